Context: an optimization exercise on an open-source flow, tuned for small area. The choices shown serve that exercise and are no tape-out recipe. At most, simulation tests tie the RTL to the original design; equivalence was not proved. The runs stand in the order in which they began. Some may have run side by side, so a run need not build on the results above it, and the first need not be the original design. Some runs may be left out. An edit can pass the tests and still lose a function that they never use. For runs 2 and 3, only the layout was checked, not whether the RTL still works. Power figures rest on the tool's default switching activity, not on a simulated workload.

===== flow/design.v =====
`timescale 1ns/1ps
module freecell_top (
    input  logic       clock,
    input  logic       arst_n,
    input  logic       cfg_write,
    input  logic [2:0] cfg_cells,
    input  logic       cfg_empty_any,
    input  logic       deal_valid,
    input  logic [2:0] deal_col,
    input  logic [5:0] deal_card,
    input  logic       move_valid,
    input  logic [3:0] move_src,
    input  logic [3:0] move_dst,
    input  logic [3:0] view_loc,
    output logic       move_done,
    output logic       move_ok,
    output logic       win,
    output logic [5:0] view_card,
    output logic [15:0] accepted_count,
    output logic [15:0] rejected_count
);
    localparam int RL = 19;
    function automatic logic [4:0] pos19(input logic [4:0] j, input logic [4:0] p);
        logic [5:0] s;
        s = {1'b0, j} + {1'b0, p};
        pos19 = (s >= 6'd19) ? 5'(s - 6'd19) : s[4:0];
    endfunction
    function automatic logic [4:0] wp_hit(input logic [4:0] p);
        wp_hit = '0;
        case (p)
            5'd18: wp_hit[0] = 1'b1;
            5'd3:  wp_hit[1] = 1'b1;
            5'd7:  wp_hit[2] = 1'b1;
            5'd11: wp_hit[3] = 1'b1;
            5'd15: wp_hit[4] = 1'b1;
            default: ;
        endcase
    endfunction
    function automatic logic red(input logic [1:0] s);
        red = (s == 2'd0) || (s == 2'd3);
    endfunction
    logic [4:0]  ph;
    logic [47:0] Tv;           
    logic [39:0] Dv;           
    logic [5:0]  fcell [4];
    logic [3:0]  home [4];
    logic [1:0]  lim;          
    logic        any;
    logic        m1, m2, ex, d1;
    logic [3:0]  src_q, dst_q;
    logic        cfgok_q;
    logic [5:0]  SC;
    logic        p_need, q_need, w_need, r_need;
    logic [5:0]  H;
    logic [4:0]  H_slot;
    logic [2:0]  H_col;
    logic        H_valid;
    logic [3:0]  msel;
    logic [5:0]  mcard;
    assign msel = m1 ? src_q : ((m2 || d1) ? dst_q : view_loc);
    always_comb begin
        if (!msel[3])
            mcard = Tv[6*msel[2:0] +: 6];
        else if (!msel[2])
            mcard = fcell[msel[1:0]];
        else if (home[msel[1:0]] != 4'd0)
            mcard = {msel[1:0], home[msel[1:0]]};
        else
            mcard = 6'd0;
    end
    assign view_card = mcard;
    logic [2:0] dsel;
    logic [4:0] dep_d;
    logic       d_fit, d_ne;
    logic [4:0] posD;
    logic [4:0] dhit;
    logic       dalign;
    assign dsel   = deal_valid ? deal_col : dst_q[2:0];
    assign dep_d  = Dv[5*dsel +: 5];
    assign d_fit  = dep_d != 5'd20;
    assign d_ne   = dep_d != 5'd0;
    assign posD   = pos19(5'(dep_d - 5'd1), ph);
    assign dhit   = wp_hit(posD);
    assign dalign = |dhit;
    logic [2:0] rs;
    logic [4:0] dep_s;
    logic [4:0] posR;
    logic       ralign, rtap;
    assign rs     = src_q[2:0];
    assign dep_s  = Dv[5*rs +: 5];
    assign posR   = pos19(5'(dep_s - 5'd2), ph);
    assign ralign = (posR == 5'd0) || (posR == 5'd10);
    assign rtap   = posR == 5'd10;
    logic [4:0] posH;
    logic [4:0] hhit;
    logic       halign;
    assign posH   = pos19(H_slot, ph);
    assign hhit   = wp_hit(posH);
    assign halign = |hhit;
    logic legal;
    always_comb begin
        legal = 1'b0;
        if (!win && src_q[3:2] != 2'b11 && SC[3:0] != 4'd0 && src_q != dst_q) begin
            if (dst_q[3:2] == 2'b10)
                legal = (mcard[3:0] == 4'd0) && cfgok_q;
            else if (dst_q[3:2] == 2'b11)
                legal = (SC[5:4] == dst_q[1:0]) && (SC[3:0] == 4'(mcard[3:0] + 4'd1));
            else if (mcard[3:0] != 4'd0)
                legal = (red(SC[5:4]) != red(mcard[5:4]))
                     && (4'(SC[3:0] + 4'd1) == mcard[3:0]) && d_fit;
            else
                legal = cfgok_q || (SC[3:0] == 4'd13);
        end
    end
    logic q_fire, p_fire;
    logic dir_act;
    logic [5:0] tapbus, qval, TB;
    logic [47:0] tap0v, tap10v;
    assign q_fire  = ex && q_need && (!r_need || ralign);
    assign p_fire  = ex && p_need && !q_fire && (!w_need || dalign);
    assign dir_act = (deal_valid && d_fit && d_ne)
                  || (d1 && d_fit && d_ne)
                  || (ex && p_need && w_need && !q_fire);
    assign tapbus = rtap ? tap10v[6*rs +: 6] : tap0v[6*rs +: 6];
    assign qval   = r_need ? tapbus : 6'd0;
    assign TB     = q_fire ? qval : SC;
    for (genvar c = 0; c < 8; c++) begin : g_col
        logic [6*RL-1:0] r;
        logic [5:0] t;
        logic [4:0] dep;
        logic       t_en, inc, dec;
        logic       hs;
        logic [5:0] wd;
        logic [4:0] wen;
        assign inc  = (p_fire && !dst_q[3] && dst_q[2:0] == 3'(c))
                   || (d1 && d_fit && dst_q[2:0] == 3'(c));
        assign dec  = q_fire && !src_q[3] && rs == 3'(c);
        assign t_en = inc || dec;
        always_ff @(posedge clock or negedge arst_n) begin
            if (!arst_n) begin
                t   <= 6'd0;
                dep <= 5'd0;
            end else begin
                if (t_en) t <= TB;
                if (inc) dep <= dep + 5'd1;
                else if (dec) dep <= dep - 5'd1;
            end
        end
        assign hs  = H_valid && halign && H_col == 3'(c);
        assign wd  = hs ? H : t;
        assign wen = ({5{dir_act && dsel == 3'(c)}} & dhit)
                   | ({5{H_valid && H_col == 3'(c)}} & hhit);
        always_ff @(posedge clock) begin
            for (int k = 0; k < RL; k++) begin
                if (k % 4 == 0 && wen[k / 4])
                    r[6*k +: 6] <= wd;
                else
                    r[6*k +: 6] <= r[6*((k + RL - 1) % RL) +: 6];
            end
        end
        assign Tv[6*c +: 6]     = t;
        assign Dv[5*c +: 5]     = dep;
        assign tap0v[6*c +: 6]  = r[0 +: 6];
        assign tap10v[6*c +: 6] = r[60 +: 6];
    end
    logic all_kings;
    assign all_kings = (home[0] == 4'd13) && (home[1] == 4'd13)
                    && (home[2] == 4'd13) && (home[3] == 4'd13);
    always_ff @(posedge clock or negedge arst_n) begin
        if (!arst_n) begin
            ph        <= 5'd0;
            m1        <= 1'b0;
            m2        <= 1'b0;
            ex        <= 1'b0;
            d1        <= 1'b0;
            p_need    <= 1'b0;
            q_need    <= 1'b0;
            H_valid   <= 1'b0;
            move_done <= 1'b0;
            move_ok   <= 1'b0;
            win       <= 1'b0;
            lim       <= 2'd3;
            any       <= 1'b1;
            for (int i = 0; i < 4; i++) begin
                fcell[i] <= 6'd0;
                home[i] <= 4'd0;
            end
        end else begin
            ph <= (ph == 5'd18) ? 5'd0 : ph + 5'd1;
            if (cfg_write) begin
                lim <= (cfg_cells == 3'd0) ? 2'd0 : (cfg_cells >= 3'd4) ? 2'd3 : 2'(cfg_cells - 3'd1);
                any <= cfg_empty_any;
            end
            m1 <= move_valid;
            m2 <= m1;
            d1 <= deal_valid;
            move_done <= 1'b0;
            move_ok   <= 1'b0;
            win       <= win || all_kings;
            if (d1 && d_fit && d_ne && !dalign)
                H_valid <= 1'b1;
            else if (halign)
                H_valid <= 1'b0;
            if (m2) begin
                if (legal) begin
                    ex     <= 1'b1;
                    p_need <= 1'b1;
                    q_need <= 1'b1;
                end else
                    move_done <= 1'b1;
            end
            if (ex) begin
                if (q_fire) q_need <= 1'b0;
                if (p_fire) p_need <= 1'b0;
                if ((q_fire || !q_need) && (p_fire || !p_need)) begin
                    ex        <= 1'b0;
                    move_done <= 1'b1;
                    move_ok   <= 1'b1;
                end
            end
            if (q_fire && src_q[3:2] == 2'b10)
                fcell[src_q[1:0]] <= 6'd0;
            if (p_fire && dst_q[3:2] == 2'b10)
                fcell[dst_q[1:0]] <= SC;
            if (p_fire && dst_q[3:2] == 2'b11)
                home[dst_q[1:0]] <= SC[3:0];
        end
    end
    always_ff @(posedge clock) begin
        if (move_valid) begin
            src_q   <= move_src;
            dst_q   <= move_dst;
            cfgok_q <= move_dst[3] ? (move_dst[1:0] <= lim) : any;
        end else if (deal_valid)
            dst_q <= {1'b0, deal_col};
        if (deal_valid)
            SC <= deal_card;
        else if (m1)
            SC <= mcard;
        if (m2) begin
            w_need <= !dst_q[3] && (mcard[3:0] != 4'd0);
            r_need <= !src_q[3] && (dep_s >= 5'd2);
        end
        if (d1) begin
            H      <= mcard;
            H_slot <= 5'(dep_d - 5'd1);
            H_col  <= dst_q[2:0];
        end
    end
    always_ff @(posedge clock or negedge arst_n) begin
        if (!arst_n) begin
            accepted_count <= 16'd0;
            rejected_count <= 16'd0;
        end else if (move_done) begin
            if (move_ok)
                accepted_count <= accepted_count + 16'd1;
            else
                rejected_count <= rejected_count + 16'd1;
        end
    end
endmodule

===== flow/run.sh =====
#!/bin/bash
# synth_recipe.tcl (not shown) runs the flow's synth.tcl, then flattens the netlist and writes it again
# the make line also repeats each setting of config.mk as NAME=value (left out here)
make -C /OpenROAD-flow-scripts/flow DESIGN_CONFIG=/design/flow/config.mk WORK_HOME=/design/flow/orfs CLKGATE_MAP_FILE= SYNTH_SCRIPT=/design/flow/synth_recipe.tcl finish

===== flow/config.mk =====
export PLATFORM = sky130hd
export DESIGN_NAME = freecell_top
export DESIGN_NICKNAME = freecell_top
export VERILOG_FILES = /design/flow/design.v
export SDC_FILE = /design/flow/constraint.sdc
export NUM_CORES = 4
export LEC_CHECK = 0
export ABC_AREA = 1
export CAP_MARGIN = 20
export CORE_MARGIN = 2
export CORE_UTILIZATION = 40
export SLEW_MARGIN = 20

===== flow/constraint.sdc =====
create_clock -name core_clock -period 10.0 [get_ports {clock}]
set_input_delay 2.0000 -clock core_clock [delete_from_list [all_inputs] [get_ports {clock}]]
set_output_delay 2.0000 -clock core_clock [all_outputs]
set_load 0.01 [all_outputs]

==> reports/qor.yml, run 1 <==
cells_and_area:
  seq_area_um2: 23600
  layout.nets: 3937
  area_delta_synth_final_pct: 15.9
  layout_common_cells: "nand2_1, dfxtp_1, nand3_1, inv_1, dfrtp_1"
  multi_input_area_um2: 11200
  antenna_cells: 0
  final_area_um2: 41600
  final.fill_count: 8290
  final_common_cell: "nand2_1"
  drive_gt1_share_pct: 6.99
die:
  core_um2: 88600
  die_area_um2: 92100
  ioPinCount: 71
  die_h_um: 303
  rows: 109
  initial_core_util_pct: 40.5
  die_x_um: 303
timing:
  tns_ps: 0
  hold_violations: 0
  worst_pin_slew_ps: 1220
  hold_ws_ps: 295
  clock-skew-final_ps: 37.8
  grt_setup_unrepaired: "false"
  fmax_mhz: 124
  fin_crit_sh_pct: 80.7
  max-slew-margin-rel_pct: 18.4
  slew_violations: 0
  period_minus_slack_ps: 8070
  setup_viol: 0
power:
  p_clk_share_pct: 27.9
  combPwrFrac_pct: 25.1
  max-vdd-ir-drop_mv: 0.190
  p_leak_nw: 18.7
  p_seq_share_pct: 47.0
  p_int_w: 0.00952
  pwr_density_cell_nw_per_um2: 348
  swShare_pct: 34.3
  p_switching_w: 0.00498
clock_tree:
  hold_buffers: 0
  clock_sinks: 1121
  cts_setup_buffers: 0
  postCtsResizedCells: 0
  root_buffer: "clkbuf_16"
  clockBufferDepth: 3
  cts_tree: "done"
  htreeDepth: 3
  clk-insertion-delay-late_ps: 690
  cts.clk_slew.worst_paths_ps: 60
  cts_inserted_buffers: 107
synth:
  synth_edf_count: 31
  synth.distinct_cells: 60
  synthFlopType: "dfxtp_1"
  syn_avg_cell_area_um2: 9.70
  yosysWarnings: 3
  yosys-top-cells-area: "dfxtp_1, nand2_1, dfrtp_1"
  postSynthCellCount: 3699
  synth_top_area_share_pct: 50.9
  ys_seq_area_share_pct: 65.9
  synthArstFlopShare_pct: 15.9
  synth_area_leader_cell: "dfxtp_1"
  syn_area_um2: 35900
  ys_ff_latch: 1121
  synth_nets: 3793
placement:
  dp.final_hpwl_um: 65800
  gp_congestion: 0.945
  placed_cell_area_um2: 38000
  io_buffers: 70
worst_setup_path:
  crit_path_max_incr_delay_ps: 1020
  cpMaxStageDelayCell: "clkdlybuf4s50_1"
  worstSetupEndpointType: "flop"
  cp_max_fo: 21
  critPathArrivalTime_ps: 8680
  crit_type: "primary input to flop"
  required_ps: 10610
  crit_top_cell: "nand2_1"
  critPathLaunchType: "primary input"
hold_path:
  hold_path_class: "flop to flop"
grt:
  grt_pass1_wl_um: 141000
  grt.overflow.total: 0
  grt_use_total_pct: 20.3
  first_global_vias: 23500
  antenna_found_initial: 1
  grt_max_degree: 72
drt:
  ant_nets: 0
  drc: 0
  detail_route.first_pass.iterations: 7
  dr.first_iter.drc_count: 2331
  drt_wl_total_um: 93200
  vias_per_cell: 4.94
  wire_per_inst_um: 18.3
  vias: 25200
run_status:
  status: "complete, no violations"
run:
  maxCapViolCount: 0
routing by layer:
layer  vias to the layer above  track usage, %  part of all wire [%]  wire length [um]
met5                         -               0                     0                 0
met4                         0            7.49                   3.6              3380
met3                       192            3.43                   6.7              6200
met2                       867            31.2                    44             40600
met1                     11900            28.7                    46             43000
li1                      12300               -                     -                 -
cells in the mapped netlist (2+ instances only):
library cell / count
dfrtp_1: 175
nor3b_2: 2
o21ai_1: 29
nand3_2: 2
o2111ai_1: 2
o22ai_1: 19
nand3b_1: 17
clkinv_1: 4
inv_1: 202
xnor2_1: 23
o32ai_1: 5
o21ai_2: 9
a21oi_1: 38
a22oi_1: 5
clkbuf_1: 25
and2_1: 2
o311ai_0: 7
xor2_1: 56
nand2_2: 12
a31oi_1: 5
o221ai_1: 8
buf_4: 7
buf_2: 19
nand4_1: 25
dfxtp_1: 912
fa_1: 10
nand3_1: 398
dfstp_2: 3
or2_2: 9
inv_2: 11
and3_1: 2
nor2_2: 13
nor3_1: 16
o211ai_1: 6
nand2_1: 1254
nor2_1: 91
buf_6: 5
mux2_2: 3
ha_1: 54
a21o_1: 4
o21ai_0: 161
edfxtp_1: 31
logic make-up after synthesis:
family	synth area share, %
buf+inv	3.11
compound gates	4.88
flops	65.9
xor+xnor	1.93
mux	0.0942
simple gates	21.6
fa+ha+maj	2.44
stage by stage:
| step | cells | power, W | util [%] | setup slack (ps) |
|---|---|---|---|---|
| floorplan | 3699 | 0.00886 | - | 3370 |
| global placement | 4898 | 0.0104 | 42.8 | 1440 |
| detailed placement | 4898 | 0.0105 | 42.8 | 1290 |
| CTS | 5097 | 0.0146 | 46.9 | 1990 |
| global route | 5098 | 0.0153 | 46.9 | 1380 |
| finish | 5098 | 0.0145 | 46.9 | 1930 |
power groups by stage:
stage               Combinational (W)  Sequential (W)  Clock (W)
floorplan                     0.00228         0.00658          0
global placement              0.00355         0.00687          0
detailed placement            0.00359         0.00688          0
CTS                           0.00361         0.00682    0.00413
global route                  0.00400         0.00696    0.00432
finish                        0.00364         0.00681    0.00405
path summary, 6_finish.rpt:
| kind | from | to | slack (ps) | cells after the start |
|---|---|---|---|---|
| min in group asynchronous | arst_n | accepted_count[7] | 1310 | 1 |
| hold reg to reg | g_col[3].r[12] | g_col[3].r[18] | 290 | 0 |
| max in group asynchronous | arst_n | fcell[3][2] | 6660 | 3 |
| setup reg to reg | src_q[1] | g_col[6].dep[4] | 3140 | 32 |
| hold / removal | g_col[3].r[12] | g_col[3].r[18] | 290 | 0 |
| setup / recovery | deal_valid | g_col[6].dep[4] | 1930 | 32 |
area by class of cell:
class	count	area share, %
multi-input cells	2304	26.9
inverters	217	1.96
clock inverters	43	0.984
flip-flops and latches	1121	56.9
clock buffers	156	7.74
well taps	1165	3.50
repair buffers	92	2.08
sequential cells by signal, summed over array words and instances (netlist names), 2 cells and up:
name            flops
H_slot              5
g_col.dep          40
rejected_count     16
home               16
accepted_count     16
g_col.r           912
H_col               3
H                   6
src_q               4
g_col.t            48
SC                  6
ph                  5
fcell              24
lim                 2
dst_q               4
worst max-delay path: cells and delay by family:
family | cells | cell delay (ps)
AOI/OAI and AO/OA | 6 | 1260
xor gates and xnor gates | 1 | 170
adders and majority gates | 4 | 1300
buffers and inverters | 4 | 1330
and+or+nand+nor | 17 | 2610
==> inputs of run 2 (changes only) <==
==> flow/design.v (replaced) <==
`timescale 1ns/1ps
module freecell_top (
    input  logic       clock,
    input  logic       arst_n,
    input  logic       cfg_write,
    input  logic [2:0] cfg_cells,
    input  logic       cfg_empty_any,
    input  logic       deal_valid,
    input  logic [2:0] deal_col,
    input  logic [5:0] deal_card,
    input  logic       move_valid,
    input  logic [3:0] move_src,
    input  logic [3:0] move_dst,
    input  logic [3:0] view_loc,
    output logic       move_done,
    output logic       move_ok,
    output logic       win,
    output logic [5:0] view_card,
    output logic [15:0] accepted_count,
    output logic [15:0] rejected_count
);
    localparam int RL = 19;
    function automatic logic [4:0] wp_hit(input logic [5:0] s);
        wp_hit = '0;
        case (s)
            6'd0, 6'd19, 6'd38: wp_hit[0] = 1'b1;
            6'd4, 6'd23:        wp_hit[1] = 1'b1;
            6'd8, 6'd27:        wp_hit[2] = 1'b1;
            6'd12, 6'd31:       wp_hit[3] = 1'b1;
            6'd16, 6'd35:       wp_hit[4] = 1'b1;
            default: ;
        endcase
    endfunction
    function automatic logic red(input logic [1:0] s);
        red = (s == 2'd0) || (s == 2'd3);
    endfunction
    logic [4:0]  ph;
    logic [47:0] Tv;           
    logic [39:0] Dv;           
    logic [7:0]  Ev;           
    logic [5:0]  fcell [4];
    logic [3:0]  home [4];
    logic [1:0]  lim;          
    logic        any;
    logic        m1, m2, ex, d1;
    logic [3:0]  src_q, dst_q;
    logic        cfgok_q;
    logic [5:0]  SC;
    logic        p_need, q_need, w_need, r_need;
    logic [5:0]  H;
    logic [4:0]  H_wp;         
    logic [2:0]  H_col;
    logic        H_valid, H_wait;
    logic [3:0]  msel;
    logic [5:0]  mcard;
    assign msel = m1 ? src_q : ((m2 || d1) ? dst_q : view_loc);
    always_comb begin
        if (!msel[3])
            mcard = Ev[msel[2:0]] ? 6'd0 : Tv[6*msel[2:0] +: 6];
        else if (!msel[2])
            mcard = fcell[msel[1:0]];
        else if (home[msel[1:0]] != 4'd0)
            mcard = {msel[1:0], home[msel[1:0]]};
        else
            mcard = 6'd0;
    end
    assign view_card = mcard;
    logic       src_sel;
    logic [2:0] xsel;
    logic [4:0] dep_x;
    logic       x_fit, x_ne;
    logic [5:0] posX;
    logic [4:0] xhit;
    logic       xalign;
    logic       ralign, rtap;
    assign src_sel = m1 || (ex && !p_need);
    assign xsel    = deal_valid ? deal_col : (src_sel ? src_q[2:0] : dst_q[2:0]);
    assign dep_x   = Dv[5*xsel +: 5];
    assign x_fit   = dep_x != 5'd20;
    assign x_ne    = dep_x != 5'd0;
    assign posX    = {1'b0, dep_x} + {1'b0, ph};
    assign xhit    = wp_hit(posX);
    assign xalign  = |xhit;
    assign ralign  = (posX == 6'd2) || (posX == 6'd21) || (posX == 6'd12) || (posX == 6'd31);
    assign rtap    = (posX == 6'd12) || (posX == 6'd31);
    logic legal;
    always_comb begin
        legal = 1'b0;
        if (!win && src_q[3:2] != 2'b11 && SC[3:0] != 4'd0 && src_q != dst_q) begin
            if (dst_q[3:2] == 2'b10)
                legal = (mcard[3:0] == 4'd0) && cfgok_q;
            else if (dst_q[3:2] == 2'b11)
                legal = (SC[5:4] == dst_q[1:0]) && (SC[3:0] == 4'(mcard[3:0] + 4'd1));
            else if (mcard[3:0] != 4'd0)
                legal = (red(SC[5:4]) != red(mcard[5:4]))
                     && (4'(SC[3:0] + 4'd1) == mcard[3:0]) && x_fit;
            else
                legal = cfgok_q || (SC[3:0] == 4'd13);
        end
    end
    logic wn2;                  
    logic p_fire, q_fire;
    logic dir_act;
    logic [5:0] tapbus, TB;
    logic [47:0] tap0v, tap10v;
    assign wn2     = !dst_q[3] && (mcard[3:0] != 4'd0);
    assign p_fire  = (m2 && legal && (!wn2 || xalign))
                  || (ex && p_need && (!w_need || xalign));
    assign q_fire  = ex && !p_need && q_need && (!r_need || ralign);
    assign dir_act = ((deal_valid || d1) && x_fit && x_ne)
                  || (m2 && legal && wn2)
                  || (ex && p_need && w_need);
    assign tapbus = rtap ? tap10v[6*src_q[2:0] +: 6] : tap0v[6*src_q[2:0] +: 6];
    assign TB     = q_fire ? tapbus : SC;
    for (genvar c = 0; c < 8; c++) begin : g_col
        logic [6*RL-1:0] r;
        logic [5:0] t;
        logic [4:0] dep;
        logic       inc, dec;
        logic       hs;
        logic [5:0] wd;
        logic [4:0] wen;
        assign inc = (p_fire && !dst_q[3] && dst_q[2:0] == 3'(c))
                  || (d1 && x_fit && dst_q[2:0] == 3'(c));
        assign dec = q_fire && !src_q[3] && src_q[2:0] == 3'(c);
        always_ff @(posedge clock or negedge arst_n) begin
            if (!arst_n)
                dep <= 5'd0;
            else if (inc)
                dep <= dep + 5'd1;
            else if (dec)
                dep <= dep - 5'd1;
        end
        always_ff @(posedge clock) begin
            if (inc || dec) t <= TB;
        end
        assign hs  = H_valid && !H_wait && H_col == 3'(c);
        assign wd  = hs ? H : t;
        assign wen = ({5{dir_act && xsel == 3'(c)}} & xhit) | ({5{hs}} & H_wp);
        always_ff @(posedge clock) begin
            for (int k = 0; k < RL; k++) begin
                if (k % 4 == 0 && wen[k / 4])
                    r[6*k +: 6] <= wd;
                else
                    r[6*k +: 6] <= r[6*((k + RL - 1) % RL) +: 6];
            end
        end
        assign Tv[6*c +: 6]     = t;
        assign Dv[5*c +: 5]     = dep;
        assign Ev[c]            = dep == 5'd0;
        assign tap0v[6*c +: 6]  = r[0 +: 6];
        assign tap10v[6*c +: 6] = r[60 +: 6];
    end
    logic all_kings;
    assign all_kings = (home[0] == 4'd13) && (home[1] == 4'd13)
                    && (home[2] == 4'd13) && (home[3] == 4'd13);
    logic [4:0] hit1, hit2;
    assign hit1 = wp_hit(6'(posX + 6'd1));
    assign hit2 = wp_hit(6'(posX + 6'd2));
    always_ff @(posedge clock or negedge arst_n) begin
        if (!arst_n) begin
            ph        <= 5'd0;
            m1        <= 1'b0;
            m2        <= 1'b0;
            ex        <= 1'b0;
            d1        <= 1'b0;
            p_need    <= 1'b0;
            q_need    <= 1'b0;
            H_valid   <= 1'b0;
            move_done <= 1'b0;
            move_ok   <= 1'b0;
            win       <= 1'b0;
            lim       <= 2'd3;
            any       <= 1'b1;
            for (int i = 0; i < 4; i++) begin
                fcell[i] <= 6'd0;
                home[i]  <= 4'd0;
            end
        end else begin
            ph <= (ph == 5'd18) ? 5'd0 : ph + 5'd1;
            if (cfg_write) begin
                lim <= (cfg_cells == 3'd0) ? 2'd0 : (cfg_cells >= 3'd4) ? 2'd3 : 2'(cfg_cells - 3'd1);
                any <= cfg_empty_any;
            end
            m1 <= move_valid;
            m2 <= m1;
            d1 <= deal_valid;
            move_done <= 1'b0;
            move_ok   <= 1'b0;
            win       <= win || all_kings;
            if (d1 && x_fit && x_ne && !xalign && (hit1 != 5'd0 || hit2 != 5'd0))
                H_valid <= 1'b1;
            else if (!H_wait)
                H_valid <= 1'b0;
            if (m2) begin
                if (legal) begin
                    ex     <= 1'b1;
                    p_need <= !p_fire;
                    q_need <= 1'b1;
                end else
                    move_done <= 1'b1;
            end
            if (ex) begin
                if (p_fire) p_need <= 1'b0;
                if (q_fire) begin
                    q_need    <= 1'b0;
                    ex        <= 1'b0;
                    move_done <= 1'b1;
                    move_ok   <= 1'b1;
                end
            end
            if (q_fire && src_q[3:2] == 2'b10)
                fcell[src_q[1:0]] <= 6'd0;
            if (p_fire && dst_q[3:2] == 2'b10)
                fcell[dst_q[1:0]] <= SC;
            if (p_fire && dst_q[3:2] == 2'b11)
                home[dst_q[1:0]] <= SC[3:0];
        end
    end
    always_ff @(posedge clock) begin
        if (move_valid) begin
            src_q   <= move_src;
            dst_q   <= move_dst;
            cfgok_q <= move_dst[3] ? (move_dst[1:0] <= lim) : any;
        end else if (deal_valid)
            dst_q <= {1'b0, deal_col};
        if (deal_valid)
            SC <= deal_card;
        else if (m1)
            SC <= mcard;
        if (m1)
            r_need <= !src_q[3] && (dep_x >= 5'd2);
        if (m2)
            w_need <= wn2;
        if (d1) begin
            H      <= mcard;
            H_col  <= dst_q[2:0];
            H_wait <= hit1 == 5'd0;
            H_wp   <= (hit1 != 5'd0) ? hit1 : hit2;
        end else
            H_wait <= 1'b0;
    end
    always_ff @(posedge clock or negedge arst_n) begin
        if (!arst_n) begin
            accepted_count <= 16'd0;
            rejected_count <= 16'd0;
        end else if (move_done) begin
            if (move_ok)
                accepted_count <= accepted_count + 16'd1;
            else
                rejected_count <= rejected_count + 16'd1;
        end
    end
endmodule
--- a/flow/config.mk
+++ b/flow/config.mk
@@ -9,4 +9,5 @@
 export CAP_MARGIN = 20
 export CORE_MARGIN = 2
 export CORE_UTILIZATION = 40
+export CTS_BUF_LIST = sky130_fd_sc_hd__clkbuf_4
 export SLEW_MARGIN = 20
==> run 2 against run 1 <==
  * Largest cell class unchanged
  * Worst hold slack got worse by 47 ps
  * Clock power fell by 9.6%
  * Still clean on timing, DRC and antenna
  * Count of clock-buffer cells in the layout rose by 248
==> reports/qor.yml, run 2 <==
run_status:
  status: "complete, no violations"
worst_setup_path:
  r2r_cells: 25  # -22%
  crit_type: "primary input to flop"
  r2r_end: "g_col[1].t[3]"
  worstSetupEndpointType: "flop"
  critPathArrivalTime_ps: 8370  # -310 ps
  r2r-start: "src_q[2]"
  critPathLaunchType: "primary input"
  rrSetupSlack_ps: 2860  # -280 ps
  required_ps: 10710  # +100 ps
  cp_max_fo: 34  # +62%
synth:
  syn_avg_cell_area_um2: 9.98  # +2.9%
  yosys-top-cells-area: "dfxtp_1, dfrtp_1, nand2_1"
  synth.distinct_cells: 58  # -3.3%
  synthFlopType: "dfxtp_1"
  synth_edf_count: 79  # +150%
  yosysWarnings: 3  # unchanged
  synth_top_cells_by_count: "dfxtp_1, nand2_1, inv_1"
  synth_top_area_share_pct: 51.8  # +0.89 points
  postSynthCellCount: 3535  # -4.4%
  ys_ff_latch: 1122  # +0.089%
  synthArstFlopShare_pct: 11.6  # -4.3 points
  syn_area_um2: 35300  # -1.6%
  synth_nets: 3592  # -5.3%
  synth_most_common_cell: "dfxtp_1"
  ys_seq_area_share_pct: 67.7  # +1.8 points
  synth_area_leader_cell: "dfxtp_1"
clock_tree:
  cts.clk_slew.worst_paths_ps: 70  # about the same
  postCtsResizedCells: 0  # unchanged
  root_buffer: "clkbuf_4"
  clk-insertion-delay-late_ps: 1120  # +430 ps
  cts_setup_buffers: 0  # unchanged
  cts_tree: "done"
  hold_buffers: 0  # unchanged
  clockBufferDepth: 4  # +1
  htreeDepth: 5  # +2
  clock_sinks: 1122  # +0.089%
  cts_inserted_buffers: 295  # +180%
timing:
  fin_crit_sh_pct: 76.6  # -4.1 points
  grt_setup_unrepaired: "false"
  fmax_mhz: 131  # +5.4%
  slew_violations: 0  # unchanged
  period_minus_slack_ps: 7660  # -414 ps
  clock-skew-final_ps: 95.1  # +57.3 ps
  max-slew-margin-rel_pct: 24.4  # +6.1 points
  setup_viol: 0  # unchanged
  hold_violations: 0  # unchanged
  tns_ps: 0  # unchanged
  worst_pin_slew_ps: 1120  # -98.7 ps
die:
  die_h_um: 301  # -0.80%
  core_um2: 87200  # -1.7%
  die_x_um: 301  # -0.80%
  ioPinCount: 71  # unchanged
  die_area_um2: 90600  # -1.6%
  initial_core_util_pct: 40.5  # about the same
  rows: 108  # -0.92%
drt:
  wire_per_inst_um: 16.5  # -9.7%
  drt_wl_total_um: 85100  # -8.7%
  vias_per_cell: 4.73  # -4.3%
  vias: 24400  # -3.2%
  drc: 0  # unchanged
  ant_nets: 0  # unchanged
  detail_route.first_pass.iterations: 7  # unchanged
  dr.first_iter.drc_count: 1987  # -15%
cells_and_area:
  top_register: "g_col.r"
  area_delta_synth_final_pct: 14.6
  largest_register_ffs: 912  # unchanged
  layout.nets: 3871  # -1.7%
  final_core_util_pct: 46.4  # -0.51 points
  layout_common_cells: "dfxtp_1, nand2_1, inv_1, clkbuf_4, o21ai_0"
  drive_gt1_share_pct: 12.9  # +5.9 points
  final_common_cell: "dfxtp_1"
  final_area_um2: 40400  # -2.8%
  final.fill_count: 8353  # +0.76%
  reg_top3: "g_col.r x912, g_col.t x48, g_col.dep x40"
placement:
  io_buffers: 70  # unchanged
  gp_congestion: 0.959  # +1.4%
  placed_cell_area_um2: 37000  # -2.4%
  dp.final_hpwl_um: 58700  # -11%
power:
  max-vdd-ir-drop_mv: 0.125  # -34%
  pwr_density_cell_nw_per_um2: 314  # -9.9%
  p_leak_nw: 18.4  # -1.7%
grt:
  antenna_found_initial: 3  # +2
  grt.overflow.total: 0  # unchanged
  grt_use_total_pct: 19.0  # -1.3 points
  grt_max_degree: 80  # +11%
  first_global_vias: 23800  # +1.3%
  grt_pass1_wl_um: 132000  # -6.1%
hold_path:
  holdPathStages: 0  # unchanged
  whs_endpoint: "g_col[7].r[54]"
  hold_path_class: "flop to flop"
  hold_start: "g_col[7].r[48]"
run:
  maxCapViolCount: 0  # unchanged
## run 2: cell count changes after synthesis, sizes merged, moves of 28 or more
cell    change
nand2     -454
o21ai     +256
nand3     -248
inv       +247
dfrtp      -48
edfxtp     +48
nor2       +38
a22o       +36
buf        +29
ha         -28
## run 2: kinds of logic (layout without fill, tap and decap cells)
kind of cell    after synthesis  in the layout  synth area share, %
flops                      1122           1122                 67.7
compound gates              580            580                 9.21
buf+inv                     557           1016                 6.28
xor+xnor                     57             57                 1.41
mux                           2              2               0.0638
other cells                   0              4                    0
fa+ha+maj                    27             27                0.978
simple gates               1190           1190                 14.3
## run 2: worst max path at each step
| stage | from | endpoint | slack [ps] | cells past startpoint |
|---|---|---|---|---|
| 2_1_floorplan | deal_valid | g_col[5].dep[4] | 3360 | 36 |
| 3_3_place_gp | deal_valid | g_col[2].t[0] | 1630 | 27 |
| 3_5_place_dp | deal_valid | g_col[3].t[0] | 1500 | 27 |
| 4_1_cts | deal_valid | g_col[3].t[0] | 2670 | 27 |
| 5_1_grt | deal_valid | g_col[2].dep[2] | 1780 | 30 |
| 6_report | deal_valid | g_col[1].t[3] | 2340 | 27 |
## run 2: final cells by class
| type | instances | area (um^2) | share of cell area, % |
|---|---|---|---|
| Clock buffer | 404 | 3030 | 7.50 |
| Sequential cell | 1122 | 23900 | 59.1 |
| Antenna cell | 4 | 10.0 | 0.0247 |
| Timing Repair Buffer | 78 | 762 | 1.88 |
| Inverter | 461 | 1740 | 4.29 |
| Tap cell | 1155 | 1450 | 3.57 |
| Multi-Input combinational cell | 1856 | 9190 | 22.7 |
| Clock inverter | 73 | 363 | 0.897 |
## run 2: metrics by stage
stage	hold WS, ps	instances	setup WS, ps	total power, W
2_1_floorplan	310	3535	3360	0.00818
3_3_place_gp	310	4672	1630	0.00904
3_5_place_dp	312	4672	1500	0.00910
4_1_cts	244	5149	2670	0.0128
5_1_grt	237	5153	1780	0.0135
6_report	248	5153	2340	0.0127
## run 2: per-layer routing
layer	vias to the layer above	wire [um]	global-route usage [%]
li1	12000	-	-
met1	11300	38900	25.2
met2	845	37200	28.8
met3	180	6130	5.39
met4	2	2860	8.48
met5	-	15	0
## run 2: report_power, final
group          internal, W  total [W]  switching (W)
logic             0.000723    0.00221        0.00149
clock network      0.00193    0.00366        0.00173
registers          0.00621    0.00683       0.000624
total              0.00886     0.0127        0.00384
## run 2: critical path, cell delays in order
cell and delay [ps]:
clkdlybuf4s50_1 790, inv_1 250, nand3_1 220, nand2_2 320, o21ai_0 270, nand2_1 70
nand2_1 70, nand2_1 50, nand2_1 120, inv_1 60, ha_1 320, a21oi_1 170
inv_1 50, a31oi_1 160, or2_2 140, nand2_1 50, a21oi_1 300, inv_1 110
nor2_1 180, inv_1 60, o22ai_1 180, nand2_1 330, inv_1 670, o21ai_0 350
a31oi_1 310, o21ai_0 290, o21ai_0 460
==> inputs of run 3 (changes only) <==
--- a/flow/config.mk
+++ b/flow/config.mk
@@ -9,5 +9,6 @@
 export CAP_MARGIN = 20
 export CORE_MARGIN = 2
 export CORE_UTILIZATION = 40
-export CTS_BUF_LIST = sky130_fd_sc_hd__clkbuf_4
+export CTS_BUF_LIST = sky130_fd_sc_hd__clkbuf_8
+export CTS_CLUSTER_SIZE = 30
 export SLEW_MARGIN = 20
==> run 3 against run 2 <==
  * Synthesized cell count stayed put
  * Setup slack got worse by 270 ps
  * Combinational power hardly changed
  * Via count shrank 2.6%
  * Critical path depth unchanged
  * Maximum frequency down 3.4%
  * Final cell count down 3.1%
  * Count of clock-buffer cells in the layout fell by 187
  * Clock power rose by 8.2%
  * Largest power group unchanged
  * Worst hold slack gained 48 ps
==> reports/qor.yml, run 3 <==
run_status:
  status: "complete, no violations"
hold_path:
  holdPathStages: 0  # unchanged
  hold_start: "g_col[7].r[48]"
  whs_endpoint: "g_col[7].r[54]"
  hold_path_class: "flop to flop"
die:
  die_h_um: 301  # unchanged
  core_um2: 87200  # unchanged
  die_area_um2: 90600  # unchanged
  die_x_um: 301  # unchanged
  initial_core_util_pct: 40.5  # unchanged
  ioPinCount: 71  # unchanged
  rows: 108  # unchanged
worst_setup_path:
  required_ps: 10460  # -250 ps
  cp_max_fo: 34  # unchanged
  crit_path_max_incr_delay_ps: 790  # about the same
  path_buf_inv: 7  # unchanged
  r2r_end: "g_col[2].t[0]"
  rrSetupSlack_ps: 2830  # -30 ps
  crit_type: "primary input to flop"
  r2r_cells: 25  # unchanged
  critPathArrivalTime_ps: 8390  # +20 ps
  cp_top_family: "compound AO/OA/AOI/OAI gates"
  critPathLaunchType: "primary input"
  cpMaxStageDelayCell: "clkdlybuf4s50_1"
  r2r-start: "src_q[2]"
  worstSetupEndpointType: "flop"
synth:
  synthFlopType: "dfxtp_1"
  synth_top_area_share_pct: 51.8  # unchanged
  yosys-top-cells-area: "dfxtp_1, dfrtp_1, nand2_1"
  postSynthCellCount: 3535  # unchanged
  synth_nets: 3592  # unchanged
  ys_seq_area_share_pct: 67.7  # unchanged
  synth_most_common_cell: "dfxtp_1"
  synth.distinct_cells: 58  # unchanged
  ys_ff_latch: 1122  # unchanged
  synthArstFlopShare_pct: 11.6  # unchanged
  syn_area_um2: 35300  # unchanged
  synth_top_cells_by_count: "dfxtp_1, nand2_1, inv_1"
  synth_area_leader_cell: "dfxtp_1"
  syn_avg_cell_area_um2: 9.98  # unchanged
  synth_edf_count: 79  # unchanged
  yosysWarnings: 3  # unchanged
cells_and_area:
  drive_gt1_share_pct: 9.20  # -3.7 points
  layout_common_cells: "dfxtp_1, nand2_1, inv_1, o21ai_0, clkbuf_8"
  reg_top3: "g_col.r x912, g_col.t x48, g_col.dep x40"
  final_common_cell: "dfxtp_1"
  largest_register_ffs: 912  # unchanged
  top_register: "g_col.r"
  layout.nets: 3748  # -3.2%
  area_delta_synth_final_pct: 15.5
run:
  maxCapViolCount: 0  # unchanged
timing:
  grt_setup_unrepaired: "false"
  clock-skew-final_ps: 50.3  # -44.8 ps
  period_minus_slack_ps: 7930  # +271 ps
  tns_ps: 0  # unchanged
  fmax_mhz: 126  # -3.4%
  max-slew-margin-rel_pct: 21.1  # -3.3 points
  fin_crit_sh_pct: 79.3  # +2.7 points
  hold_ws_ps: 295  # +47.5 ps
  slew_violations: 0  # unchanged
  hold_violations: 0  # unchanged
  worst_pin_slew_ps: 1170  # +49.6 ps
  setup_viol: 0  # unchanged
drt:
  vias: 23700  # -2.6%
  drc: 0  # unchanged
  ant_nets: 0  # unchanged
  wire_per_inst_um: 16.9  # +2.5%
  dr.first_iter.drc_count: 2284  # +15%
  detail_route.first_pass.iterations: 6  # -1
  drt_wl_total_um: 84400  # -0.75%
  vias_per_cell: 4.75  # +0.54%
placement:
  dp.final_hpwl_um: 58700  # unchanged
  gp_congestion: 0.959  # unchanged
  io_buffers: 70  # unchanged
clock_tree:
  cts_inserted_buffers: 172  # -42%
  clockBufferDepth: 3  # -1
  postCtsResizedCells: 0  # unchanged
  cts.clk_slew.worst_paths_ps: 60  # about the same
  cts_setup_buffers: 0  # unchanged
  clk-insertion-delay-late_ps: 850  # -270 ps
  root_buffer: "clkbuf_8"
  htreeDepth: 4  # -1
  hold_buffers: 0  # unchanged
  clock_sinks: 1122  # unchanged
  cts_tree: "done"
power:
  pwr_density_cell_nw_per_um2: 319  # +1.6%
  p_seq_share_pct: 52.5  # -1.3 points
  p_clk_share_pct: 30.4  # +1.6 points
  combPwrFrac_pct: 17.0  # -0.4 points
  p_switching_w: 0.00391  # +1.7%
  max-vdd-ir-drop_mv: 0.128  # +2.2%
  swShare_pct: 30.0  # -0.20 points
  p_int_w: 0.00910  # +2.7%
  p_leak_nw: 18.4  # +0.41%
grt:
  grt_max_degree: 80  # unchanged
  grt_use_total_pct: 18.8  # -0.21 points
  antenna_found_initial: 4  # +1
  grt.overflow.total: 0  # unchanged
  grt_pass1_wl_um: 130000  # -1.7%
  first_global_vias: 22700  # -4.5%
==> run 3: per-layer routing <==
metal / wire [um] / GRT usage (%)
met1: 38500 / 25.2
met2: 36600 / 28.4
met4: 3170 / 8.36
met5: 45 / 0
met3: 6150 / 5.09
==> run 3: power by group through the flow <==
| stage | clock, W | combinational, W | sequential (W) |
|---|---|---|---|
| 3_3_place_gp | 0 | 0.00216 | 0.00688 |
| 3_5_place_dp | 0 | 0.00218 | 0.00692 |
| 5_1_grt | 0.00427 | 0.00250 | 0.00700 |
| 6_report | 0.00396 | 0.00222 | 0.00683 |
| 2_1_floorplan | 0 | 0.00153 | 0.00665 |
| 4_1_cts | 0.00406 | 0.00220 | 0.00685 |
==> run 3: area by class of cell <==
cell class	instances	area [um^2]
Fill cell	8162	46400
Inverter	461	1740
Antenna cell	1	2.50
Sequential cell	1122	23900
Multi-Input combinational cell	1856	9190
Clock buffer	217	2990
Tap cell	1155	1450
Clock inverter	101	741
Timing Repair Buffer	78	762
==> run 3: how the worst max path moves through the flow <==
stage / startpoint / end / slack (ps) / cells after the start
after detailed placement: deal_valid / g_col[3].t[0] / 1500 / 27
after global placement: deal_valid / g_col[2].t[0] / 1630 / 27
final: deal_valid / g_col[2].t[0] / 2070 / 27
after global routing: deal_valid / g_col[2].dep[2] / 1490 / 30
after floorplan: deal_valid / g_col[5].dep[4] / 3360 / 36
after CTS: deal_valid / g_col[2].t[0] / 2420 / 27
==> run 3: cell families (layout without fill, tap and decap cells) <==
kind of cell,after synthesis,in the layout,synth area share [%]
other,0,1,0
xor gates and xnor gates,57,57,1.41
DFF,1122,1122,67.7
AOI/OAI and AO/OA,580,580,9.21
and+or+nand+nor,1190,1190,14.3
adders and majority gates,27,27,0.978
muxes,2,2,0.0638
buffers and inverters,557,857,6.28
==> run 3: per-stage QoR <==
step	total power [W]	utilization (%)	cells	worst slack [ps]	area, um^2
after detailed placement	0.00910	42.5	4672	1500	37000
final	0.0130	46.8	4991	2070	40800
after CTS	0.0131	46.8	4990	2420	40800
after global placement	0.00904	42.5	4672	1630	37000
after global routing	0.0138	46.8	4991	1490	40800
after floorplan	0.00818	-	3535	3360	35300
==> inputs of run 4 (changes only) <==
--- a/flow/design.v
+++ b/flow/design.v
@@ -112,6 +112,8 @@
                   || (ex && p_need && w_need);
     assign tapbus = rtap ? tap10v[6*src_q[2:0] +: 6] : tap0v[6*src_q[2:0] +: 6];
     assign TB     = q_fire ? tapbus : SC;
+    logic [4:0] DB;
+    assign DB     = q_fire ? 5'(dep_x - 5'd1) : 5'(dep_x + 5'd1);
     for (genvar c = 0; c < 8; c++) begin : g_col
         logic [6*RL-1:0] r;
         logic [5:0] t;
@@ -126,10 +128,8 @@
         always_ff @(posedge clock or negedge arst_n) begin
             if (!arst_n)
                 dep <= 5'd0;
-            else if (inc)
-                dep <= dep + 5'd1;
-            else if (dec)
-                dep <= dep - 5'd1;
+            else if (inc || dec)
+                dep <= DB;
         end
         always_ff @(posedge clock) begin
             if (inc || dec) t <= TB;
--- a/flow/config.mk
+++ b/flow/config.mk
@@ -9,6 +9,5 @@
 export CAP_MARGIN = 20
 export CORE_MARGIN = 2
 export CORE_UTILIZATION = 40
-export CTS_BUF_LIST = sky130_fd_sc_hd__clkbuf_8
-export CTS_CLUSTER_SIZE = 30
+export CTS_BUF_LIST = sky130_fd_sc_hd__clkbuf_4
 export SLEW_MARGIN = 20
==> run 4 against run 3 <==
  * Maximum frequency increased by 2.4%
  * Design area shrank 0.38%
  * Die area decreased by 0.31%
  * Combinational power is 9.5% higher
  * Sequential share of layout area rose by 0.22 points
  * Total power is essentially flat
  * Critical path type unchanged
==> reports/qor.yml, run 4 <==
power:
  p_clk_share_pct: 27.9  # -2.5 points
  p_leak_nw: 18.1  # -1.7%
  pwr_density_cell_nw_per_um2: 320  # +0.40%
  max-vdd-ir-drop_mv: 0.153  # +20%
  p_seq_share_pct: 53.5  # +1.0 points
  swShare_pct: 31.6  # +1.6 points
  p_switching_w: 0.00411  # +5.3%
  combPwrFrac_pct: 18.7  # +1.7 points
  p_int_w: 0.00889  # -2.2%
clock_tree:
  htreeDepth: 5  # +1
  clock_sinks: 1122  # unchanged
  clk-insertion-delay-late_ps: 1150  # +300 ps
  hold_buffers: 0  # unchanged
  cts.clk_slew.worst_paths_ps: 70  # about the same
  clockBufferDepth: 4  # +1
  cts_inserted_buffers: 289  # +68%
  postCtsResizedCells: 0  # unchanged
  root_buffer: "clkbuf_4"
  cts_setup_buffers: 0  # unchanged
  cts_tree: "done"
synth:
  synth_comb_area_leader: "simple AND/OR/NAND/NOR gates"
  synthXorXnorAreaFrac_pct: 1.29  # -0.12 points
  syn_avg_cell_area_um2: 10.4  # +4.0%
  synth_nets: 3441  # -4.2%
  synth_area_leader_cell: "dfxtp_1"
  yosysWarnings: 3  # unchanged
  synth_top_area_share_pct: 51.9  # +0.16 points
  synth.distinct_cells: 59  # +1.7%
  synth-simple-area-share_pct: 22.5  # +8.2 points
  synth_most_common_cell: "nand2_1"
  ys_seq_area_share_pct: 67.9  # +0.21 points
  postSynthCellCount: 3388  # -4.2%
  synthArstFlopShare_pct: 11.6  # unchanged
  ys_ff_latch: 1122  # unchanged
  synth_edf_count: 79  # unchanged
  synth_mux_area_share_pct: 0.0320  # -0.032 points
  synth_compound_area_share_pct: 4.63  # -4.6 points
  yosys.area_share.adder_pct: 0.861  # -0.12 points
  syn_area_um2: 35200  # -0.31%
  synth_top_cells_by_count: "nand2_1, dfxtp_1, nand3_1"
  yosys-top-cells-area: "dfxtp_1, nand2_1, dfrtp_1"
  synthFlopType: "dfxtp_1"
timing:
  hold_violations: 0  # unchanged
  worst_pin_slew_ps: 1190  # +15.9 ps
  setup_viol: 0  # unchanged
  period_minus_slack_ps: 7740  # -188 ps
  tns_ps: 0  # unchanged
  grt_setup_unrepaired: "false"
  clock-skew-final_ps: 108  # +57.6 ps
  fin_crit_sh_pct: 77.4  # -1.9 points
  max-slew-margin-rel_pct: 20.0  # -1.1 points
  slew_violations: 0  # unchanged
  fmax_mhz: 129  # +2.4%
die:
  rows: 108  # unchanged
  initial_core_util_pct: 40.4  # -0.062 points
  die_x_um: 301  # -0.15%
  die_area_um2: 90400  # -0.31%
  ioPinCount: 71  # unchanged
  core_um2: 87000  # -0.16%
  die_h_um: 301  # -0.15%
placement:
  placed_cell_area_um2: 37300  # +0.61%
  dp.final_hpwl_um: 64200  # +9.4%
  io_buffers: 70  # unchanged
  gp_congestion: 0.973  # +1.5%
cells_and_area:
  top_register: "g_col.r"
  layout_common_cells: "nand2_1, dfxtp_1, clkbuf_4, nand3_1, inv_1"
  largest_register_ffs: 912  # unchanged
  final_common_cell: "nand2_1"
  layout.nets: 3772  # +0.64%
  reg_top3: "g_col.r x912, g_col.t x48, g_col.dep x40"
  area_delta_synth_final_pct: 15.4  # about the same
  drive_gt1_share_pct: 15.1  # +5.9 points
  final_area_um2: 40600  # -0.38%
  final.fill_count: 8362  # +2.5%
run_status:
  status: "complete, no violations"
worst_setup_path:
  crit_type: "primary input to flop"
  cp_max_fo: 24  # -29%
  required_ps: 10710  # +250 ps
  path_buf_inv: 7  # unchanged
  worstSetupEndpointType: "flop"
  cpMaxStageDelayCell: "clkdlybuf4s50_1"
  cp_top_family: "simple AND/OR/NAND/NOR gates"
  crit_path_max_incr_delay_ps: 660  # -130 ps
  crit_top_cell: "nand2_1"
  critPathLaunchType: "primary input"
  critPathArrivalTime_ps: 8450  # +60 ps
grt:
  grt_max_degree: 81  # +1.3%
  antenna_found_initial: 3  # -1
  grt_pass1_wl_um: 140000  # +7.9%
  grt_use_total_pct: 20.6  # +1.8 points
  grt.overflow.total: 0  # unchanged
  first_global_vias: 24000  # +5.4%
drt:
  detail_route.first_pass.iterations: 6  # unchanged
  vias: 24500  # +3.4%
  drc: 0  # unchanged
  ant_nets: 0  # unchanged
  vias_per_cell: 4.85  # +2.1%
  wire_per_inst_um: 18.2  # +7.7%
  dr.first_iter.drc_count: 2047  # -10%
  drt_wl_total_um: 92100  # +9.1%
run:
  maxCapViolCount: 0  # unchanged
hold_path:
  hold_path_class: "flop to flop"
-- run 4: per-layer routing --
metal	track usage [%]	vias to the layer above	wire length [um]	part of all wire [%]
li1	-	11900	-	-
met1	27.4	11400	40900	44
met2	31.5	982	40900	44
met3	5.40	190	6980	7.6
met4	9.59	0	3400	3.7
met5	0	-	0	0
-- run 4: final timing paths --
check                               startpoint           endpoint  slack [ps]  cells past startpoint
worst min-delay path            g_col[0].r[11]     g_col[0].r[17]         280                      0
min in group asynchronous               arst_n  rejected_count[8]         790                      1
max in group asynchronous               arst_n    g_col[0].dep[2]        8040                      2
worst min register to register  g_col[0].r[11]     g_col[0].r[17]         280                      0
worst max register to register              m1      g_col[0].t[0]        3240                     28
worst max-delay path                deal_valid      g_col[0].t[0]        2260                     27
-- run 4: area by class of cell --
class	instances	area (um^2)	area share, %
flip-flops and latches	1122	23900	58.9
multi-input cells	2043	10300	25.5
clock buffers	392	2940	7.24
well taps	1155	1450	3.56
repair buffers	105	981	2.41
inverters	158	596	1.47
clock inverters	81	404	0.995
diodes	2	5.00	0.0123
-- run 4: kinds of logic after synthesis --
family | Yosys count
muxes | 1
buffers and inverters | 223
DFF | 1122
AOI/OAI and AO/OA | 268
adders and majority gates | 23
and+or+nand+nor | 1699
xor gates and xnor gates | 52
-- run 4: power by group through the flow --
stage	Clock (W)	Combinational, W	Sequential [W]
2_1_floorplan	0	0.00164	0.00663
5_1_grt	0.00399	0.00269	0.00709
6_report	0.00362	0.00243	0.00695
3_3_place_gp	0	0.00240	0.00701
4_1_cts	0.00374	0.00241	0.00696
3_5_place_dp	0	0.00240	0.00703
-- run 4: through the flow --
step / power (W) / hold slack [ps] / instances / setup slack [ps] / utilization, %
final: 0.0130 / 278 / 5058 / 2260 / 46.7
after global routing: 0.0138 / 265 / 5058 / 1840 / 46.7
after CTS: 0.0131 / 263 / 5056 / 2470 / 46.7
after detailed placement: 0.00943 / 312 / 4583 / 1300 / 42.8
after global placement: 0.00941 / 310 / 4583 / 1400 / 42.8
after floorplan: 0.00827 / 310 / 3388 / 3200 / -
==> inputs of run 5 (changes only) <==
==> flow/flow/run.sh (new file) <==
#!/bin/bash
# The standard layout flow (standard.sh) with three changes:
#  - synthesis: the standard script (synth_recipe.tcl) unchanged except that
#    ABC maps with an area-oriented script (flow/area.abc); registers and
#    their names are the standard synthesis's
#  - clock tree: larger sink clusters with clkbuf_8 and no dummy loads
#  - port buffers: the smallest buffer cell instead of the default
# ORFS writes each step's full log under orfs/logs; the output of the make
# run and of this script goes to flow.log.
set -euo pipefail
W=$PWD
sed "s#SYNTH_SCRIPT=[^ ]*#SYNTH_SCRIPT=$W/flow/area_synth.tcl#" standard.sh > area_standard.sh
grep -q "SYNTH_SCRIPT=$W/flow/area_synth.tcl" area_standard.sh
export MY_ABC_SCRIPT=$W/flow/area.abc
export CTS_ARGS="-sink_clustering_enable -repair_clock_nets -dont_use_dummy_load -buf_list sky130_fd_sc_hd__clkbuf_8 -sink_clustering_size 16 -sink_clustering_max_diameter 50"
export BUFFER_PORTS_ARGS="-buffer_cell sky130_fd_sc_hd__buf_1"
bash area_standard.sh > flow.log 2>&1
==> flow/flow/area.abc (new file) <==
strash
dc2
&get -n
&st
&dch -f
&nf -R 1000
&put
topo
dnsize -c
==> flow/flow/area_synth.tcl (new file) <==
proc synth {args} { yosys synth -nofsm -noshare {*}$args }
proc abc {args} {
  set i [lsearch -exact $args -script]
  if { $i >= 0 && [info exists ::env(MY_ABC_SCRIPT)] } { lset args [expr {$i + 1}] $::env(MY_ABC_SCRIPT) }
  yosys abc {*}$args
}
source $::env(SCRIPTS_DIR)/synth.tcl
# left out here: clear keep_hierarchy, flatten, clean up, hide names made inside functions, write 1_2_yosys.v
==> flow/standard.sh (new file) <==
#!/bin/bash
# synth_recipe.tcl (not shown) runs the flow's synth.tcl, then flattens the netlist and writes it again
# the make line also repeats each setting of config.mk as NAME=value (left out here)
make -C /OpenROAD-flow-scripts/flow DESIGN_CONFIG=/design/flow/config.mk WORK_HOME=/design/flow/orfs CLKGATE_MAP_FILE= SYNTH_SCRIPT=/design/flow/synth_recipe.tcl "${@:-finish}"
--- a/flow/config.mk
+++ b/flow/config.mk
@@ -9,5 +9,4 @@
 export CAP_MARGIN = 20
 export CORE_MARGIN = 2
 export CORE_UTILIZATION = 40
-export CTS_BUF_LIST = sky130_fd_sc_hd__clkbuf_4
 export SLEW_MARGIN = 20
removed: flow/run.sh
==> run 5 against run 4 <==
  * Combinational power is 23% lower
  * Total power shrank 16%
  * Register-to-register slack lost 1000 ps
  * Global-route usage is 1.7 points lower
  * Routed wire length down 15%
  * Clock power shrank 41%
  * Synthesized cell count fell by 25%
  * Design area decreased by 13%
  * Die area down 9.4%
  * Largest power group unchanged
  * Highest routed layer unchanged
==> reports/qor.yml, run 5 <==
run_status:
  status: "complete, no violations"
clock_tree:
  cts.clk_slew.worst_paths_ps: 100  # +30 ps
  cts_tree: "done"
  root_buffer: "clkbuf_8"
  hold_buffers: 0  # unchanged
  clockBufferDepth: 3  # -1
  cts_setup_buffers: 0  # unchanged
  clk-insertion-delay-late_ps: 740  # -410 ps
  postCtsResizedCells: 0  # unchanged
  clock_sinks: 1122  # unchanged
  htreeDepth: 3  # -2
  cts_inserted_buffers: 94  # -67%
cells_and_area:
  final_common_cell: "dfxtp_1"
  layout.nets: 2832  # -25%
  layout_common_cells: "dfxtp_1, nor2_1, a21oi_1, nand2_1, dfrtp_1"
  reg_top3: "g_col.r x912, g_col.t x48, g_col.dep x40"
  top_register: "g_col.r"
  area_delta_synth_final_pct: 10.5
  largest_register_ffs: 912  # unchanged
  final.fill_count: 7306  # -13%
  final_core_util_pct: 44.6  # -2.0 points
  drive_gt1_share_pct: 5.87  # -9.2 points
worst_setup_path:
  critPathArrivalTime_ps: 8700  # +250 ps
  r2r_end: "g_col[1].dep[2]"
  cpMaxStageDelayCell: "nor3b_1"
  crit_type: "primary input to flop"
  cp_cell_sequence: "buf_1, buf_4, o21ai_0, or2_0, o22ai_1, or3_1, o21ai_0, ha_1, a21o_1, a21oi_1, xnor2_1, clkinv_1, nand2_1, a21oi_1, o21ai_0, buf_4, nor3b_1, nand2_1, a32o_1, a22oi_1, o32ai_2, mux2_1"
  r2r-start: "m1"
  r2r_cells: 22  # -21%
  rrSetupSlack_ps: 2240  # -1000 ps
  required_ps: 10540  # -170 ps
  crit_path_max_incr_delay_ps: 700  # +40 ps
  crit_top_cell: "o21ai_0"
  critPathLaunchType: "primary input"
  worstSetupEndpointType: "flop"
  cp_max_fo: 21  # -13%
synth:
  yosys-top-cells-area: "dfxtp_1, dfrtp_1, edfxtp_1"
  ys_seq_area_share_pct: 75.1  # +7.1 points
  synth.distinct_cells: 52  # -12%
  ys_ff_latch: 1122  # unchanged
  yosysWarnings: 3  # unchanged
  synthFlopType: "dfxtp_1"
  syn_avg_cell_area_um2: 12.5  # +20%
  postSynthCellCount: 2556  # -25%
  syn_area_um2: 31800  # -9.5%
  synth_edf_count: 79  # unchanged
  synth_area_leader_cell: "dfxtp_1"
  synthArstFlopShare_pct: 11.6  # unchanged
  synth_top_cells_by_count: "dfxtp_1, nor2_1, a21oi_1"
  synth_most_common_cell: "dfxtp_1"
  synth_top_area_share_pct: 57.4  # +5.4 points
  synth_nets: 2609  # -24%
grt:
  antenna_found_initial: 2  # -1
  grt_use_total_pct: 19.0  # -1.7 points
  grt_max_degree: 74  # -8.6%
  first_global_vias: 19200  # -20%
  grt_pass1_wl_um: 118000  # -16%
  grt.overflow.total: 0  # unchanged
placement:
  gp_congestion: 0.953  # -2.1%
  dp.final_hpwl_um: 55900  # -13%
  io_buffers: 70  # unchanged
hold_path:
  whs_endpoint: "g_col[4].r[82]"
  holdPathStages: 0  # unchanged
  hold_path_class: "flop to flop"
  hold_start: "g_col[4].r[76]"
drt:
  met1_length_um: 34100  # -17%
  highest_layer: "met4"
  ant_nets: 0  # unchanged
  met2_length_um: 35900  # -12%
  met3_length_um: 5090  # -27%
  detail_route.first_pass.iterations: 6  # unchanged
  dr.first_iter.drc_count: 1731  # -15%
  drc: 0  # unchanged
  vias_per_cell: 5.12  # +5.6%
  wire_per_inst_um: 20.3  # +12%
  drt_wl_total_um: 77900  # -15%
  vias: 19600  # -20%
power:
  p_switching_w: 0.00325  # -21%
  pwr_density_cell_nw_per_um2: 312  # -2.6%
  combPwrFrac_pct: 17.0  # -1.7 points
  p_leak_nw: 14.0  # -23%
  p_seq_share_pct: 63.4  # +9.9 points
  p_int_w: 0.00772  # -13%
  max-vdd-ir-drop_mv: 0.122  # -20%
  p_clk_share_pct: 19.6  # -8.3 points
  swShare_pct: 29.6  # -2.0 points
timing:
  setup_viol: 0  # unchanged
  fmax_mhz: 122  # -5.2%
  hold_violations: 0  # unchanged
  slew_violations: 0  # unchanged
  grt_setup_unrepaired: "false"
  clock-skew-final_ps: 111  # +3.40 ps
  tns_ps: 0  # unchanged
  worst_pin_slew_ps: 1160  # -23.9 ps
  hold_ws_ps: 265  # -13.6 ps
  max-slew-margin-rel_pct: 22.1  # +2.1 points
  fin_crit_sh_pct: 81.6  # +4.2 points
  period_minus_slack_ps: 8160  # +422 ps
die:
  die_h_um: 286  # -4.8%
  die_area_um2: 81900  # -9.4%
  initial_core_util_pct: 40.4  # -0.056 points
  ioPinCount: 71  # unchanged
  core_um2: 78900  # -9.4%
  rows: 103  # -4.6%
  die_x_um: 286  # -4.8%
run:
  maxCapViolCount: 0  # unchanged
==> run 5: how the worst max path moves through the flow <==
| stage | slack, ps | cells past startpoint | to | start |
|---|---|---|---|---|
| after detailed placement | 1320 | 22 | g_col[4].dep[3] | deal_valid |
| after floorplan | 1370 | 16 | g_col[4].dep[4] | deal_valid |
| after global routing | 1390 | 25 | g_col[6].dep[4] | deal_valid |
| after global placement | 1500 | 22 | g_col[4].dep[4] | deal_valid |
| final | 1840 | 22 | g_col[1].dep[2] | deal_valid |
| after CTS | 2050 | 22 | g_col[1].dep[2] | deal_valid |
==> run 5: power groups by stage <==
stage | Clock [W] | Combinational, W | Sequential [W]
2_1_floorplan | 0 | 0.00127 | 0.00666
3_3_place_gp | 0 | 0.00182 | 0.00702
3_5_place_dp | 0 | 0.00186 | 0.00705
4_1_cts | 0.00222 | 0.00186 | 0.00697
5_1_grt | 0.00239 | 0.00208 | 0.00711
6_report | 0.00215 | 0.00187 | 0.00696
==> run 5: kinds of logic after synthesis <==
logic type / Yosys count / share of synthesized area [%]
multiplexers: 92 / 3.05
AO/OA/AOI/OAI: 562 / 10.0
XOR/XNOR: 53 / 1.46
flip-flops: 1122 / 75.1
AND/OR/NAND/NOR: 674 / 9.12
buffers and inverters: 30 / 0.354
adder cells (fa/ha/maj): 23 / 0.951
==> run 5: worst max-delay path: cells and delay by family <==
kind / cells / cell delay [ps]
AOI/OAI and AO/OA: 10 / 3080
xor gates and xnor gates: 1 / 360
adders and majority gates: 1 / 360
buffers and inverters: 4 / 710
muxes: 1 / 430
and+or+nand+nor: 5 / 1720
==> run 5: layout make-up <==
| type | instances | area (um^2) | area share, % |
|---|---|---|---|
| Sequential cell | 1122 | 23900 | 67.9 |
| Multi-Input combinational cell | 1404 | 7880 | 22.4 |
| Tap cell | 1050 | 1310 | 3.73 |
| Clock buffer | 94 | 1290 | 3.68 |
| Timing Repair Buffer | 127 | 694 | 1.97 |
| Inverter | 30 | 113 | 0.320 |
| Antenna cell | 2 | 5.00 | 0.0142 |
==> run 5: per-stage QoR <==
stage | worst slack, ps | power (W) | instances | cell area, um^2
after floorplan | 1370 | 0.00793 | 2556 | 31800
after global placement | 1500 | 0.00883 | 3733 | 33900
after detailed placement | 1320 | 0.00890 | 3733 | 33900
after CTS | 2050 | 0.0111 | 3827 | 35200
after global routing | 1390 | 0.0116 | 3829 | 35200
final | 1840 | 0.0110 | 3829 | 35200
==> run 5: layer usage <==
| metal | global-route usage (%) | vias to the layer above |
|---|---|---|
| met4 | 7.34 | 0 |
| met2 | 30.7 | 674 |
| met5 | 0 | - |
| met1 | 25.1 | 9552 |
| met3 | 3.79 | 150 |
| li1 | - | 9241 |
==> inputs of run 6 (changes only) <==
--- a/flow/design.v
+++ b/flow/design.v
@@ -46,7 +46,7 @@
     logic [3:0]  src_q, dst_q;
     logic        cfgok_q;
     logic [5:0]  SC;
-    logic        p_need, q_need, w_need, r_need;
+    logic        p_need, q_need;
     logic [5:0]  H;
     logic [4:0]  H_wp;         
     logic [2:0]  H_col;
@@ -99,11 +99,14 @@
         end
     end
     logic wn2;                  
+    logic w_need, r_need;
     logic p_fire, q_fire;
     logic dir_act;
     logic [5:0] tapbus, TB;
     logic [47:0] tap0v, tap10v;
-    assign wn2     = !dst_q[3] && (mcard[3:0] != 4'd0);
+    assign w_need  = !dst_q[3] && x_ne;
+    assign r_need  = !src_q[3] && (dep_x >= 5'd2);
+    assign wn2     = w_need;
     assign p_fire  = (m2 && legal && (!wn2 || xalign))
                   || (ex && p_need && (!w_need || xalign));
     assign q_fire  = ex && !p_need && q_need && (!r_need || ralign);
@@ -228,10 +231,6 @@
             SC <= deal_card;
         else if (m1)
             SC <= mcard;
-        if (m1)
-            r_need <= !src_q[3] && (dep_x >= 5'd2);
-        if (m2)
-            w_need <= wn2;
         if (d1) begin
             H      <= mcard;
             H_col  <= dst_q[2:0];
--- a/flow/config.mk
+++ b/flow/config.mk
@@ -8,5 +8,6 @@
 export ABC_AREA = 1
 export CAP_MARGIN = 20
 export CORE_MARGIN = 2
-export CORE_UTILIZATION = 40
+export CORE_UTILIZATION = 65
+export PLACE_DENSITY = 0.75
 export SLEW_MARGIN = 20
==> run 6 against run 5 <==
  * Still clean on timing, DRC and antenna
  * Final cell count is 12% lower
  * Register-to-register slack worse by 510 ps
  * Critical path depth is 4 higher
  * Critical path type unchanged
==> reports/qor.yml, run 6 <==
power:
  p_switching_w: 0.00322  # -0.97%
  pwr_density_cell_nw_per_um2: 313  # +0.48%
  p_seq_share_pct: 63.0  # -0.4 points
  total_power_w: 0.0108  # -1.7%
  swShare_pct: 29.9  # +0.23 points
  p_clk_share_pct: 18.8  # -0.8 points
  max-vdd-ir-drop_mv: 0.179  # +47%
  p_int_w: 0.00756  # -2.0%
  combPwrFrac_pct: 18.3  # +1.3 points
  p_leak_nw: 13.8  # -1.1%
clock_tree:
  cts_setup_buffers: 0  # unchanged
  clk-insertion-delay-late_ps: 730  # about the same
  hold_buffers: 0  # unchanged
  cts.clk_slew.worst_paths_ps: 90  # about the same
  htreeDepth: 3  # unchanged
  clock_sinks: 1120  # -0.18%
  clockBufferDepth: 3  # unchanged
  postCtsResizedCells: 0  # unchanged
  cts_inserted_buffers: 84  # -11%
  cts_tree: "done"
  root_buffer: "clkbuf_8"
synth:
  yosys-top-cells-area: "dfxtp_1, dfrtp_1, edfxtp_1"
  syn_avg_cell_area_um2: 12.5  # about the same
  synth_area_leader_cell: "dfxtp_1"
  syn_area_um2: 31800  # -0.10%
  synth_most_common_cell: "dfxtp_1"
  synth_top_area_share_pct: 57.5  # +0.059 points
  ys_seq_area_share_pct: 75.0  # -0.11 points
  synthFlopType: "dfxtp_1"
  synthArstFlopShare_pct: 11.6  # +0.021 points
  synth.distinct_cells: 51  # -1.9%
  synth_top_cells_by_count: "dfxtp_1, a21oi_1, nor2_1"
  synth_nets: 2607  # -0.077%
  synth_edf_count: 77  # -2.5%
  postSynthCellCount: 2554  # -0.078%
  yosysWarnings: 3  # unchanged
  ys_ff_latch: 1120  # -0.18%
die:
  die_h_um: 225  # -21%
  core_um2: 48600  # -38%
  initial_core_util_pct: 65.4  # +25 points
  rows: 81  # -21%
  die_area_um2: 50700  # -38%
  die_x_um: 225  # -21%
  ioPinCount: 71  # unchanged
drt:
  dr.first_iter.drc_count: 2153  # +24%
  detail_route.first_pass.iterations: 6  # unchanged
  drc: 0  # unchanged
  wire_per_inst_um: 21.8  # +7.2%
  vias: 19800  # +0.68%
  ant_nets: 0  # unchanged
  drt_wl_total_um: 73800  # -5.2%
  vias_per_cell: 5.84  # +14%
placement:
  dp_cells: 3298  # -12%
  io_buffers: 70  # unchanged
  gp_congestion: 1.04  # +9.2%
  pre_cts_slack_ps: 784  # -535 ps
  dp.final_hpwl_um: 52200  # -6.7%
run:
  maxCapViolCount: 0  # unchanged
worst_setup_path:
  critPathLaunchType: "primary input"
  critPathArrivalTime_ps: 9240  # +540 ps
  worstSetupEndpointType: "flop"
  cp_max_fo: 15  # -29%
  crit_type: "primary input to flop"
  required_ps: 10600  # +60 ps
cells_and_area:
  area_delta_synth_final_pct: 8.23
  drive_gt1_share_pct: 5.29  # -0.58 points
  top_register: "g_col.r"
  largest_register_ffs: 912  # unchanged
  reg_top3: "g_col.r x912, g_col.t x48, g_col.dep x40"
  layout_common_cells: "dfxtp_1, a21oi_1, nor2_1, nand2_1, dfrtp_1"
  layout.nets: 2816  # -0.56%
  final_common_cell: "dfxtp_1"
  final_cells: 3384  # -12%
timing:
  layout_setup_ws_ps: 1350  # -481 ps
  clock-skew-final_ps: 99.7  # -11.6 ps
  fin_crit_sh_pct: 86.5  # +4.8 points
  tns_ps: 0  # unchanged
  hold_violations: 0  # unchanged
  grt_setup_unrepaired: "false"
  period_minus_slack_ps: 8650  # +481 ps
  fmax_mhz: 116  # -5.6%
  max-slew-margin-rel_pct: 27.9  # +5.9 points
  worst_pin_slew_ps: 1080  # -86.6 ps
  setup_viol: 0  # unchanged
  slew_violations: 0  # unchanged
grt:
  antenna_found_initial: 1  # -1
  grt_use_total_pct: 29.5  # +11 points
  grt_max_degree: 67  # -9.5%
  grt.overflow.total: 0  # unchanged
  grt_pass1_wl_um: 112000  # -4.6%
  first_global_vias: 19400  # +1.4%
hold_path:
  hold_path_class: "flop to flop"
run_status:
  status: "complete, no violations"
-- run 6: cell count changes after synthesis, sizes merged, moves of 5 or more --
cell	before	now
a22o	1	16
nor3	24	36
o21ai	104	92
clkinv	30	41
nor2	345	334
nand2	170	161
a21oi	336	344
a31oi	8	3
nand3b	6	1
o32ai	5	0
-- run 6: power groups by stage --
| stage | clock (W) | combinational, W | sequential [W] |
|---|---|---|---|
| 2_1_floorplan | 0 | 0.00130 | 0.00656 |
| 3_3_place_gp | 0 | 0.00188 | 0.00683 |
| 3_5_place_dp | 0 | 0.00193 | 0.00687 |
| 4_1_cts | 0.00207 | 0.00194 | 0.00680 |
| 5_1_grt | 0.00223 | 0.00216 | 0.00693 |
| 6_report | 0.00202 | 0.00197 | 0.00679 |
-- run 6: logic make-up (layout without fill, tap and decap cells) --
kind of cell | after synthesis | after routing | share of synthesized area (%)
other | 0 | 1 | 0
adder cells (fa/ha/maj) | 23 | 23 | 0.952
AND/OR/NAND/NOR | 650 | 650 | 8.67
XOR/XNOR | 55 | 55 | 1.51
flip-flops | 1120 | 1120 | 75.0
AO/OA/AOI/OAI | 575 | 575 | 10.4
multiplexers | 90 | 90 | 2.98
buffers and inverters | 41 | 248 | 0.484
-- run 6: critical path, stage by stage --
cell	delay [ps]
buf_1	140
o21ai_0	600
nand2_1	410
o22ai_1	280
nor3_1	70
nor2_1	340
clkinv_1	450
ha_1	380
fa_1	440
a21o_1	190
a21oi_1	200
xnor2_1	330
nor2b_1	130
nand2_1	80
o21ai_0	200
nand2_1	130
buf_4	260
o211ai_1	220
o311ai_2	470
clkinv_1	170
ha_1	380
a21o_1	200
a21oi_1	170
xnor2_1	90
xnor2_1	640
mux2_1	230
-- run 6: final timing paths --
path                                startpoint                  to  slack [ps]  depth (start not counted)
min in group asynchronous               arst_n  accepted_count[15]        1480                          1
worst max-delay path                deal_valid     g_col[6].dep[4]        1350                         26
worst min register to register  g_col[6].r[80]      g_col[6].r[86]         270                          0
max in group asynchronous               arst_n     g_col[7].dep[3]        7090                          2
worst min-delay path            g_col[6].r[80]      g_col[6].r[86]         270                          0
worst max register to register          p_need     g_col[6].dep[4]        1730                         28
-- run 6: layout make-up --
| class | instances | area (um^2) |
|---|---|---|
| multi-input combinational | 1393 | 7830 |
| clock buffer | 84 | 1160 |
| sequential | 1120 | 23800 |
| tap | 622 | 778 |
| timing repair buffer | 123 | 662 |
| antenna | 1 | 2.50 |
| inverter | 41 | 154 |
| fill | 3468 | 14200 |
-- run 6: layer usage --
layer	part of all wire (%)	global-route usage [%]
met1	43	40.9
met2	46	46.4
met3	7.1	5.07
met4	4.1	12.7
met5	0	0
-- run 6: through the flow --
step	hold WS [ps]	area, um^2	util [%]
finish	274	34400	70.8
global placement	310	33300	68.4
global route	287	34400	70.8
floorplan	310	31800	-
detailed placement	312	33300	68.4
CTS	268	34400	70.8
==> inputs of run 7 (changes only) <==
--- a/flow/design.v
+++ b/flow/design.v
@@ -83,17 +83,23 @@
     assign xalign  = |xhit;
     assign ralign  = (posX == 6'd2) || (posX == 6'd21) || (posX == 6'd12) || (posX == 6'd31);
     assign rtap    = (posX == 6'd12) || (posX == 6'd31);
+    logic       to_home;
+    logic [3:0] r_lo, r_hi;
+    logic       rank_step;
+    assign to_home   = dst_q[3:2] == 2'b11;
+    assign r_lo      = to_home ? mcard[3:0] : SC[3:0];
+    assign r_hi      = to_home ? SC[3:0] : mcard[3:0];
+    assign rank_step = 4'(r_lo + 4'd1) == r_hi;
     logic legal;
     always_comb begin
         legal = 1'b0;
         if (!win && src_q[3:2] != 2'b11 && SC[3:0] != 4'd0 && src_q != dst_q) begin
             if (dst_q[3:2] == 2'b10)
                 legal = (mcard[3:0] == 4'd0) && cfgok_q;
-            else if (dst_q[3:2] == 2'b11)
-                legal = (SC[5:4] == dst_q[1:0]) && (SC[3:0] == 4'(mcard[3:0] + 4'd1));
+            else if (to_home)
+                legal = (SC[5:4] == dst_q[1:0]) && rank_step;
             else if (mcard[3:0] != 4'd0)
-                legal = (red(SC[5:4]) != red(mcard[5:4]))
-                     && (4'(SC[3:0] + 4'd1) == mcard[3:0]) && x_fit;
+                legal = (red(SC[5:4]) != red(mcard[5:4])) && rank_step && x_fit;
             else
                 legal = cfgok_q || (SC[3:0] == 4'd13);
         end
--- a/flow/config.mk
+++ b/flow/config.mk
@@ -8,6 +8,7 @@
 export ABC_AREA = 1
 export CAP_MARGIN = 20
 export CORE_MARGIN = 2
-export CORE_UTILIZATION = 65
-export PLACE_DENSITY = 0.75
+export CORE_UTILIZATION = 70
+export GPL_TIMING_DRIVEN = 0
+export PLACE_DENSITY = 0.8
 export SLEW_MARGIN = 20
==> run 7 against run 6 <==
  * Sequential cell count unchanged
  * Count of clock-buffer cells in the layout shrank 1
  * Still clean
  * Final cell count shrank 3.7%
==> reports/qor.yml, run 7 <==
clock_tree:
  cts.clk_slew.worst_paths_ps: 100  # about the same
  cts_tree: "done"
  postCtsResizedCells: 0  # unchanged
  root_buffer: "clkbuf_8"
  htreeDepth: 3  # unchanged
  cts_setup_buffers: 0  # unchanged
  clockBufferDepth: 3  # unchanged
  hold_buffers: 0  # unchanged
  clock_sinks: 1120  # unchanged
  clk-insertion-delay-late_ps: 700  # -30 ps
  cts_inserted_buffers: 83  # -1.2%
cells_and_area:
  layout_common_cells: "dfxtp_1, nor2_1, a21oi_1, dfrtp_1, nand2_1"
  reg_top3: "g_col.r x912, g_col.t x48, g_col.dep x40"
  largest_register_ffs: 912  # unchanged
  seq_area_um2: 23800  # unchanged
  multi_input_area_um2: 7810  # -0.27%
  drive_gt1_share_pct: 4.43  # -0.86 points
  antenna_cells: 0  # -1
  layout.nets: 2717  # -3.5%
  final.fill_count: 2803  # -19%
  final_common_cell: "dfxtp_1"
  area_delta_synth_final_pct: 7.83
  final_cells: 3258  # -3.7%
  top_register: "g_col.r"
synth:
  ys_seq_area_share_pct: 75.2  # +0.22 points
  synthFlopType: "dfxtp_1"
  syn_avg_cell_area_um2: 12.7  # +2.1%
  synth_compound_area_share_pct: 10.5  # +0.038 points
  synth.distinct_cells: 52  # +2.0%
  synth_comb_area_leader: "compound AO/OA/AOI/OAI gates"
  yosysWarnings: 3  # unchanged
  synth_edf_count: 77  # unchanged
  synthXorXnorAreaFrac_pct: 1.52  # +0.0044 points
  synth_top_area_share_pct: 57.6  # +0.17 points
  synthArstFlopShare_pct: 11.6  # unchanged
  yosys.area_share.adder_pct: 0.797  # -0.16 points
  synth_area_leader_cell: "dfxtp_1"
  synth_top_cells_by_count: "dfxtp_1, nor2_1, a21oi_1"
  synth-simple-area-share_pct: 8.35  # -0.32 points
  synth_mux_area_share_pct: 3.27  # +0.30 points
  yosys-top-cells-area: "dfxtp_1, dfrtp_1, edfxtp_1"
  syn_area_um2: 31700  # -0.29%
  postSynthCellCount: 2495  # -2.3%
  ys_ff_latch: 1120  # unchanged
  synth_most_common_cell: "dfxtp_1"
  synth_nets: 2544  # -2.4%
worst_setup_path:
  r2r-start: "d1"
  r2r_end: "g_col[5].r[52]"
  rrSetupSlack_ps: 840  # -890 ps
  cp_max_fo: 22  # +7
  required_ps: 10610  # about the same
  crit_top_cell: "nor2_1"
  critPathLaunchType: "primary input"
  critPathArrivalTime_ps: 9900  # +660 ps
  path_buf_inv: 1  # -3
  worstSetupEndpointType: "flop"
  cpMaxStageDelayCell: "nand2_1"
  crit_path_max_incr_delay_ps: 740  # +100 ps
  r2r_cells: 26  # -7.1%
  crit_type: "primary input to flop"
  cp_top_family: "simple AND/OR/NAND/NOR gates"
power:
  p_leak_nw: 13.7  # -0.86%
  max-vdd-ir-drop_mv: 0.197  # +10%
  total_power_w: 0.0107  # -0.63%
  pwr_density_cell_nw_per_um2: 313  # about the same
timing:
  fin_crit_sh_pct: 92.9  # +6.4 points
  max-slew-margin-rel_pct: 27.7  # -0.22 points
  setup_viol: 0  # unchanged
  period_minus_slack_ps: 9290  # +644 ps
  hold_ws_ps: 305  # +31.2 ps
  clock-skew-final_ps: 87.9  # -11.8 ps
  hold_violations: 0  # unchanged
  slew_violations: 0  # unchanged
  worst_pin_slew_ps: 1080  # +3.32 ps
  tns_ps: 0  # unchanged
  fmax_mhz: 108  # -6.9%
  grt_setup_unrepaired: "false"
drt:
  drc: 0  # unchanged
  drt_wl_total_um: 71400  # -3.2%
  vias_per_cell: 6.05  # +3.6%
  ant_nets: 0  # unchanged
  dr.first_iter.drc_count: 2184  # +1.4%
  vias: 19700  # -0.28%
  detail_route.first_pass.iterations: 7  # +1
  wire_per_inst_um: 21.9  # +0.57%
grt:
  grt_max_degree: 33  # -51%
  antenna_found_initial: 0  # -1
  grt_pass1_wl_um: 110000  # -1.8%
  grt.overflow.total: 0  # unchanged
  grt_use_total_pct: 30.9  # +1.3 points
  first_global_vias: 19600  # +0.79%
die:
  die_area_um2: 47000  # -7.3%
  ioPinCount: 71  # unchanged
  initial_core_util_pct: 71.3  # +5.9 points
  core_um2: 44500  # -8.5%
  rows: 77  # -4.9%
  die_h_um: 217  # -3.7%
  die_x_um: 217  # -3.7%
placement:
  dp_cells: 3174  # -3.8%
  io_buffers: 70  # unchanged
  gp_congestion: 0.983  # -5.6%
  dp.final_hpwl_um: 49300  # -5.6%
hold_path:
  whs_endpoint: "g_col[2].r[112]"
  hold_path_class: "flop to flop"
  hold_start: "g_col[2].r[106]"
  holdPathStages: 0  # unchanged
run_status:
  status: "complete, no violations"
run:
  maxCapViolCount: 0  # unchanged
-- run 7: cell families (layout without fill, tap and decap cells) --
group / after synthesis / in the layout
adders and majority gates: 19 / 19
and+or+nand+nor: 615 / 615
muxes: 98 / 98
DFF: 1120 / 1120
xor gates and xnor gates: 55 / 55
buffers and inverters: 34 / 205
AOI/OAI and AO/OA: 554 / 554
-- run 7: worst max-delay path by stage --
stage | start | endpoint | slack [ps] | cells after the start
finish | view_loc[0] | g_col[5].r[52] | 710 | 26
global placement | deal_valid | g_col[2].dep[4] | -4040 | 24
floorplan | deal_valid | g_col[0].dep[4] | 170 | 23
global route | view_loc[0] | g_col[5].r[48] | 260 | 26
CTS | view_loc[0] | g_col[5].r[52] | 1000 | 26
detailed placement | view_loc[0] | g_col[5].r[52] | 310 | 26
-- run 7: final cells by class --
cell class	instances	area share, %
Clock buffer	83	3.34
Inverter	34	0.373
Multi-Input combinational cell	1341	22.8
Sequential cell	1120	69.7
Tap cell	592	2.17
Timing Repair Buffer	88	1.57
-- run 7: routing by layer --
metal | up-vias | GRT usage (%) | part of all wire (%)
met5 | - | 0 | 0
li1 | 9020 | - | -
met3 | 192 | 6.50 | 8.0
met4 | 0 | 12.3 | 3.9
met2 | 884 | 48.4 | 45
met1 | 9599 | 42.6 | 43
-- run 7: stage by stage --
stage	cell area (um^2)	setup WS, ps	utilization, %
2_1_floorplan	31700	168	-
3_5_place_dp	33000	309	74.2
3_3_place_gp	32700	-4040	73.5
4_1_cts	34200	998	76.8
6_report	34200	710	76.8
5_1_grt	34200	256	76.8
-- run 7: where the power goes --
group / internal, W / switching [W] / leakage [nW]
logic: 0.000699 / 0.00125 / 3.19
registers: 0.00607 / 0.000673 / 9.89
clock network: 0.000746 / 0.00128 / 0.597
total: 0.00751 / 0.00320 / 13.7
==> inputs of run 8 (changes only) <==
--- a/flow/config.mk
+++ b/flow/config.mk
@@ -6,9 +6,9 @@
 export NUM_CORES = 4
 export LEC_CHECK = 0
 export ABC_AREA = 1
-export CAP_MARGIN = 20
+export CAP_MARGIN = 5
 export CORE_MARGIN = 2
 export CORE_UTILIZATION = 70
 export GPL_TIMING_DRIVEN = 0
 export PLACE_DENSITY = 0.8
-export SLEW_MARGIN = 20
+export SLEW_MARGIN = 5
==> run 8 against run 7 <==
  * Global-route usage shrank 0.12 points
  * Setup slack got worse by 260 ps
  * Sequential power barely moved
  * Clock power barely moved
  * Critical path depth did not move
  * Still clean on timing, DRC and antenna
  * Count of clock-buffer cells in the layout decreased by 1
  * Combinational power barely moved
  * Via count is essentially flat
  * Total power is essentially flat
  * Sequential share of layout area up 0.31 points
  * Final cell count is 0.21% lower
==> reports/qor.yml, run 8 <==
synth:
  synth_most_common_cell: "dfxtp_1"
  ys_ff_latch: 1120  # unchanged
  yosysWarnings: 3  # unchanged
  postSynthCellCount: 2495  # unchanged
  ys_seq_area_share_pct: 75.2  # unchanged
  synth_edf_count: 77  # unchanged
  syn_avg_cell_area_um2: 12.7  # unchanged
  syn_area_um2: 31700  # unchanged
  synthArstFlopShare_pct: 11.6  # unchanged
  synthFlopType: "dfxtp_1"
  synth_top_cells_by_count: "dfxtp_1, nor2_1, a21oi_1"
  synth.distinct_cells: 52  # unchanged
  synth_top_area_share_pct: 57.6  # unchanged
  synth_nets: 2544  # unchanged
  synth_area_leader_cell: "dfxtp_1"
  yosys-top-cells-area: "dfxtp_1, dfrtp_1, edfxtp_1"
timing:
  max-slew-margin-rel_pct: 6.30  # -21 points
  grt_setup_unrepaired: "false"
  hold_violations: 0  # unchanged
  worst_pin_slew_ps: 1410  # +325 ps
  slew_violations: 0  # unchanged
  setup_viol: 0  # unchanged
  fin_crit_sh_pct: 95.5  # +2.6 points
  clock-skew-final_ps: 78.4  # -9.51 ps
  fmax_mhz: 105  # -2.7%
  layout_setup_ws_ps: 449  # -262 ps
  tns_ps: 0  # unchanged
  period_minus_slack_ps: 9550  # +262 ps
clock_tree:
  cts_setup_buffers: 0  # unchanged
  htreeDepth: 3  # unchanged
  postCtsResizedCells: 0  # unchanged
  clk-insertion-delay-late_ps: 700  # about the same
  cts_inserted_buffers: 82  # -1.2%
  root_buffer: "clkbuf_8"
  hold_buffers: 0  # unchanged
  clockBufferDepth: 3  # unchanged
  cts_tree: "done"
  cts.clk_slew.worst_paths_ps: 90  # about the same
  clock_sinks: 1120  # unchanged
run:
  maxCapViolCount: 0  # unchanged
drt:
  dr.first_iter.drc_count: 2126  # -2.7%
  vias: 19700  # -0.056%
  wire_per_inst_um: 22.0  # +0.35%
  vias_per_cell: 6.05  # +0.16%
  drt_wl_total_um: 71500  # +0.13%
  ant_nets: 0  # unchanged
  detail_route.first_pass.iterations: 7  # unchanged
  drc: 0  # unchanged
placement:
  placed_cell_area_um2: 32900  # -0.38%
  dp_cells: 3168  # -0.19%
  gp_congestion: 0.983  # unchanged
  pre_cts_slack_ps: 91.3  # -218 ps
  dp.final_hpwl_um: 48800  # -1.0%
  io_buffers: 70  # unchanged
cells_and_area:
  final_area_um2: 34100  # -0.44%
  layout.nets: 2709  # -0.29%
  reg_top3: "g_col.r x912, g_col.t x48, g_col.dep x40"
  final_core_util_pct: 76.5  # -0.34 points
  layout_common_cells: "dfxtp_1, nor2_1, a21oi_1, dfrtp_1, nand2_1"
  drive_gt1_share_pct: 4.06  # -0.36 points
  final.fill_count: 2812  # +0.32%
  final_common_cell: "dfxtp_1"
  top_register: "g_col.r"
  area_delta_synth_final_pct: 7.35
  largest_register_ffs: 912  # unchanged
  final_cells: 3251  # -0.21%
run_status:
  status: "complete, no violations"
grt:
  grt_use_met3_pct: 5.83  # -0.67 points
  gr-usage-met1_pct: 42.8  # +0.15 points
  grt_use_total_pct: 30.7  # -0.12 points
  top_usage_layer: "met2"
  grt_pass1_wl_um: 110000  # -0.61%
  first_global_vias: 19500  # -0.28%
  use_met2_pct: 48.5  # +0.19 points
  grt_max_degree: 43  # +30%
  antenna_found_initial: 0  # unchanged
  grt.overflow.total: 0  # unchanged
power:
  max-vdd-ir-drop_mv: 0.202  # +2.3%
  pwr_density_cell_nw_per_um2: 314  # +0.36%
  p_leak_nw: 13.6  # -0.53%
worst_setup_path:
  required_ps: 10610  # about the same
  crit_top_cell: "nor2_1"
  rrSetupSlack_ps: 630  # -210 ps
  cpMaxStageDelayCell: "nand2_1"
  critPathArrivalTime_ps: 10170  # +270 ps
  critPathLaunchType: "primary input"
  cp_max_fo: 22  # unchanged
  crit_type: "primary input to flop"
  r2r_cells: 26  # unchanged
  crit_path_max_incr_delay_ps: 760  # +20 ps
  worstSetupEndpointType: "flop"
die:
  rows: 77  # unchanged
  ioPinCount: 71  # unchanged
  initial_core_util_pct: 71.3  # unchanged
  core_um2: 44500  # unchanged
  die_x_um: 217  # unchanged
  die_area_um2: 47000  # unchanged
  die_h_um: 217  # unchanged
hold_path:
  hold_path_class: "flop to flop"
  holdPathStages: 0  # unchanged
==> run 8: kinds of logic after synthesis <==
group / after synthesis / synth area share (%)
AOI/OAI and AO/OA: 554 / 10.5
xor gates and xnor gates: 55 / 1.52
adders and majority gates: 19 / 0.797
buffers and inverters: 34 / 0.402
DFF: 1120 / 75.2
muxes: 98 / 3.27
and+or+nand+nor: 615 / 8.35
==> run 8: power breakdown <==
part           switching, W  total [W]  leakage (nW)  internal, W
Combinational       0.00125    0.00195          3.13     0.000693
Sequential         0.000676    0.00674          9.89      0.00607
Clock               0.00128    0.00202         0.590     0.000737
Total               0.00321     0.0107          13.6      0.00750
==> run 8: worst paths after layout <==
| path | start | to |
|---|---|---|
| max reg2reg | d1 | g_col[5].r[25] |
| min | g_col[2].r[106] | g_col[2].r[112] |
| max | view_loc[0] | g_col[5].r[25] |
| min in group asynchronous | arst_n | home[0][0] |
| max in group asynchronous | arst_n | rejected_count[5] |
| min reg2reg | g_col[2].r[106] | g_col[2].r[112] |
==> run 8: worst max-delay path: cells and delay by family <==
family	cells	cell delay, ps
AO/OA/AOI/OAI	9	3250
AND/OR/NAND/NOR	11	3630
XOR/XNOR	2	310
buffers and inverters	1	80
multiplexers	2	640
adder cells (fa/ha/maj)	1	210
==> run 8: area by class of cell <==
class	count	area [um^2]	share of cell area [%]
diodes	1	2.50	0.00735
inverters	34	128	0.375
repair buffers	81	403	1.18
flip-flops and latches	1120	23800	70.0
clock buffers	82	1130	3.31
well taps	592	741	2.18
multi-input cells	1341	7800	22.9
==> run 8: metal layers <==
layer / vias to the layer above / wire length (um) / part of all wire (%)
met5: - / 0 / 0
li1: 8988 / - / -
met3: 198 / 5480 / 7.7
met1: 9618 / 30700 / 43
met4: 0 / 2730 / 3.8
met2: 880 / 32600 / 46
==> run 8: metrics by stage <==
| step | hold WS, ps | power (W) |
|---|---|---|
| finish | 307 | 0.0107 |
| global route | 315 | 0.0112 |
| CTS | 309 | 0.0107 |
| detailed placement | 312 | 0.00870 |
| global placement | 310 | 0.00850 |
| floorplan | 310 | 0.00781 |
==> inputs of run 9 (changes only) <==
--- a/flow/config.mk
+++ b/flow/config.mk
@@ -11,4 +11,5 @@
 export CORE_UTILIZATION = 70
 export GPL_TIMING_DRIVEN = 0
 export PLACE_DENSITY = 0.8
+export SETUP_SLACK_MARGIN = 0.3
 export SLEW_MARGIN = 5
==> run 9 against run 8 <==
  * Total power is essentially flat
  * Design area grew 0.24%
  * Final cell count grew 0.15%
  * Via count shrank 1.3%
  * Sequential cell count is the same
  * Die area is the same
  * Global-route usage shrank 0.36 points
  * Clock power is essentially flat
  * First-iteration DRC count shrank 2.7%
  * Sequential power is essentially flat
  * Core utilization grew 0.18 points
  * Clock skew grew 19 ps
  * Critical path type unchanged
==> reports/qor.yml, run 9 <==
die:
  die_x_um: 217  # unchanged
  rows: 77  # unchanged
  die_h_um: 217  # unchanged
  ioPinCount: 71  # unchanged
  initial_core_util_pct: 71.3  # unchanged
  core_um2: 44500  # unchanged
  die_area_um2: 47000  # unchanged
timing:
  max-slew-margin-rel_pct: 18.4  # +12 points
  slew_violations: 0  # unchanged
  fmax_mhz: 109  # +4.5%
  setup_viol: 0  # unchanged
  grt_setup_unrepaired: "false"
  period_minus_slack_ps: 9140  # -409 ps
  hold_violations: 0  # unchanged
  fin_crit_sh_pct: 91.4  # -4.1 points
  worst_pin_slew_ps: 1220  # -182 ps
  clock-skew-final_ps: 97.3  # +19.0 ps
clock_tree:
  clk-insertion-delay-late_ps: 710  # about the same
  cts_inserted_buffers: 83  # +1.2%
  hold_buffers: 0  # unchanged
  clock_sinks: 1120  # unchanged
  postCtsResizedCells: 0  # unchanged
  cts.clk_slew.worst_paths_ps: 100  # about the same
  clockBufferDepth: 3  # unchanged
  cts_tree: "done"
  htreeDepth: 3  # unchanged
  root_buffer: "clkbuf_8"
  cts_setup_buffers: 0  # unchanged
placement:
  dp.final_hpwl_um: 48100  # -1.4%
  gp_congestion: 0.961  # -2.2%
  placed_cell_area_um2: 33000  # about the same
  io_buffers: 70  # unchanged
drt:
  dr.first_iter.drc_count: 2068  # -2.7%
  drt_wl_total_um: 70900  # -0.92%
  vias_per_cell: 5.97  # -1.5%
  detail_route.first_pass.iterations: 6  # -1
  wire_per_inst_um: 21.8  # -1.1%
  vias: 19400  # -1.3%
  ant_nets: 0  # unchanged
  drc: 0  # unchanged
cells_and_area:
  final_common_cell: "dfxtp_1"
  final.fill_count: 2780  # -1.1%
  final_area_um2: 34100  # +0.24%
  largest_register_ffs: 912  # unchanged
  reg_top3: "g_col.r x912, g_col.t x48, g_col.dep x40"
  layout.nets: 2715  # +0.22%
  area_delta_synth_final_pct: 7.60
  antenna_cells: 0  # -1
  layout_common_cells: "dfxtp_1, nor2_1, a21oi_1, dfrtp_1, nand2_1"
  seq_area_um2: 23800  # unchanged
  multi_input_area_um2: 7810  # about the same
  top_register: "g_col.r"
  drive_gt1_share_pct: 4.20  # +0.14 points
power:
  p_leak_nw: 13.6  # +0.29%
  total_power_w: 0.0107  # about the same
  max-vdd-ir-drop_mv: 0.220  # +9.0%
  p_seq_share_pct: 62.9  # about the same
  p_clk_share_pct: 18.9  # about the same
  pwr_density_cell_nw_per_um2: 314  # -0.18%
  p_int_w: 0.00751  # +0.21%
  combPwrFrac_pct: 18.2  # about the same
  p_switching_w: 0.00320  # -0.29%
  swShare_pct: 29.9  # -0.10 points
worst_setup_path:
  critPathLaunchType: "primary input"
  r2r-start: "d1"
  required_ps: 10540  # -70 ps
  worstSetupEndpointType: "flop"
  critPathLaunch: "view_loc[0]"
  critPathArrivalTime_ps: 9680  # -490 ps
  r2r_cells: 26  # unchanged
  crit_end: "g_col[6].r[76]"
  r2r_end: "g_col[6].r[76]"
  cp_max_fo: 22  # unchanged
  rrSetupSlack_ps: 1070  # +440 ps
  crit_type: "primary input to flop"
synth:
  synth.distinct_cells: 52  # unchanged
  yosysWarnings: 3  # unchanged
  postSynthCellCount: 2495  # unchanged
  synth_most_common_cell: "dfxtp_1"
  ys_ff_latch: 1120  # unchanged
  synth_edf_count: 77  # unchanged
  synthFlopType: "dfxtp_1"
  syn_area_um2: 31700  # unchanged
  synth_top_area_share_pct: 57.6  # unchanged
  synthArstFlopShare_pct: 11.6  # unchanged
  ys_seq_area_share_pct: 75.2  # unchanged
  synth_nets: 2544  # unchanged
  yosys-top-cells-area: "dfxtp_1, dfrtp_1, edfxtp_1"
  syn_avg_cell_area_um2: 12.7  # unchanged
  synth_area_leader_cell: "dfxtp_1"
  synth_top_cells_by_count: "dfxtp_1, nor2_1, a21oi_1"
grt:
  grt_max_degree: 42  # -2.3%
  first_global_vias: 19200  # -1.5%
  antenna_found_initial: 0  # unchanged
  grt_pass1_wl_um: 109000  # -0.97%
  grt_use_total_pct: 30.4  # -0.36 points
  grt.overflow.total: 0  # unchanged
hold_path:
  hold_start: "g_col[2].r[35]"
  hold_path_class: "flop to flop"
  holdPathStages: 0  # unchanged
run_status:
  status: "complete, no violations"
run:
  maxCapViolCount: 0  # unchanged
==> run 9: cell counts after synthesis <==
Identical to the previous run, type by type.
==> run 9: metrics by stage <==
step                setup slack (ps)  std cells  TNS (ps)  hold slack, ps  util (%)
floorplan                       1060       2495         0             310         -
global placement               -2340       3157   -245670             310      73.5
detailed placement              -195       3169     -1470             312      74.0
CTS                              479       3252         0             271      76.6
global route                     404       3256         0             275      76.7
finish                           858       3256         0             278      76.7
==> run 9: cells by family after synthesis <==
family                     count (synthesis)  synth area share (%)
DFF                                     1120                  75.2
adders and majority gates                 19                 0.797
AOI/OAI and AO/OA                        554                  10.5
xor gates and xnor gates                  55                  1.52
and+or+nand+nor                          615                  8.35
muxes                                     98                  3.27
buffers and inverters                     34                 0.402
==> run 9: per-layer routing <==
layer / up-vias / wire [um] / global-route usage, %
met5: - / 0 / 0
met4: 0 / 2970 / 12.4
met3: 208 / 5600 / 5.84
met2: 869 / 32300 / 47.6
met1: 9342 / 30000 / 42.2
li1: 9004 / - / -
==> run 9: worst min-delay path by stage <==
stage	slack [ps]	to
after floorplan	310	g_col[0].r[102]
after global placement	310	g_col[6].r[93]
after detailed placement	310	g_col[2].r[21]
after CTS	270	g_col[5].r[15]
after global routing	270	g_col[2].r[92]
final	280	g_col[2].r[41]
==> run 9: worst max-delay path, stage by stage <==
cell	delay (ps)
buf_1	100
mux2i_1	190
o21a_1	470
nand2_1	770
nor4_1	470
nor4_1	160
a21oi_1	210
nor2_1	130
o21ai_0	140
o21ai_0	470
mux2_1	490
ha_1	200
xnor2_1	140
xnor2_1	160
nor4_1	360
a31oi_1	130
a21oi_1	130
nor2_1	70
nor4_1	550
nor2_1	180
o32ai_1	650
nand2_1	180
nor2_1	430
a22o_1	590
nor2_1	80
a21oi_1	220
==> run 9: power groups by stage <==
stage	combinational (W)	sequential, W	clock [W]
after floorplan	0.00129	0.00652	0
after global placement	0.00176	0.00673	0
after detailed placement	0.00189	0.00680	0
after CTS	0.00191	0.00673	0.00205
after global routing	0.00213	0.00686	0.00221
final	0.00195	0.00674	0.00203
==> run 9: cell type report <==
type | count | area share, %
sequential | 1120 | 69.9
multi-input combinational | 1341 | 22.9
clock buffer | 83 | 3.35
tap | 592 | 2.17
timing repair buffer | 86 | 1.37
inverter | 34 | 0.374
==> inputs of run 10 (changes only) <==
--- a/flow/flow/run.sh
+++ b/flow/flow/run.sh
@@ -12,6 +12,6 @@
 sed "s#SYNTH_SCRIPT=[^ ]*#SYNTH_SCRIPT=$W/flow/area_synth.tcl#" standard.sh > area_standard.sh
 grep -q "SYNTH_SCRIPT=$W/flow/area_synth.tcl" area_standard.sh
 export MY_ABC_SCRIPT=$W/flow/area.abc
-export CTS_ARGS="-sink_clustering_enable -repair_clock_nets -dont_use_dummy_load -buf_list sky130_fd_sc_hd__clkbuf_8 -sink_clustering_size 16 -sink_clustering_max_diameter 50"
+export CTS_ARGS="-sink_clustering_enable -repair_clock_nets -dont_use_dummy_load -buf_list sky130_fd_sc_hd__clkbuf_8 -sink_clustering_size 14 -sink_clustering_max_diameter 45"
 export BUFFER_PORTS_ARGS="-buffer_cell sky130_fd_sc_hd__buf_1"
 bash area_standard.sh > flow.log 2>&1
==> run 10 against run 9 <==
  * Still clean on timing, DRC and antenna
  * Synthesized cell count unchanged
  * Clock skew decreased by 4.4 ps
  * First-iteration DRC count decreased by 6.7%
  * Sequential share of layout area decreased by 0.44 points
  * Register-to-register slack improved by 60 ps
  * Worst hold slack improved by 21 ps
  * Global-route usage increased by 0.51 points
  * Critical path depth decreased by 4
  * Highest routed layer unchanged
==> reports/qor.yml, run 10 <==
cells_and_area:
  top_register: "g_col.r"
  area_delta_synth_final_pct: 8.29
  final.fill_count: 2757  # -0.83%
  layout_common_cells: "dfxtp_1, nor2_1, a21oi_1, dfrtp_1, nand2_1"
  final_cells: 3272  # +0.49%
  largest_register_ffs: 912  # unchanged
  reg_top3: "g_col.r x912, g_col.t x48, g_col.dep x40"
  drive_gt1_share_pct: 4.78  # +0.57 points
  layout.nets: 2730  # +0.55%
  final_common_cell: "dfxtp_1"
  final_area_um2: 34300  # +0.64%
die:
  ioPinCount: 71  # unchanged
  die_x_um: 217  # unchanged
  die_area_um2: 47000  # unchanged
  rows: 77  # unchanged
  die_h_um: 217  # unchanged
  core_um2: 44500  # unchanged
  initial_core_util_pct: 71.3  # unchanged
worst_setup_path:
  cp_max_fo: 19  # -14%
  required_ps: 10270  # -270 ps
  rrSetupSlack_ps: 1130  # +60 ps
  path_buf_inv: 4  # +3
  r2r_cells: 26  # unchanged
  critPathArrivalTime_ps: 9470  # -210 ps
  cp_top_family: "compound AO/OA/AOI/OAI gates"
  worstSetupEndpointType: "flop"
  critPathLaunchType: "primary input"
  cp_cell_sequence: "buf_1, o21ai_0, and2_0, a222oi_1, and3_1, a31o_1, clkinv_1, ha_1, fa_1, a21o_1, a21oi_1, xnor2_1, nand2b_1, nor3_1, a31oi_1, nor3_2, o311ai_4, buf_4, nor2_1, and2_0, a32oi_1, clkinv_1"
  r2r_end: "g_col[7].r[28]"
  crit_path_max_incr_delay_ps: 750  # -20 ps
  crit_type: "primary input to flop"
  r2r-start: "d1"
  cpMaxStageDelayCell: "a32oi_1"
timing:
  period_minus_slack_ps: 9200  # +56.8 ps
  hold_ws_ps: 299  # +21.1 ps
  worst_pin_slew_ps: 1220  # -0.644 ps
  clock-skew-final_ps: 92.9  # -4.39 ps
  slew_violations: 0  # unchanged
  fin_crit_sh_pct: 92.0  # +0.57 points
  setup_viol: 0  # unchanged
  hold_violations: 0  # unchanged
  grt_setup_unrepaired: "false"
  fmax_mhz: 109  # -0.62%
  max-slew-margin-rel_pct: 18.5  # +0.043 points
  layout_setup_ws_ps: 801  # -56.8 ps
placement:
  io_buffers: 70  # unchanged
  pre_cts_slack_ps: -195  # unchanged
  dp.final_hpwl_um: 48100  # unchanged
  dp_cells: 3169  # unchanged
  gp_congestion: 0.961  # unchanged
  placed_cell_area_um2: 33000  # unchanged
grt:
  antenna_found_initial: 1  # +1
  grt_pass1_wl_um: 111000  # +1.7%
  first_global_vias: 19500  # +1.6%
  grt.overflow.total: 0  # unchanged
  grt_use_total_pct: 30.9  # +0.51 points
  grt_max_degree: 42  # unchanged
synth:
  syn_avg_cell_area_um2: 12.7  # unchanged
  synth_top_area_share_pct: 57.6  # unchanged
  synthArstFlopShare_pct: 11.6  # unchanged
  synth_most_common_cell: "dfxtp_1"
  synthFlopType: "dfxtp_1"
  postSynthCellCount: 2495  # unchanged
  synth_area_leader_cell: "dfxtp_1"
  synth.distinct_cells: 52  # unchanged
  syn_area_um2: 31700  # unchanged
  synth_nets: 2544  # unchanged
  yosysWarnings: 3  # unchanged
  ys_ff_latch: 1120  # unchanged
  yosys-top-cells-area: "dfxtp_1, dfrtp_1, edfxtp_1"
  synth_edf_count: 77  # unchanged
  synth_top_cells_by_count: "dfxtp_1, nor2_1, a21oi_1"
  ys_seq_area_share_pct: 75.2  # unchanged
run_status:
  status: "complete, no violations"
drt:
  drt_wl_total_um: 71400  # +0.82%
  ant_nets: 0  # unchanged
  detail_route.first_pass.iterations: 9  # +3
  dr.first_iter.drc_count: 1929  # -6.7%
  vias_per_cell: 5.97  # about the same
  vias: 19500  # +0.58%
  wire_per_inst_um: 21.8  # +0.32%
  drc: 0  # unchanged
clock_tree:
  hold_buffers: 0  # unchanged
  cts_tree: "done"
  clk-insertion-delay-late_ps: 710  # about the same
  clockBufferDepth: 3  # unchanged
  clock_sinks: 1120  # unchanged
  cts.clk_slew.worst_paths_ps: 80  # -20 ps
  htreeDepth: 3  # unchanged
  cts_inserted_buffers: 97  # +17%
  root_buffer: "clkbuf_8"
power:
  max-vdd-ir-drop_mv: 0.238  # +8.4%
  pwr_density_cell_nw_per_um2: 316  # +0.81%
  p_leak_nw: 13.8  # +0.81%
hold_path:
  holdPathStages: 0  # unchanged
  whs_endpoint: "g_col[5].r[15]"
  hold_path_class: "flop to flop"
  hold_start: "g_col[5].r[9]"
run:
  maxCapViolCount: 0  # unchanged
run 10: cell counts after synthesis:
No cell type changed its count.
run 10: metrics by stage:
stage | total power, W | util [%] | TNS, ps
floorplan | 0.00781 | - | 0
global placement | 0.00848 | 73.5 | -245670
detailed placement | 0.00869 | 74.0 | -1470
CTS | 0.0108 | 77.0 | 0
global route | 0.0114 | 77.2 | 0
finish | 0.0109 | 77.2 | 0
run 10: logic make-up (layout without fill, tap and decap cells):
logic type      after synthesis  in the layout  synth area share, %
fa+ha+maj                    19             19                0.797
compound gates              554            554                 10.5
xor+xnor                     55             55                 1.52
other cells                   0              1                    0
mux                          98             98                 3.27
flops                      1120           1120                 75.2
buf+inv                      34            218                0.402
simple gates                615            615                 8.35
run 10: what timing repair did:
action / CTS / global route
setup endpoints to repair: 0 / 66
resized for setup: 0 / 1
setup buffers: 0 / 4
run 10: report_power, final:
group / internal [W] / switching [W]
registers: 0.00607 / 0.000667
clock network: 0.000864 / 0.00130
logic: 0.000703 / 0.00126
run 10: layout make-up:
class / count / area (um^2) / share of cell area (%)
inverters: 34 / 128 / 0.372
diodes: 1 / 2.50 / 0.00729
clock buffers: 97 / 1340 / 3.89
flip-flops and latches: 1120 / 23800 / 69.4
multi-input cells: 1341 / 7810 / 22.7
well taps: 592 / 741 / 2.16
repair buffers: 87 / 488 / 1.42
run 10: metal layers:
| metal | vias up | wire, um | global-route usage (%) |
|---|---|---|---|
| met5 | - | 0 | 0 |
| met4 | 0 | 3400 | 14.4 |
| met3 | 235 | 6150 | 6.81 |
| met2 | 912 | 32200 | 47.5 |
| met1 | 9353 | 29600 | 42.4 |
| li1 | 9036 | - | - |
run 10: worst max path at each step:
stage | start | end | slack [ps] | depth (start not counted)
after global placement | deal_valid | g_col[2].dep[4] | -2340 | 23
after floorplan | deal_valid | g_col[0].dep[4] | 1060 | 23
after global routing | view_loc[0] | g_col[7].r[28] | 330 | 26
final | deal_valid | g_col[5].t[0] | 800 | 22
after detailed placement | deal_valid | g_col[0].dep[4] | -190 | 24
after CTS | deal_valid | g_col[4].dep[4] | 450 | 24
run 10: worst reg2reg max path: cells and delay by family (launching register included):
family / cells / cell delay [ps]
AOI/OAI and AO/OA: 10 / 3440
xor gates and xnor gates: 2 / 300
adders and majority gates: 1 / 200
DFF: 1 / 700
muxes: 2 / 770
and+or+nand+nor: 11 / 3450
==> inputs of run 11 (changes only) <==
--- a/flow/flow/run.sh
+++ b/flow/flow/run.sh
@@ -12,6 +12,6 @@
 sed "s#SYNTH_SCRIPT=[^ ]*#SYNTH_SCRIPT=$W/flow/area_synth.tcl#" standard.sh > area_standard.sh
 grep -q "SYNTH_SCRIPT=$W/flow/area_synth.tcl" area_standard.sh
 export MY_ABC_SCRIPT=$W/flow/area.abc
-export CTS_ARGS="-sink_clustering_enable -repair_clock_nets -dont_use_dummy_load -buf_list sky130_fd_sc_hd__clkbuf_8 -sink_clustering_size 14 -sink_clustering_max_diameter 45"
+export CTS_ARGS="-sink_clustering_enable -repair_clock_nets -dont_use_dummy_load -buf_list sky130_fd_sc_hd__clkbuf_8 -sink_clustering_size 20 -sink_clustering_max_diameter 40"
 export BUFFER_PORTS_ARGS="-buffer_cell sky130_fd_sc_hd__buf_1"
 bash area_standard.sh > flow.log 2>&1
==> run 11 against run 10 <==
  * Still clean
  * Critical path depth did not move
  * Count of clock-buffer cells in the layout rose by 6
  * Core utilization grew 0.17 points
  * Largest power group unchanged
  * Sequential power about the same
==> reports/qor.yml, run 11 <==
run_status:
  status: "complete, no violations"
synth:
  synth_most_common_cell: "dfxtp_1"
  synth_top_cells_by_count: "dfxtp_1, nor2_1, a21oi_1"
  synthXorXnorAreaFrac_pct: 1.52  # unchanged
  ys_ff_latch: 1120  # unchanged
  yosys.area_share.adder_pct: 0.797  # unchanged
  syn_area_um2: 31700  # unchanged
  yosys-top-cells-area: "dfxtp_1, dfrtp_1, edfxtp_1"
  synth_comb_area_leader: "compound AO/OA/AOI/OAI gates"
  synth-simple-area-share_pct: 8.35  # unchanged
  synth_area_leader_cell: "dfxtp_1"
  ys_seq_area_share_pct: 75.2  # unchanged
  postSynthCellCount: 2495  # unchanged
  synthFlopType: "dfxtp_1"
  synth_top_area_share_pct: 57.6  # unchanged
  synth_mux_area_share_pct: 3.27  # unchanged
  synth_edf_count: 77  # unchanged
  synth_compound_area_share_pct: 10.5  # unchanged
  yosysWarnings: 3  # unchanged
  synthArstFlopShare_pct: 11.6  # unchanged
  synth_nets: 2544  # unchanged
  syn_avg_cell_area_um2: 12.7  # unchanged
  synth.distinct_cells: 52  # unchanged
clock_tree:
  cts_inserted_buffers: 103  # +6.2%
  cts.clk_slew.worst_paths_ps: 90  # about the same
  cts_tree: "done"
  htreeDepth: 3  # unchanged
  hold_buffers: 0  # unchanged
  clock_sinks: 1120  # unchanged
  root_buffer: "clkbuf_8"
  clk-insertion-delay-late_ps: 740  # +30 ps
  clockBufferDepth: 3  # unchanged
drt:
  met2_length_um: 32400  # +0.48%
  vias: 19700  # +0.80%
  highest_layer: "met4"
  ant_nets: 0  # unchanged
  dr.first_iter.drc_count: 2070  # +7.3%
  wire_per_inst_um: 22.0  # +0.68%
  detail_route.first_pass.iterations: 7  # -2
  vias_per_cell: 6.01  # +0.65%
  drc: 0  # unchanged
  drt_wl_total_um: 72000  # +0.84%
  met1_length_um: 30000  # +1.2%
  met3_length_um: 6040  # -1.7%
cells_and_area:
  seq_area_um2: 23800  # unchanged
  reg_top3: "g_col.r x912, g_col.t x48, g_col.dep x40"
  drive_gt1_share_pct: 4.96  # +0.18 points
  top_register: "g_col.r"
  largest_register_ffs: 912  # unchanged
  final_common_cell: "dfxtp_1"
  final.fill_count: 2730  # -0.98%
  final_core_util_pct: 77.3  # +0.17 points
  final_cells: 3277  # +0.15%
  multi_input_area_um2: 7810  # unchanged
  layout.nets: 2735  # +0.18%
  layout_common_cells: "dfxtp_1, nor2_1, a21oi_1, dfrtp_1, nand2_1"
  area_delta_synth_final_pct: 8.52
worst_setup_path:
  critPathArrivalTime_ps: 9380  # -90 ps
  cp_max_fo: 19  # unchanged
  required_ps: 10280  # about the same
  critPathLaunchType: "primary input"
  worstSetupEndpointType: "flop"
  cpMaxStageDelayCell: "a32oi_1"
  cp_cell_sequence: "buf_1, o21ai_0, and2_0, a222oi_1, and3_1, a31o_1, clkinv_1, ha_1, fa_1, a21o_1, a21oi_1, xnor2_1, nand2b_1, nor3_1, a31oi_1, nor3_2, o311ai_4, buf_4, nor2_1, and2_0, a32oi_1, clkinv_1"
  crit_path_max_incr_delay_ps: 750  # about the same
  crit_type: "primary input to flop"
grt:
  grt_pass1_wl_um: 111000  # +0.46%
  first_global_vias: 19800  # +1.3%
  grt.overflow.total: 0  # unchanged
  antenna_found_initial: 1  # unchanged
  grt_use_total_pct: 31.1  # +0.19 points
  grt_max_degree: 42  # unchanged
power:
  max-vdd-ir-drop_mv: 0.210  # -12%
  pwr_density_cell_nw_per_um2: 318  # +0.50%
  p_leak_nw: 13.8  # +0.28%
timing:
  fin_crit_sh_pct: 91.0  # -0.97 points
  max-slew-margin-rel_pct: 11.6  # -6.9 points
  fmax_mhz: 110  # +1.1%
  slew_violations: 0  # unchanged
  grt_setup_unrepaired: "false"
  period_minus_slack_ps: 9100  # -96.6 ps
  worst_pin_slew_ps: 1330  # +103 ps
  layout_setup_ws_ps: 898  # +96.6 ps
  setup_viol: 0  # unchanged
  tns_ps: 0  # unchanged
  clock-skew-final_ps: 118  # +24.7 ps
  hold_violations: 0  # unchanged
die:
  rows: 77  # unchanged
  die_area_um2: 47000  # unchanged
  ioPinCount: 71  # unchanged
  initial_core_util_pct: 71.3  # unchanged
  die_x_um: 217  # unchanged
  core_um2: 44500  # unchanged
  die_h_um: 217  # unchanged
run:
  maxCapViolCount: 0  # unchanged
placement:
  io_buffers: 70  # unchanged
  dp.final_hpwl_um: 48100  # unchanged
  gp_congestion: 0.961  # unchanged
  dp_cells: 3169  # unchanged
  pre_cts_slack_ps: -195  # unchanged
hold_path:
  hold_path_class: "flop to flop"
run 11: cell types whose count changed in the layout (fill, tap and decap cells not counted), sizes merged:
cell / delta
buf: -1
clkbuf: +6
run 11: metal layers:
metal,up-vias,global-route usage (%)
met5,-,0
met4,0,14.2
met3,242,6.97
met2,921,48.4
met1,9486,42.1
li1,9044,-
run 11: cell families (layout without fill, tap and decap cells):
logic type | after synthesis | after routing
AOI/OAI and AO/OA | 554 | 554
xor gates and xnor gates | 55 | 55
adders and majority gates | 19 | 19
buffers and inverters | 34 | 223
DFF | 1120 | 1120
muxes | 98 | 98
other | 0 | 1
and+or+nand+nor | 615 | 615
run 11: final timing paths:
kind,end,slack (ps),from,cells past startpoint
worst min-delay path,g_col[5].r[15],260,g_col[5].r[9],0
worst max-delay path,g_col[5].t[1],900,deal_valid,22
max in group asynchronous,g_col[7].dep[0],7890,arst_n,3
min in group asynchronous,g_col[6].dep[0],1260,arst_n,1
worst max register to register,g_col[7].r[28],1160,d1,24
worst min register to register,g_col[5].r[15],260,g_col[5].r[9],0
run 11: critical path, delay by kind of cell:
| kind | cells | cell delay [ps] |
|---|---|---|
| compound gates | 8 | 2880 |
| buf+inv | 4 | 1810 |
| simple gates | 7 | 1560 |
| fa+ha+maj | 2 | 790 |
| xor+xnor | 1 | 310 |
run 11: area by class of cell:
cell class	count	area share [%]
sequential	1120	69.3
multi-input combinational	1341	22.7
clock buffer	103	4.12
tap	592	2.15
timing repair buffer	86	1.40
inverter	34	0.371
antenna	1	0.00727
run 11: where the power goes:
group | switching [W] | internal [W]
combinational | 0.00126 | 0.000701
sequential | 0.000672 | 0.00607
clock | 0.00132 | 0.000914
total | 0.00326 | 0.00769
run 11: timing repair:
item | CTS | global route
resized for setup | 0 | 1
endpoints found under the setup margin | 0 | 45
setup buffers | 0 | 3
run 11: stage by stage:
stage	instance area (um^2)	power (W)	hold WS (ps)
finish	34400	0.0109	257
global route	34400	0.0115	263
CTS	34400	0.0109	247
detailed placement	33000	0.00869	312
global placement	32700	0.00848	310
floorplan	31700	0.00781	310

## separate check: timing with driven ports
How much do the figures lean on ideal ports? The routed layouts below were timed once more, with nothing changed but the port constraints.
Step 1 assumes that a clkbuf_16 drives the clock port and a buf_2 every other input.
Step 2, shift: input delay + t, output delay - t, t = (earliest + latest rising clock arrival at the registers) / 2. This alone moves slack from input paths to output paths.
Three values: no drivers, after step 1, after step 2; two values: the first two.
| run | t, ns | setup slack, ns | worst setup path after step 2 |
|---|---|---|---|
| run 1 | 0.736 | 1.926 / 1.967 / 1.231 | input to register |
| run 2 | 1.139 | 2.340 / 2.355 / 1.216 | input to register |
| run 3 | 0.887 | 2.069 / 2.083 / 1.196 | input to register |
| run 4 | 1.158 | 2.257 / 2.297 / 1.139 | input to register |
| run 5 | 0.750 | 1.835 / 1.880 / 1.130 | input to register |
| run 6 | 0.736 | 1.355 / 1.393 / 0.657 | input to register |
| run 7 | 0.708 | 0.710 / 0.739 / 0.031 | input to register |
| run 8 | 0.715 | 0.449 / 0.476 / -0.239 | input to register |
| run 9 | 0.714 | 0.858 / 0.896 / 0.182 | input to register |
| run 10 | 0.723 | 0.801 / 0.833 / 0.110 | input to register |
| run 11 | 0.737 | 0.898 / 0.930 / 0.193 | input to register |
With both steps, setup timing fails in run 8, where it was met with ideal ports. For run 2, which loses most, drivers alone change the setup slack by +0.015 ns; drivers and shift together by -1.124 ns.
